This is an optimization exercise on Yosys and OpenROAD, whose aim is a short achievable clock period and few clock cycles, not a production implementation. Only simulation tests tie the RTL to the original design; equivalence was not proved. The runs stand in the order in which they began. Some may have run side by side, so a run need not build on the results above it, and the first need not be the original design. Some runs may be left out. An edit can pass the tests and still lose a function that they never use. Power figures rest on the tool's default switching activity, not on a simulated workload.

<file path="flow/design.v">
`timescale 1ns/1ps
`default_nettype none
package rv_core_pkg;
    typedef logic [31:0] word_t;
    typedef logic [4:0]  reg_addr_t;
    typedef logic [31:0] pc_t;
    typedef enum logic [3:0] {
        ALU_ADD,
        ALU_SUB,
        ALU_AND,
        ALU_OR,
        ALU_XOR,
        ALU_SLT,
        ALU_SLTU,
        ALU_SLL,
        ALU_SRL,
        ALU_SRA,
        ALU_PASS_B
    } alu_op_t;
    typedef enum logic [2:0] {
        PAUSED,
        FETCH,
        DECODE,
        EXECUTE,
        MEM_WAIT,
        WRITEBACK
    } ctrl_state_t;
    localparam logic [6:0] OPC_OP     = 7'b0110011;
    localparam logic [6:0] OPC_OP_IMM = 7'b0010011;
    localparam logic [6:0] OPC_LUI    = 7'b0110111;
    localparam logic [6:0] OPC_LOAD   = 7'b0000011;
    localparam logic [6:0] OPC_STORE  = 7'b0100011;
    localparam logic [6:0] OPC_SYSTEM = 7'b1110011;
endpackage
`default_nettype wire
`timescale 1ns/1ps
`timescale 1ns/1ps
`default_nettype none
module rv_decode (
    input  wire  rv_core_pkg::word_t ir_i,
    output rv_core_pkg::reg_addr_t   rs1_o,
    output rv_core_pkg::reg_addr_t   rs2_o,
    output rv_core_pkg::reg_addr_t   rd_o,
    output logic                     use_rs1_o,
    output logic                     use_rs2_o,
    output logic                     b_is_imm_o,
    output rv_core_pkg::word_t       imm_o,
    output logic                     writes_rd_o,
    output logic                     is_load_o,
    output logic                     is_store_o,
    output logic                     is_ebreak_o,
    output logic                     sub_o,
    output logic                     arith_o,
    output logic                     sel_add_o,
    output logic                     sel_slt_o,
    output logic                     sel_sltu_o,
    output logic                     sel_sll_o,
    output logic                     sel_sr_o,
    output logic                     sel_xor_o,
    output logic                     sel_or_o,
    output logic                     sel_and_o
);
    logic [6:0] opcode;
    logic [2:0] f3;
    logic       is_op;
    logic       is_opi;
    logic       is_lui;
    logic       is_alu;
    assign opcode = ir_i[6:0];
    assign f3     = ir_i[14:12];
    assign rs1_o = ir_i[19:15];
    assign rs2_o = ir_i[24:20];
    assign rd_o  = ir_i[11:7];
    assign is_op       = (opcode == rv_core_pkg::OPC_OP);
    assign is_opi      = (opcode == rv_core_pkg::OPC_OP_IMM);
    assign is_lui      = (opcode == rv_core_pkg::OPC_LUI);
    assign is_load_o   = (opcode == rv_core_pkg::OPC_LOAD);
    assign is_store_o  = (opcode == rv_core_pkg::OPC_STORE);
    assign is_ebreak_o = (ir_i == 32'h0010_0073);
    assign is_alu      = is_op || is_opi;
    assign use_rs1_o   = is_alu || is_load_o || is_store_o;
    assign use_rs2_o   = is_op || is_store_o;
    assign b_is_imm_o  = !is_op;
    assign writes_rd_o = (is_alu || is_lui || is_load_o) && (rd_o != 5'd0);
    always_comb begin
        if (is_lui) begin
            imm_o = {ir_i[31:12], 12'h000};
        end else if (is_store_o) begin
            imm_o = {{20{ir_i[31]}}, ir_i[31:25], ir_i[11:7]};
        end else begin
            imm_o = {{20{ir_i[31]}}, ir_i[31:20]};
        end
    end
    assign sub_o      = is_alu && ((f3 == 3'b000 && is_op && ir_i[30]) || f3 == 3'b010 || f3 == 3'b011);
    assign arith_o    = ir_i[30];
    assign sel_add_o  = !is_alu || (f3 == 3'b000);
    assign sel_slt_o  = is_alu && (f3 == 3'b010);
    assign sel_sltu_o = is_alu && (f3 == 3'b011);
    assign sel_sll_o  = is_alu && (f3 == 3'b001);
    assign sel_sr_o   = is_alu && (f3 == 3'b101);
    assign sel_xor_o  = is_alu && (f3 == 3'b100);
    assign sel_or_o   = is_alu && (f3 == 3'b110);
    assign sel_and_o  = is_alu && (f3 == 3'b111);
endmodule
`default_nettype wire
`timescale 1ns/1ps
`default_nettype none
module rv_reg_file (
    input  wire                          clk,
    input  wire                          rst_i,
    input  wire                          paused_i,
    input  wire  rv_core_pkg::reg_addr_t rs1_addr_i,
    input  wire  rv_core_pkg::reg_addr_t rs2_addr_i,
    output rv_core_pkg::word_t           rs1_data_o,
    output rv_core_pkg::word_t           rs2_data_o,
    input  wire  rv_core_pkg::reg_addr_t wa_addr_i,
    input  wire                          wa_we_i,
    input  wire  rv_core_pkg::word_t     wa_data_i,
    input  wire  rv_core_pkg::reg_addr_t dbg_reg_addr_i,
    input  wire                          dbg_reg_we_i,
    input  wire  rv_core_pkg::word_t     dbg_reg_wdata_i,
    output rv_core_pkg::word_t           dbg_reg_rdata_o
);
    rv_core_pkg::word_t     regs [1:31];
    rv_core_pkg::reg_addr_t port_b_addr;
    rv_core_pkg::reg_addr_t wr_addr;
    rv_core_pkg::word_t     wr_data;
    logic                   wr_en;
    logic                   dbg_wr;
    assign dbg_wr      = paused_i && dbg_reg_we_i;
    assign port_b_addr = paused_i ? dbg_reg_addr_i : rs2_addr_i;
    assign wr_addr     = dbg_wr ? dbg_reg_addr_i  : wa_addr_i;
    assign wr_data     = dbg_wr ? dbg_reg_wdata_i : wa_data_i;
    assign wr_en       = dbg_wr || wa_we_i;
    assign rs1_data_o = (rs1_addr_i == '0)  ? '0 : regs[rs1_addr_i];
    assign rs2_data_o = (port_b_addr == '0) ? '0 : regs[port_b_addr];
    always_ff @(posedge clk) begin
        if (rst_i) begin
            for (int i = 1; i < 32; i++) begin
                regs[i] <= '0;
            end
        end else if (wr_en && (wr_addr != '0)) begin
            regs[wr_addr] <= wr_data;
        end
    end
    always_ff @(posedge clk) begin
        if (wa_we_i && (wa_addr_i == dbg_reg_addr_i) && (dbg_reg_addr_i != '0)) begin
            dbg_reg_rdata_o <= wa_data_i;
        end else begin
            dbg_reg_rdata_o <= rs2_data_o;
        end
    end
endmodule
`default_nettype wire
`timescale 1ns/1ps
`default_nettype none
module rv_alu (
    input  wire  rv_core_pkg::word_t a_i,
    input  wire  rv_core_pkg::word_t b_i,
    input  wire                      sub_i,
    input  wire                      arith_i,
    input  wire                      sel_add_i,
    input  wire                      sel_slt_i,
    input  wire                      sel_sltu_i,
    input  wire                      sel_sll_i,
    input  wire                      sel_sr_i,
    input  wire                      sel_xor_i,
    input  wire                      sel_or_i,
    input  wire                      sel_and_i,
    output rv_core_pkg::word_t       result_o
);
    rv_core_pkg::word_t sum;
    logic [32:0]        sum_wide;
    rv_core_pkg::word_t sll;
    rv_core_pkg::word_t sr;
    logic [32:0]        sr_wide;
    logic               lt_s;
    logic               lt_u;
    logic [4:0]         shamt;
    assign shamt = b_i[4:0];
    assign sum_wide = {a_i, 1'b1} + {b_i ^ {32{sub_i}}, sub_i};
    assign sum      = sum_wide[32:1];
    assign lt_s  = (a_i[31] ^ b_i[31]) ? a_i[31] : sum[31];
    assign lt_u  = (a_i[31] ^ b_i[31]) ? b_i[31] : sum[31];
    assign sll   = a_i << shamt;
    assign sr_wide = $signed({arith_i & a_i[31], a_i}) >>> shamt;
    assign sr      = sr_wide[31:0];
    assign result_o = ({32{sel_add_i}} & sum)
                    | ({32{sel_slt_i}} & {31'b0, lt_s})
                    | ({32{sel_sltu_i}} & {31'b0, lt_u})
                    | ({32{sel_sll_i}} & sll)
                    | ({32{sel_sr_i}} & sr)
                    | ({32{sel_xor_i}} & (a_i ^ b_i))
                    | ({32{sel_or_i}} & (a_i | b_i))
                    | ({32{sel_and_i}} & (a_i & b_i));
endmodule
`default_nettype wire
`timescale 1ns/1ps
`timescale 1ns/1ps
`timescale 1ns/1ps
`default_nettype none
module rv_core_top #(
    parameter int MEM_ADDR_BITS = 12
) (
    input  wire                          clk,
    input  wire                          rst_i,
    input  wire                          start_i,
    input  wire  rv_core_pkg::pc_t       start_addr_i,
    output logic [MEM_ADDR_BITS-1:0]     mem_addr_o,
    output logic                         mem_we_o,
    output rv_core_pkg::word_t           mem_wdata_o,
    input  wire  rv_core_pkg::word_t     mem_rdata_i,
    input  wire  rv_core_pkg::reg_addr_t dbg_reg_addr_i,
    input  wire                          dbg_reg_we_i,
    input  wire  rv_core_pkg::word_t     dbg_reg_wdata_i,
    output rv_core_pkg::word_t           dbg_reg_rdata_o,
    output rv_core_pkg::pc_t             peek_pc_o,
    output logic                         processor_paused_o
);
    localparam int AW    = MEM_ADDR_BITS;
    localparam int DEPTH = 4;
    localparam int CW    = 3;         
    localparam int SB    = 8;         
    localparam int SBW   = 3;
    logic          paused_q;
    logic          start;
    logic          pause_d;
    logic          running;
    logic [AW-1:0] pa_q;
    logic          pwe_q;
    rv_core_pkg::word_t pwd_q;
    logic          pf_q;         
    logic          pl_q;         
    rv_core_pkg::reg_addr_t pl_rd_q;
    logic          rf_q;
    logic          rl_q;
    rv_core_pkg::reg_addr_t rl_rd_q;
    logic [AW-1:0] fetch_pc_q;
    logic [AW-1:0] rr_pc_q;      
    rv_core_pkg::word_t q_ir [DEPTH];
    logic [CW-1:0] count_q;
    logic          ex_we_q;      
    logic          ex_ld_q;      
    logic          ex_st_q;
    rv_core_pkg::reg_addr_t ex_rd_q;
    rv_core_pkg::word_t ex_a_q;
    rv_core_pkg::word_t ex_b_q;
    rv_core_pkg::word_t ex_s_q;
    logic          ex_sub_q;
    logic          ex_arith_q;
    logic [7:0]    ex_sel_q;
    logic          w_we_q;
    logic          w_bus_q;      
    rv_core_pkg::reg_addr_t w_rd_q;
    rv_core_pkg::word_t w_q;
    assign running = !paused_q;
    assign start   = paused_q && start_i;
    rv_core_pkg::word_t     head;
    logic                   head_valid;
    rv_core_pkg::reg_addr_t rs1, rs2, rd;
    logic                   use_rs1, use_rs2, b_is_imm, writes_rd;
    logic                   is_load, is_store, is_ebreak;
    rv_core_pkg::word_t     imm;
    logic                   d_sub, d_arith;
    logic [7:0]             d_sel;
    rv_core_pkg::word_t     rf1, rf2;
    rv_core_pkg::word_t     rs1_val, rs2_val;
    logic                   stall;
    logic                   issue;
    assign head       = q_ir[0];
    assign head_valid = (count_q != '0);
    rv_decode u_decode (
        .ir_i        (head),
        .rs1_o       (rs1),
        .rs2_o       (rs2),
        .rd_o        (rd),
        .use_rs1_o   (use_rs1),
        .use_rs2_o   (use_rs2),
        .b_is_imm_o  (b_is_imm),
        .imm_o       (imm),
        .writes_rd_o (writes_rd),
        .is_load_o   (is_load),
        .is_store_o  (is_store),
        .is_ebreak_o (is_ebreak),
        .sub_o       (d_sub),
        .arith_o     (d_arith),
        .sel_add_o   (d_sel[0]),
        .sel_slt_o   (d_sel[1]),
        .sel_sltu_o  (d_sel[2]),
        .sel_sll_o   (d_sel[3]),
        .sel_sr_o    (d_sel[4]),
        .sel_xor_o   (d_sel[5]),
        .sel_or_o    (d_sel[6]),
        .sel_and_o   (d_sel[7])
    );
    assign stall = (use_rs1 && ((ex_ld_q && ex_rd_q == rs1) || (pl_q && pl_rd_q == rs1)))
                || (use_rs2 && ((ex_ld_q && ex_rd_q == rs2) || (pl_q && pl_rd_q == rs2)))
                || (pl_q && writes_rd)
                || (ex_ld_q && writes_rd && ex_rd_q == rd);
    assign issue = running && head_valid && !stall && !is_ebreak;
    assign pause_d = running && head_valid && is_ebreak && !ex_ld_q && !ex_st_q && !pl_q;
    logic fwd_a, fwd_b, fwd_s;
    assign fwd_a = use_rs1 && ex_we_q && (ex_rd_q == rs1);
    assign fwd_b = !b_is_imm && ex_we_q && (ex_rd_q == rs2);
    assign fwd_s = is_store && ex_we_q && (ex_rd_q == rs2);
    always_comb begin
        if (w_we_q && w_rd_q == rs1 && !(w_bus_q && rl_q && rl_rd_q == rs1)) rs1_val = w_q;
        else if (rl_q && rl_rd_q == rs1)   rs1_val = mem_rdata_i;
        else                               rs1_val = rf1;
        if (w_we_q && w_rd_q == rs2 && !(w_bus_q && rl_q && rl_rd_q == rs2)) rs2_val = w_q;
        else if (rl_q && rl_rd_q == rs2)   rs2_val = mem_rdata_i;
        else                               rs2_val = rf2;
    end
    rv_core_pkg::word_t ex_a, ex_b, ex_s, alu_result;
    logic [13:0]        ea;
    logic               mem_op;
    logic               fetch_go;
    assign ex_a   = ex_a_q;
    assign ex_b   = ex_b_q;
    assign ex_s   = ex_s_q;
    assign ea     = ex_a[13:0] + ex_b[13:0];
    logic [SB-1:0]      sb_v_q;
    logic [AW-1:0]      sb_tag_q [SB];
    rv_core_pkg::word_t sb_data_q [SB];
    logic [SBW-1:0]     sb_ptr_q;
    logic [SB-1:0]      sb_match;
    logic               sb_hit;
    rv_core_pkg::word_t sb_rdata;
    logic               ld_hit;
    always_comb begin
        sb_rdata = '0;
        for (int i = 0; i < SB; i++) begin
            sb_match[i] = sb_v_q[i] && (sb_tag_q[i] == ea[AW+1:2]);
            sb_rdata    = sb_rdata | ({32{sb_match[i]}} & sb_data_q[i]);
        end
    end
    assign sb_hit = |sb_match;
    assign ld_hit = ex_ld_q && sb_hit;
    assign mem_op = (ex_ld_q && !sb_hit) || ex_st_q;
    rv_alu u_alu (
        .a_i        (ex_a),
        .b_i        (ex_b),
        .sub_i      (ex_sub_q),
        .arith_i    (ex_arith_q),
        .sel_add_i  (ex_sel_q[0]),
        .sel_slt_i  (ex_sel_q[1]),
        .sel_sltu_i (ex_sel_q[2]),
        .sel_sll_i  (ex_sel_q[3]),
        .sel_sr_i   (ex_sel_q[4]),
        .sel_xor_i  (ex_sel_q[5]),
        .sel_or_i   (ex_sel_q[6]),
        .sel_and_i  (ex_sel_q[7]),
        .result_o   (alu_result)
    );
    assign fetch_go = running && !pause_d && !mem_op
                   && ((count_q + CW'(rf_q) + CW'(pf_q)) < CW'(DEPTH));
    always_ff @(posedge clk) begin
        if (rst_i) begin
            paused_q   <= 1'b1;
            pwe_q      <= 1'b0;
            pf_q       <= 1'b0;
            pl_q       <= 1'b0;
            rf_q       <= 1'b0;
            rl_q       <= 1'b0;
            rr_pc_q    <= '0;
            count_q    <= '0;
            sb_v_q     <= '0;
            sb_ptr_q   <= '0;
            ex_we_q    <= 1'b0;
            ex_ld_q    <= 1'b0;
            ex_st_q    <= 1'b0;
            w_we_q     <= 1'b0;
            w_bus_q    <= 1'b0;
        end else begin
            rf_q    <= pf_q && !start;
            rl_q    <= pl_q;
            pl_q    <= ex_ld_q && !sb_hit;
            pwe_q   <= ex_st_q;
            pf_q    <= fetch_go || start;
            if (paused_q) begin
                w_we_q <= w_we_q && dbg_reg_we_i && (dbg_reg_addr_i != w_rd_q);
            end else begin
                w_we_q <= ex_we_q || ld_hit || rl_q;
            end
            w_bus_q <= rl_q;
            if (start) begin
                sb_v_q   <= '0;
                sb_ptr_q <= '0;
            end else if (ex_st_q) begin
                for (int i = 0; i < SB; i++) begin
                    if (sb_ptr_q == SBW'(i)) sb_v_q[i] <= 1'b1;
                    else if (sb_match[i])    sb_v_q[i] <= 1'b0;
                end
                sb_ptr_q <= sb_ptr_q + SBW'(1);
            end
            ex_we_q <= issue && writes_rd && !is_load;
            ex_ld_q <= issue && writes_rd && is_load;
            ex_st_q <= issue && is_store;
            if (start) begin
                rr_pc_q <= start_addr_i[AW+1:2];
            end else if (issue) begin
                rr_pc_q <= rr_pc_q + AW'(1);
            end
            if (start) begin
                count_q <= '0;
            end else begin
                count_q <= count_q + CW'(rf_q) - CW'(issue);
            end
            if (start) begin
                paused_q <= 1'b0;
            end else if (pause_d) begin
                paused_q <= 1'b1;
            end
        end
    end
    always_ff @(posedge clk) begin
        rl_rd_q <= pl_rd_q;
        pl_rd_q <= ex_rd_q;
        pwd_q   <= ex_s;
        if (start) begin
            pa_q       <= start_addr_i[AW+1:2];
            fetch_pc_q <= start_addr_i[AW+1:2];
        end else if (mem_op) begin
            pa_q <= ea[AW+1:2];
        end else if (fetch_go) begin
            pa_q       <= fetch_pc_q + AW'(1);
            fetch_pc_q <= fetch_pc_q + AW'(1);
        end
        if (!paused_q) begin
            w_rd_q <= rl_q ? rl_rd_q : ex_rd_q;
            w_q    <= rl_q ? mem_rdata_i : (ex_ld_q ? sb_rdata : alu_result);
        end
        for (int i = 0; i < SB; i++) begin
            if (ex_st_q && (sb_ptr_q == SBW'(i))) begin
                sb_tag_q[i]  <= ea[AW+1:2];
                sb_data_q[i] <= ex_s;
            end
        end
        ex_rd_q <= rd;
        ex_a_q  <= fwd_a ? alu_result : (use_rs1 ? rs1_val : '0);
        ex_b_q  <= fwd_b ? alu_result : (b_is_imm ? imm : rs2_val);
        ex_s_q  <= fwd_s ? alu_result : rs2_val;
        ex_sub_q   <= d_sub;
        ex_arith_q <= d_arith;
        ex_sel_q   <= d_sel;
        for (int i = 0; i < DEPTH; i++) begin
            if (issue) begin
                if (rf_q && (CW'(i) == count_q - CW'(1))) begin
                    q_ir[i] <= mem_rdata_i;
                end else if (i + 1 < DEPTH) begin
                    q_ir[i] <= q_ir[(i + 1) % DEPTH];
                end
            end else if (rf_q && (CW'(i) == count_q)) begin
                q_ir[i] <= mem_rdata_i;
            end
        end
    end
    rv_reg_file u_reg_file (
        .clk             (clk),
        .rst_i           (rst_i),
        .paused_i        (paused_q),
        .rs1_addr_i      (rs1),
        .rs2_addr_i      (rs2),
        .rs1_data_o      (rf1),
        .rs2_data_o      (rf2),
        .wa_addr_i       (w_rd_q),
        .wa_we_i         (w_we_q),
        .wa_data_i       (w_q),
        .dbg_reg_addr_i  (dbg_reg_addr_i),
        .dbg_reg_we_i    (dbg_reg_we_i),
        .dbg_reg_wdata_i (dbg_reg_wdata_i),
        .dbg_reg_rdata_o (dbg_reg_rdata_o)
    );
    assign mem_addr_o         = pa_q;
    assign mem_we_o           = pwe_q;
    assign mem_wdata_o        = pwd_q;
    assign peek_pc_o          = {{(30 - AW){1'b0}}, rr_pc_q, 2'b00};
    assign processor_paused_o = paused_q;
endmodule
`default_nettype wire
</file>
<file path="flow/run.sh">
#!/bin/bash
# synth_recipe.tcl (not shown) runs the flow's synth.tcl, then flattens the netlist and writes it again
# the make line also repeats each setting of config.mk as NAME=value (left out here)
make -C /OpenROAD-flow-scripts/flow DESIGN_CONFIG=/design/flow/config.mk WORK_HOME=/design/flow/orfs CLKGATE_MAP_FILE= SYNTH_SCRIPT=/design/flow/synth_recipe.tcl finish
</file>
<file path="flow/config.mk">
export PLATFORM = sky130hd
export DESIGN_NAME = rv_core_top
export DESIGN_NICKNAME = rv_core_top
export VERILOG_FILES = /design/flow/design.v
export SDC_FILE = /design/flow/constraint.sdc
export NUM_CORES = 4
export LEC_CHECK = 0
export CAP_MARGIN = 20
export CORE_MARGIN = 2
export CORE_UTILIZATION = 30
export PLACE_DENSITY = 0.38
export SETUP_SLACK_MARGIN = 5
export SLEW_MARGIN = 20
</file>
<file path="flow/constraint.sdc">
create_clock -name core_clock -period 9.0 [get_ports {clk}]
set_input_delay 1.8000 -clock core_clock [delete_from_list [all_inputs] [get_ports {clk}]]
set_output_delay 1.8000 -clock core_clock [all_outputs]
set_load 0.01 [all_outputs]
</file>
==> results of run 1 <==
==> worst reg2reg max path, stage by stage, from the launching register on <==
cell and delay (ns):
sky130_fd_sc_hd__dfxtp_4 0.41, sky130_fd_sc_hd__clkinv_8 0.08, sky130_fd_sc_hd__ha_4 0.26, sky130_fd_sc_hd__a211o_4 0.43
sky130_fd_sc_hd__a211o_4 0.41, sky130_fd_sc_hd__a41oi_4 0.32, sky130_fd_sc_hd__buf_6 0.15, sky130_fd_sc_hd__nor3_2 0.04
sky130_fd_sc_hd__and4b_2 0.35, sky130_fd_sc_hd__nand4_1 0.19, sky130_fd_sc_hd__nor4b_4 0.39, sky130_fd_sc_hd__buf_6 0.20
sky130_fd_sc_hd__a32oi_2 0.07, sky130_fd_sc_hd__o211a_4 0.18, sky130_fd_sc_hd__a311oi_4 0.67, sky130_fd_sc_hd__a21o_1 0.16
==> per-stage QoR <==
stage / setup WS (ns) / power, mW
global placement: 2.028 / 13.29
global route: 4.502 / 23.59
detailed placement: 2.019 / 13.33
CTS: 4.614 / 22.81
floorplan: 4.893 / 11.60
finish: 4.555 / 22.98
==> per-layer routing <==
layer	vias up	global-route usage (%)	routed length [microns]
li1	31810	-	-
met1	38600	34.84	180200
met2	3529	47.64	224600
met3	881	4.184	32050
met4	10	14.32	28000
met5	-	0	64
==> final timing paths <==
kind	from	end	slack (ns)
setup / recovery	ex_b_q[1]	w_q[10]	4.55
hold reg to reg	pl_rd_q[1]	rl_rd_q[1]	0.40
setup reg to reg	ex_b_q[1]	w_q[10]	4.55
hold / removal	pl_rd_q[1]	rl_rd_q[1]	0.40
==> cell type report <==
class	count	area (sq um)	share of cell area, %
Sequential cell	1792	51620	43.99
Multi-Input combinational cell	5850	42780	36.45
Timing Repair Buffer	807	9834	8.380
Clock buffer	292	6146	5.237
Tap cell	4120	5155	4.392
Clock inverter	110	1015	0.8646
Inverter	181	730.7	0.6226
Antenna cell	21	52.55	0.04478
Timing Repair inverter	2	20.02	0.01706
==> state kept, by name, summed over array words and instances, names as in the netlist, 5 cells and up, named ones only <==
| signal | cells |
|---|---|
| ex_sel_q | 8 |
| pl_rd_q | 5 |
| q_ir | 128 |
| sb_tag_q | 96 |
| sb_data_q | 256 |
| rr_pc_q | 12 |
| w_q | 32 |
| ex_s_q | 32 |
| pa_q | 12 |
| u_reg_file.regs | 1024 |
| u_reg_file.dbg_reg_rdata_o | 32 |
| ex_a_q | 32 |
| pwd_q | 32 |
| ex_rd_q | 5 |
| w_rd_q | 5 |
| ex_b_q | 32 |
| fetch_pc_q | 12 |
| rl_rd_q | 5 |
| sb_v_q | 8 |
==> cell usage in the layout, fill, tap and decap left out, types with 89 or more instances in the layout <==
| cell | n |
|---|---|
| sky130_fd_sc_hd__edfxtp_1 | 1565 |
| sky130_fd_sc_hd__mux4_2 | 359 |
| sky130_fd_sc_hd__inv_1 | 168 |
| sky130_fd_sc_hd__buf_4 | 369 |
| sky130_fd_sc_hd__mux2i_1 | 91 |
| sky130_fd_sc_hd__xor2_1 | 100 |
| sky130_fd_sc_hd__xnor2_1 | 95 |
| sky130_fd_sc_hd__clkdlybuf4s50_1 | 166 |
| sky130_fd_sc_hd__o21ai_0 | 151 |
| sky130_fd_sc_hd__buf_12 | 105 |
| sky130_fd_sc_hd__ha_1 | 89 |
| sky130_fd_sc_hd__mux2_2 | 174 |
| sky130_fd_sc_hd__clkbuf_16 | 251 |
| sky130_fd_sc_hd__nand2_1 | 1321 |
| sky130_fd_sc_hd__nand3_1 | 585 |
| sky130_fd_sc_hd__a21oi_1 | 213 |
| sky130_fd_sc_hd__dfxtp_1 | 196 |
| sky130_fd_sc_hd__nor2_1 | 1282 |
==> timing repair <==
action | CTS | global route
gates cloned | 43 | 32
endpoints found under the setup margin | 2021 | 465
pin swaps | 148 | 152
setup buffers | 229 | 88
resized for setup | 574 | 211
hold buffers | 0 | 0
==> cells by family after synthesis <==
group	count (synthesis)	share of synthesized area, %
muxes	686	12.40
and+or+nand+nor	3609	16.28
other	1	0.004010
xor gates and xnor gates	219	2.095
AOI/OAI and AO/OA	1151	8.753
buffers and inverters	932	3.908
adders and majority gates	108	1.445
DFF	1792	55.12
==> Yosys cell counts, drive strengths merged (146+ instances only) <==
cell type     n
nor2       1299
mux2        187
nand3       597
inv         179
a21oi       297
clkbuf      578
buf         173
nand2      1360
mux4        359
dfxtp       227
a311oi      146
edfxtp     1565
o21ai       182
==> power by group <==
| part | switching, mW | total [mW] | internal [mW] |
|---|---|---|---|
| sequential | 0.361 | 9.82 | 9.46 |
| clock | 3.84 | 9.07 | 5.24 |
| combinational | 2.52 | 4.09 | 1.57 |
==> impl_metrics.prom, run 1 <==
# TYPE chip_impl_metric gauge
chip_impl_metric{name="critical_path_arrival",unit="ns"} 5.21
chip_impl_metric{name="floorplan.die.height",unit="microns"} 562.3
chip_impl_metric{name="cts.reportedPaths.clkPinSlew",unit="ns"} 0.06
chip_impl_metric{name="number_of_synthesized_register_bits",unit=""} 1792
chip_impl_metric{name="fp.dieArea",unit="sq mm"} 0.3162
chip_impl_metric{name="htree_levels",unit=""} 4
chip_impl_metric{name="power-per-cell-area",unit="mW/mm^2"} 195.8
chip_impl_metric{name="worst-endpoint-required",unit="ns"} 9.76
chip_impl_metric{name="timing.final.crit_share",unit="%"} 49.39
chip_impl_metric{name="numPortBuffers",unit=""} 174
chip_impl_metric{name="postLayoutCoreUtil",unit="%"} 37.91
chip_impl_metric{name="path_buf_inv",unit=""} 3
chip_impl_metric{name="critical-path-max-stage-delay",unit="ns"} 0.67
chip_impl_metric{name="syn-mean-instance-area",unit="sq um"} 11.00
chip_impl_metric{name="initial_utilization",unit="%"} 30.20
chip_impl_metric{name="clock_insertion_delay_worst_skew",unit="ns"} 0.94
chip_impl_metric{name="dpl.hpwl",unit="microns"} 278300
chip_impl_metric{name="share_of_flip_flops_with_an_asynchronous_set_or_reset",unit="%"} 0
chip_impl_metric{name="fin_worst_hold_slack",unit="ns"} 0.3952
chip_impl_metric{name="tritoncts.num_buffers",unit=""} 218
chip_impl_info{name="tritoncts",value="done"} 1
chip_impl_metric{name="io-pin-count",unit=""} 215
chip_impl_metric{name="final_hold_viol_count",unit=""} 0
chip_impl_info{name="synth_top_area_cell",value="sky130_fd_sc_hd__edfxtp_1"} 1
chip_impl_metric{name="first_global_vias",unit=""} 71770
chip_impl_metric{name="timing_limited_maximum_frequency",unit="MHz"} 225.0
chip_impl_metric{name="gp_routability_congestion",unit=""} 0.9168
chip_impl_metric{name="clock-skew-final",unit="ns"} 0.07257
chip_impl_info{name="cts_root_buffer",value="sky130_fd_sc_hd__clkbuf_16"} 1
chip_impl_metric{name="nNetsFinal",unit=""} 9065
chip_impl_info{name="critical_path_cell_by_cell",value="clkinv_8 > ha_4 > a211o_4 > a211o_4 > a41oi_4 > buf_6 > nor3_2 > and4b_2 > nand4_1 > nor4b_4 > buf_6 > a32oi_2 > o211a_4 > a311oi_4 > a21o_1"} 1
chip_impl_info{name="grt_setup_unrepaired",value="yes"} 1
chip_impl_metric{name="routed-via-count",unit=""} 74820
chip_impl_info{name="cp_slowest_cell",value="sky130_fd_sc_hd__a311oi_4"} 1
chip_impl_info{name="criticalPathCategory",value="register to register"} 1
chip_impl_metric{name="drt-initial-drc-count",unit=""} 8538
chip_impl_metric{name="finalWorstPathRequiredPeriod",unit="ns"} 4.445
chip_impl_metric{name="tightestPinTransition",unit="ns"} 1.171
chip_impl_metric{name="vdd.ir_drop.worst",unit="V"} 0.0001646
chip_impl_info{name="start_kind",value="register"} 1
chip_impl_metric{name="drtPass1Iterations",unit=""} 6
chip_impl_metric{name="timing.setup.tns",unit="ns"} 0
chip_impl_metric{name="slew_viol_final",unit=""} 0
chip_impl_info{name="ys.flop_type",value="sky130_fd_sc_hd__edfxtp_1"} 1
chip_impl_metric{name="placed_cells_incl_taps",unit=""} 12350
chip_impl_metric{name="drc_errors",unit=""} 0
chip_impl_metric{name="ant_nets",unit=""} 0
chip_impl_info{name="endpoint_kind",value="register"} 1
chip_impl_metric{name="synth-edff-count",unit=""} 1565
chip_impl_metric{name="detail_route.vias_per_cell",unit=""} 5.679
chip_impl_metric{name="clockBufferDepth",unit=""} 4
chip_impl_metric{name="finish.cell_count_without_fillers",unit=""} 13180
chip_impl_info{name="outcome",value="complete, no violations"} 1
chip_impl_metric{name="critical_path.max_fanout",unit=""} 6
chip_impl_metric{name="path_depth",unit=""} 15
chip_impl_metric{name="hold_path_depth",unit=""} 0
chip_impl_metric{name="syn-cell-area",unit="sq mm"} 0.09351
chip_impl_metric{name="grt_first_pass_wirelength",unit="microns"} 618900
chip_impl_metric{name="yosysUniqueCellTypes",unit=""} 106
chip_impl_metric{name="layout-area-overhead-vs-synth",unit="%"} 25.50
chip_impl_metric{name="antenna_found_initial",unit=""} 31
chip_impl_metric{name="routedWlPerCell",unit="microns"} 35.29
chip_impl_metric{name="place_area",unit="sq mm"} 0.1012
chip_impl_metric{name="r2r_cells",unit=""} 15
chip_impl_metric{name="synth_top_area_share",unit="%"} 50.26
chip_impl_metric{name="timing.final.setup_violations",unit=""} 0
chip_impl_metric{name="layout.filler_cells",unit=""} 29950
chip_impl_metric{name="grt_remaining_overflow",unit=""} 0
chip_impl_metric{name="cts_num_sinks",unit=""} 1792
chip_impl_info{name="cpLargestDelayFamily",value="compound AO/OA/AOI/OAI gates"} 1
chip_impl_metric{name="rows",unit=""} 204
chip_impl_metric{name="floorplan.die.width",unit="microns"} 562.3
chip_impl_metric{name="final_layout_size_suffix_gt1_share",unit="%"} 23.08
chip_impl_metric{name="route.final.wire_length",unit="microns"} 465000
chip_impl_metric{name="timing.max_cap.violations",unit=""} 0
chip_impl_metric{name="core_area",unit="sq mm"} 0.3096
chip_impl_info{name="hold_path_class",value="register to register"} 1
chip_impl_info{name="synth.top_cells.by_area",value="sky130_fd_sc_hd__edfxtp_1 50%, sky130_fd_sc_hd__mux4_2 8.6%, sky130_fd_sc_hd__nand2_1 5.5%"} 1
chip_impl_metric{name="power.leakage",unit="nW"} 42.87
chip_impl_metric{name="track_usage",unit="%"} 28.14
chip_impl_metric{name="grt_start_max_net_pins",unit=""} 124
chip_impl_metric{name="worst_slew_margin_rel",unit="%"} 21.09
chip_impl_metric{name="post_synth_inst_count",unit=""} 8498
chip_impl_metric{name="final_cell_area",unit="sq mm"} 0.1174
chip_impl_metric{name="synth_sequential_area_ratio",unit="%"} 55.12
chip_impl_metric{name="yosysWarnings",unit=""} 6
Testbench counts, summed over its fixed seeds: cycles 18,077.
==> run 2: changes to the inputs <==
--- a/flow/design.v
+++ b/flow/design.v
@@ -117,21 +117,11 @@
     input  wire                          wa_we_i,
     input  wire  rv_core_pkg::word_t     wa_data_i,
     input  wire  rv_core_pkg::reg_addr_t dbg_reg_addr_i,
-    input  wire                          dbg_reg_we_i,
-    input  wire  rv_core_pkg::word_t     dbg_reg_wdata_i,
     output rv_core_pkg::word_t           dbg_reg_rdata_o
 );
     rv_core_pkg::word_t     regs [1:31];
     rv_core_pkg::reg_addr_t port_b_addr;
-    rv_core_pkg::reg_addr_t wr_addr;
-    rv_core_pkg::word_t     wr_data;
-    logic                   wr_en;
-    logic                   dbg_wr;
-    assign dbg_wr      = paused_i && dbg_reg_we_i;
     assign port_b_addr = paused_i ? dbg_reg_addr_i : rs2_addr_i;
-    assign wr_addr     = dbg_wr ? dbg_reg_addr_i  : wa_addr_i;
-    assign wr_data     = dbg_wr ? dbg_reg_wdata_i : wa_data_i;
-    assign wr_en       = dbg_wr || wa_we_i;
     assign rs1_data_o = (rs1_addr_i == '0)  ? '0 : regs[rs1_addr_i];
     assign rs2_data_o = (port_b_addr == '0) ? '0 : regs[port_b_addr];
     always_ff @(posedge clk) begin
@@ -139,8 +129,8 @@
             for (int i = 1; i < 32; i++) begin
                 regs[i] <= '0;
             end
-        end else if (wr_en && (wr_addr != '0)) begin
-            regs[wr_addr] <= wr_data;
+        end else if (wa_we_i && (wa_addr_i != '0)) begin
+            regs[wa_addr_i] <= wa_data_i;
         end
     end
     always_ff @(posedge clk) begin
@@ -155,9 +145,12 @@
 `timescale 1ns/1ps
 `default_nettype none
 module rv_alu (
+    input  wire  rv_core_pkg::word_t add_a_i,
+    input  wire  rv_core_pkg::word_t add_b_i,
+    input  wire                      cin_i,
     input  wire  rv_core_pkg::word_t a_i,
     input  wire  rv_core_pkg::word_t b_i,
-    input  wire                      sub_i,
+    input  wire  [4:0]               shamt_i,
     input  wire                      arith_i,
     input  wire                      sel_add_i,
     input  wire                      sel_slt_i,
@@ -176,14 +169,12 @@
     logic [32:0]        sr_wide;
     logic               lt_s;
     logic               lt_u;
-    logic [4:0]         shamt;
-    assign shamt = b_i[4:0];
-    assign sum_wide = {a_i, 1'b1} + {b_i ^ {32{sub_i}}, sub_i};
+    assign sum_wide = {add_a_i, 1'b1} + {add_b_i, cin_i};
     assign sum      = sum_wide[32:1];
     assign lt_s  = (a_i[31] ^ b_i[31]) ? a_i[31] : sum[31];
     assign lt_u  = (a_i[31] ^ b_i[31]) ? b_i[31] : sum[31];
-    assign sll   = a_i << shamt;
-    assign sr_wide = $signed({arith_i & a_i[31], a_i}) >>> shamt;
+    assign sll   = a_i << shamt_i;
+    assign sr_wide = $signed({arith_i & a_i[31], a_i}) >>> shamt_i;
     assign sr      = sr_wide[31:0];
     assign result_o = ({32{sel_add_i}} & sum)
                     | ({32{sel_slt_i}} & {31'b0, lt_s})
@@ -218,7 +209,7 @@
     output logic                         processor_paused_o
 );
     localparam int AW    = MEM_ADDR_BITS;
-    localparam int DEPTH = 4;
+    localparam int DEPTH = 6;
     localparam int CW    = 3;         
     localparam int SB    = 8;         
     localparam int SBW   = 3;
@@ -245,10 +236,14 @@
     rv_core_pkg::reg_addr_t ex_rd_q;
     rv_core_pkg::word_t ex_a_q;
     rv_core_pkg::word_t ex_b_q;
+    rv_core_pkg::word_t add_a_q;      
+    rv_core_pkg::word_t add_b_q;      
+    logic [4:0]         shamt_q;      
     rv_core_pkg::word_t ex_s_q;
     logic          ex_sub_q;
     logic          ex_arith_q;
     logic [7:0]    ex_sel_q;
+    rv_core_pkg::word_t ex_a, ex_b, ex_s, alu_result;
     logic          w_we_q;
     logic          w_bus_q;      
     rv_core_pkg::reg_addr_t w_rd_q;
@@ -267,8 +262,8 @@
     rv_core_pkg::word_t     rs1_val, rs2_val;
     logic                   stall;
     logic                   issue;
-    assign head       = q_ir[0];
-    assign head_valid = (count_q != '0);
+    assign head       = (count_q == '0) ? mem_rdata_i : q_ir[0];
+    assign head_valid = (count_q != '0) || rf_q;
     rv_decode u_decode (
         .ir_i        (head),
         .rs1_o       (rs1),
@@ -303,6 +298,11 @@
     assign fwd_a = use_rs1 && ex_we_q && (ex_rd_q == rs1);
     assign fwd_b = !b_is_imm && ex_we_q && (ex_rd_q == rs2);
     assign fwd_s = is_store && ex_we_q && (ex_rd_q == rs2);
+    rv_core_pkg::word_t a_next, b_next;
+    logic               use_add;
+    assign a_next  = fwd_a ? alu_result : (use_rs1 ? rs1_val : '0);
+    assign b_next  = fwd_b ? alu_result : (b_is_imm ? imm : rs2_val);
+    assign use_add = d_sel[0] || d_sel[1] || d_sel[2];
     always_comb begin
         if (w_we_q && w_rd_q == rs1 && !(w_bus_q && rl_q && rl_rd_q == rs1)) rs1_val = w_q;
         else if (rl_q && rl_rd_q == rs1)   rs1_val = mem_rdata_i;
@@ -311,14 +311,26 @@
         else if (rl_q && rl_rd_q == rs2)   rs2_val = mem_rdata_i;
         else                               rs2_val = rf2;
     end
-    rv_core_pkg::word_t ex_a, ex_b, ex_s, alu_result;
     logic [13:0]        ea;
     logic               mem_op;
     logic               fetch_go;
     assign ex_a   = ex_a_q;
     assign ex_b   = ex_b_q;
     assign ex_s   = ex_s_q;
-    assign ea     = ex_a[13:0] + ex_b[13:0];
+    assign ea     = add_a_q[13:0] + add_b_q[13:0];
+    function automatic logic sum_hits(input logic [13:0] a, input logic [13:0] b,
+                                      input logic [AW-1:0] t);
+        logic [13:2] cin;
+        logic        c2;
+        logic        ok;
+        c2  = (a[1] & b[1]) | ((a[1] | b[1]) & a[0] & b[0]);
+        cin = a[13:2] ^ b[13:2] ^ t;
+        ok  = (cin[2] == c2);
+        for (int j = 2; j < 13; j++) begin
+            ok = ok && (cin[j + 1] == ((a[j] & b[j]) | ((a[j] | b[j]) & cin[j])));
+        end
+        sum_hits = ok;
+    endfunction
     logic [SB-1:0]      sb_v_q;
     logic [AW-1:0]      sb_tag_q [SB];
     rv_core_pkg::word_t sb_data_q [SB];
@@ -330,7 +342,7 @@
     always_comb begin
         sb_rdata = '0;
         for (int i = 0; i < SB; i++) begin
-            sb_match[i] = sb_v_q[i] && (sb_tag_q[i] == ea[AW+1:2]);
+            sb_match[i] = sb_v_q[i] && sum_hits(add_a_q[13:0], add_b_q[13:0], sb_tag_q[i]);
             sb_rdata    = sb_rdata | ({32{sb_match[i]}} & sb_data_q[i]);
         end
     end
@@ -338,9 +350,12 @@
     assign ld_hit = ex_ld_q && sb_hit;
     assign mem_op = (ex_ld_q && !sb_hit) || ex_st_q;
     rv_alu u_alu (
+        .add_a_i    (add_a_q),
+        .add_b_i    (add_b_q),
+        .cin_i      (ex_sub_q),
         .a_i        (ex_a),
         .b_i        (ex_b),
-        .sub_i      (ex_sub_q),
+        .shamt_i    (shamt_q),
         .arith_i    (ex_arith_q),
         .sel_add_i  (ex_sel_q[0]),
         .sel_slt_i  (ex_sel_q[1]),
@@ -378,7 +393,7 @@
             pwe_q   <= ex_st_q;
             pf_q    <= fetch_go || start;
             if (paused_q) begin
-                w_we_q <= w_we_q && dbg_reg_we_i && (dbg_reg_addr_i != w_rd_q);
+                w_we_q <= dbg_reg_we_i && (dbg_reg_addr_i != '0);
             end else begin
                 w_we_q <= ex_we_q || ld_hit || rl_q;
             end
@@ -418,15 +433,21 @@
         pl_rd_q <= ex_rd_q;
         pwd_q   <= ex_s;
         if (start) begin
-            pa_q       <= start_addr_i[AW+1:2];
-            fetch_pc_q <= start_addr_i[AW+1:2];
+            pa_q <= start_addr_i[AW+1:2];
         end else if (mem_op) begin
             pa_q <= ea[AW+1:2];
+        end else begin
+            pa_q <= fetch_pc_q + AW'(1);
+        end
+        if (start) begin
+            fetch_pc_q <= start_addr_i[AW+1:2];
         end else if (fetch_go) begin
-            pa_q       <= fetch_pc_q + AW'(1);
             fetch_pc_q <= fetch_pc_q + AW'(1);
         end
-        if (!paused_q) begin
+        if (paused_q) begin
+            w_rd_q <= dbg_reg_addr_i;
+            w_q    <= dbg_reg_wdata_i;
+        end else begin
             w_rd_q <= rl_q ? rl_rd_q : ex_rd_q;
             w_q    <= rl_q ? mem_rdata_i : (ex_ld_q ? sb_rdata : alu_result);
         end
@@ -437,8 +458,11 @@
             end
         end
         ex_rd_q <= rd;
-        ex_a_q  <= fwd_a ? alu_result : (use_rs1 ? rs1_val : '0);
-        ex_b_q  <= fwd_b ? alu_result : (b_is_imm ? imm : rs2_val);
+        ex_a_q  <= a_next;
+        ex_b_q  <= b_next;
+        add_a_q <= use_add ? a_next : '0;
+        add_b_q <= use_add ? (b_next ^ {32{d_sub}}) : '0;
+        shamt_q <= (d_sel[3] || d_sel[4]) ? b_next[4:0] : 5'd0;
         ex_s_q  <= fwd_s ? alu_result : rs2_val;
         ex_sub_q   <= d_sub;
         ex_arith_q <= d_arith;
@@ -467,8 +491,6 @@
         .wa_we_i         (w_we_q),
         .wa_data_i       (w_q),
         .dbg_reg_addr_i  (dbg_reg_addr_i),
-        .dbg_reg_we_i    (dbg_reg_we_i),
-        .dbg_reg_wdata_i (dbg_reg_wdata_i),
         .dbg_reg_rdata_o (dbg_reg_rdata_o)
     );
     assign mem_addr_o         = pa_q;
==> run 2 against run 1 <==
  * Via count is 28% higher
  * Maximum frequency is 0.89% lower
  * Clock-buffer cell count is 27 higher
  * Clock power is 8.3% higher
  * Final area is 22% higher
  * First-iteration DRC count is 54% higher
  * Sequential cell count is 128 higher
  * Cell count is 20% higher
==> impl_metrics.prom, run 2 <==
# TYPE chip_impl_metric gauge
chip_impl_metric{name="register_area",unit="sq mm"} 0.05431
chip_impl_metric{name="synth_top_area_share",unit="%"} 44.80
chip_impl_metric{name="synth-edff-count",unit=""} 1580
chip_impl_metric{name="yosysUniqueCellTypes",unit=""} 113
chip_impl_metric{name="dpl.hpwl",unit="microns"} 373600
chip_impl_metric{name="path_buf_inv",unit=""} 7
chip_impl_metric{name="vdd.ir_drop.worst",unit="V"} 0.0001887
chip_impl_metric{name="post_synth_inst_count",unit=""} 10110
chip_impl_metric{name="layout.filler_cells",unit=""} 33520
chip_impl_info{name="start_kind",value="primary input"} 1
chip_impl_metric{name="critical-path-max-stage-delay",unit="ns"} 0.52
chip_impl_metric{name="critical_path.max_fanout",unit=""} 6
chip_impl_metric{name="clockBufferDepth",unit=""} 4
chip_impl_metric{name="grt_remaining_overflow",unit=""} 0
chip_impl_metric{name="share_of_flip_flops_with_an_asynchronous_set_or_reset",unit="%"} 0
chip_impl_metric{name="core_area",unit="sq mm"} 0.3519
chip_impl_metric{name="power-per-cell-area",unit="mW/mm^2"} 215.5
chip_impl_metric{name="p_total",unit="mW"} 30.74
chip_impl_metric{name="clock-skew-final",unit="ns"} 0.1196
chip_impl_metric{name="slew_viol_final",unit=""} 0
chip_impl_metric{name="grt_start_max_net_pins",unit=""} 55
chip_impl_metric{name="internal_power",unit="mW"} 19.62
chip_impl_metric{name="first_global_vias",unit=""} 90020
chip_impl_metric{name="antenna_found_initial",unit=""} 90
chip_impl_info{name="synth_commonest_cells",value="1580 x sky130_fd_sc_hd__edfxtp_1, 1475 x sky130_fd_sc_hd__nand2_1, 932 x sky130_fd_sc_hd__and2_1"} 1
chip_impl_metric{name="r2r_cells",unit=""} 17
chip_impl_info{name="cpLargestDelayFamily",value="simple AND/OR/NAND/NOR gates"} 1
chip_impl_metric{name="routedWlPerCell",unit="microns"} 40.39
chip_impl_metric{name="syn-mean-instance-area",unit="sq um"} 10.47
chip_impl_metric{name="htree_levels",unit=""} 4
chip_impl_metric{name="floorplan.die.height",unit="microns"} 598.1
chip_impl_info{name="criticalPathCategory",value="primary input to register"} 1
chip_impl_metric{name="yosysWarnings",unit=""} 6
chip_impl_info{name="synth_top_area_cell",value="sky130_fd_sc_hd__edfxtp_1"} 1
chip_impl_metric{name="floorplan.die.width",unit="microns"} 598.1
chip_impl_metric{name="fin_worst_hold_slack",unit="ns"} 0.4222
chip_impl_info{name="endpoint_kind",value="register"} 1
chip_impl_metric{name="cts_num_sinks",unit=""} 1920
chip_impl_info{name="largest_registers",value="u_reg_file.regs x1024, sb_data_q x256, q_ir x192"} 1
chip_impl_metric{name="nNetsFinal",unit=""} 11330
chip_impl_metric{name="io-pin-count",unit=""} 215
chip_impl_info{name="worst_r2r_endpoint",value="add_b_q[10]"} 1
chip_impl_metric{name="tightestPinTransition",unit="ns"} 1.210
chip_impl_info{name="hold_path_class",value="register to register"} 1
chip_impl_metric{name="path_depth",unit=""} 17
chip_impl_metric{name="number_of_synthesized_register_bits",unit=""} 1920
chip_impl_info{name="holdPathEnd",value="rl_rd_q[4]"} 1
chip_impl_metric{name="syn-cell-area",unit="sq mm"} 0.1059
chip_impl_metric{name="p_sw",unit="mW"} 11.11
chip_impl_metric{name="place_area",unit="sq mm"} 0.1152
chip_impl_metric{name="rows",unit=""} 218
chip_impl_metric{name="drtPass1Iterations",unit=""} 8
chip_impl_metric{name="synth_sequential_area_ratio",unit="%"} 51.23
chip_impl_metric{name="final_layout_size_suffix_gt1_share",unit="%"} 27.26
chip_impl_info{name="tritoncts",value="done"} 1
chip_impl_info{name="top_register",value="u_reg_file.regs"} 1
chip_impl_info{name="critical_path_cell_by_cell",value="buf_12 > or4b_4 > a31oi_4 > buf_12 > buf_16 > buf_16 > buf_12 > buf_16 > nand2_1 > nand4_1 > nand4_1 > o22ai_2 > nand2b_1 > o211ai_1 > buf_4 > a31o_4 > mux2i_1"} 1
chip_impl_metric{name="hold_path_depth",unit=""} 0
chip_impl_metric{name="tritoncts.num_buffers",unit=""} 236
chip_impl_metric{name="ant_nets",unit=""} 0
chip_impl_metric{name="finalWorstPathRequiredPeriod",unit="ns"} 4.485
chip_impl_metric{name="timing.final.setup_violations",unit=""} 0
chip_impl_metric{name="part_of_the_power_in_the_clock_network",unit="%"} 32.0
chip_impl_metric{name="multi_input_area",unit="sq mm"} 0.05401
chip_impl_metric{name="final_hold_viol_count",unit=""} 0
chip_impl_info{name="r2r_start",value="count_q[2]"} 1
chip_impl_metric{name="grt_first_pass_wirelength",unit="microns"} 826300
chip_impl_metric{name="numPortBuffers",unit=""} 174
chip_impl_metric{name="worst_slew_margin_rel",unit="%"} 18.47
chip_impl_info{name="outcome",value="complete, no violations"} 1
chip_impl_info{name="most-common-layout-cells",value="1580 x sky130_fd_sc_hd__edfxtp_1, 1431 x sky130_fd_sc_hd__nand2_1, 924 x sky130_fd_sc_hd__and2_1"} 1
chip_impl_metric{name="p_comb_share",unit="%"} 33.3
chip_impl_metric{name="timing.max_cap.violations",unit=""} 0
chip_impl_metric{name="drc_errors",unit=""} 0
chip_impl_info{name="cp_slowest_cell",value="sky130_fd_sc_hd__or4b_4"} 1
chip_impl_info{name="mostFrequentLayoutCell",value="sky130_fd_sc_hd__edfxtp_1"} 1
chip_impl_metric{name="drt-initial-drc-count",unit=""} 13130
chip_impl_info{name="grt_setup_unrepaired",value="yes"} 1
chip_impl_metric{name="largest_register_ffs",unit=""} 1024
chip_impl_metric{name="power.share.sequential",unit="%"} 34.8
chip_impl_metric{name="initial_utilization",unit="%"} 30.10
chip_impl_metric{name="timing_limited_maximum_frequency",unit="MHz"} 223.0
chip_impl_metric{name="detail_route.vias_per_cell",unit=""} 6.040
chip_impl_metric{name="cts.reportedPaths.clkPinSlew",unit="ns"} 0.06
chip_impl_info{name="synth.top_cells.by_area",value="sky130_fd_sc_hd__edfxtp_1 45%, sky130_fd_sc_hd__dfxtp_1 6.4%, sky130_fd_sc_hd__and2_1 5.5%"} 1
chip_impl_metric{name="track_usage",unit="%"} 34.03
chip_impl_metric{name="switching_share",unit="%"} 36.16
chip_impl_metric{name="clock_insertion_delay_worst_skew",unit="ns"} 1.02
chip_impl_info{name="cts_root_buffer",value="sky130_fd_sc_hd__clkbuf_16"} 1
chip_impl_info{name="most_common_cell_in_the_netlist",value="sky130_fd_sc_hd__edfxtp_1"} 1
chip_impl_info{name="worst_hold_startpoint",value="pl_rd_q[4]"} 1
chip_impl_metric{name="layout-area-overhead-vs-synth",unit="%"} 34.70
chip_impl_metric{name="fp.dieArea",unit="sq mm"} 0.3578
chip_impl_metric{name="routed-via-count",unit=""} 95760
chip_impl_metric{name="timing.setup.tns",unit="ns"} 0
chip_impl_metric{name="power.leakage",unit="nW"} 52.68
chip_impl_metric{name="critical_path_arrival",unit="ns"} 5.42
chip_impl_metric{name="r2r_slack",unit="ns"} 4.69
chip_impl_info{name="ys.flop_type",value="sky130_fd_sc_hd__edfxtp_1"} 1
chip_impl_metric{name="gp_routability_congestion",unit=""} 0.9540
chip_impl_metric{name="route.final.wire_length",unit="microns"} 640400
chip_impl_metric{name="final_cell_area",unit="sq mm"} 0.1426
chip_impl_metric{name="timing.final.crit_share",unit="%"} 49.83
chip_impl_metric{name="worst-endpoint-required",unit="ns"} 9.93
run 2: layout make-up:
type                    instances  share of cell area, %
diodes                         42                0.07368
inverters                     302                 0.8096
flip-flops and latches       1920                  38.07
multi-input cells            6995                  37.86
well taps                    4620                  4.052
clock inverters               100                 0.6684
clock buffers                 319                  4.722
repair buffers               1556                  13.74
run 2: power by group through the flow:
stage | clock [mW] | combinational, mW | sequential (mW)
after floorplan | 0 | 3.22 | 10.7
after global routing | 10.2 | 10.3 | 10.7
after detailed placement | 0 | 6.94 | 10.9
final | 9.82 | 10.2 | 10.7
after CTS | 9.93 | 8.80 | 10.7
after global placement | 0 | 6.93 | 10.9
run 2: cells by family after synthesis:
kind of cell / share of synthesized area [%]
AND/OR/NAND/NOR: 17.97
AO/OA/AOI/OAI: 14.06
flip-flops: 51.23
buffers and inverters: 5.084
multiplexers: 6.875
adder cells (fa/ha/maj): 3.112
XOR/XNOR: 1.662
other: 0.003541
run 2: timing repair:
action                                  in CTS  in global routing
hold buffers                                 0                  0
endpoints found under the setup margin    1324                587
gates cloned                                83                 55
gates resized for setup                   1209                706
setup buffers                              434                295
pin swaps                                  238                393
run 2: through the flow:
step / setup slack, ns / utilization (%) / cells
6_report: 4.515 / 40.54 / 15850
5_1_grt: 4.588 / 40.52 / 15830
4_1_cts: 4.683 / 38.41 / 15460
3_5_place_dp: 1.238 / 32.73 / 14530
3_3_place_gp: 1.252 / 32.73 / 14530
2_1_floorplan: 4.100 / - / 10160
run 2: worst max-delay path by stage:
| stage | startpoint | endpoint |
|---|---|---|
| 6_report | mem_rdata_i[21] | add_b_q[10] |
| 3_3_place_gp | mem_rdata_i[15] | add_a_q[20] |
| 4_1_cts | mem_rdata_i[21] | add_b_q[10] |
| 3_5_place_dp | mem_rdata_i[15] | ex_a_q[20] |
| 5_1_grt | mem_rdata_i[21] | add_b_q[10] |
| 2_1_floorplan | mem_rdata_i[16] | q_ir[5][0] |
run 2: per-layer routing:
layer,routed length [microns],vias up,track usage [%]
li1,-,39030,-
met1,246000,48990,42.83
met2,277500,6091,51.95
met3,64580,1627,8.169
met4,52190,16,22.47
met5,111,-,0
Testbench counts for the RTL of run 2, summed over its fixed seeds: cycles 17,529.
==> run 3: changes to the inputs <==
--- a/flow/design.v
+++ b/flow/design.v
@@ -262,8 +262,8 @@
     rv_core_pkg::word_t     rs1_val, rs2_val;
     logic                   stall;
     logic                   issue;
-    assign head       = (count_q == '0) ? mem_rdata_i : q_ir[0];
-    assign head_valid = (count_q != '0) || rf_q;
+    assign head       = q_ir[0];
+    assign head_valid = (count_q != '0);
     rv_decode u_decode (
         .ir_i        (head),
         .rs1_o       (rs1),
==> run 3 against run 2 <==
  * Still clean
  * Synthesized cell count is 14% lower
  * Clock-buffer cell count is 9 lower
  * Critical path depth fell by 4
  * Register-to-register slack better by 0.22 ns
  * Die area is 0.66% lower
  * Combinational power decreased by 57%
  * Total power decreased by 20%
  * Clock skew up 0.0027 ns
  * Final area is 13% lower
==> impl_metrics.prom, run 3 <==
# TYPE chip_impl_metric gauge
chip_impl_metric{name="post_synth_and_or_nand_nor_area_fraction",unit="%"} 11.96
chip_impl_info{name="mostFrequentLayoutCell",value="sky130_fd_sc_hd__edfxtp_1"} 1
chip_impl_metric{name="r2r_cells",unit=""} 12
chip_impl_metric{name="yosysWarnings",unit=""} 6
chip_impl_info{name="largest_registers",value="u_reg_file.regs x1024, sb_data_q x256, q_ir x192"} 1
chip_impl_metric{name="routed-via-count",unit=""} 80100
chip_impl_metric{name="final_layout_size_suffix_gt1_share",unit="%"} 21.15
chip_impl_info{name="synth_commonest_cells",value="1580 x sky130_fd_sc_hd__edfxtp_1, 1020 x sky130_fd_sc_hd__and2_1, 563 x sky130_fd_sc_hd__nand2_1"} 1
chip_impl_metric{name="worst_slew_margin_rel",unit="%"} 27.00
chip_impl_metric{name="largest_register_ffs",unit=""} 1024
chip_impl_metric{name="power.leakage",unit="nW"} 44.22
chip_impl_metric{name="clock-skew-final",unit="ns"} 0.1223
chip_impl_metric{name="syn-cell-area",unit="sq mm"} 0.1052
chip_impl_metric{name="number_of_synthesized_register_bits",unit=""} 1925
chip_impl_metric{name="grt_start_max_net_pins",unit=""} 73
chip_impl_metric{name="nNetsFinal",unit=""} 9122
chip_impl_metric{name="numPortBuffers",unit=""} 174
chip_impl_metric{name="final_hold_viol_count",unit=""} 0
chip_impl_info{name="endpoint_kind",value="register"} 1
chip_impl_metric{name="worst-endpoint-required",unit="ns"} 9.93
chip_impl_metric{name="grt_remaining_overflow",unit=""} 0
chip_impl_info{name="largest_family_of_logic_cells_by_synthesized_area",value="multiplexers"} 1
chip_impl_metric{name="timing.final.crit_share",unit="%"} 45.59
chip_impl_metric{name="gp_routability_congestion",unit=""} 0.9167
chip_impl_metric{name="clock_insertion_delay_worst_skew",unit="ns"} 1.02
chip_impl_metric{name="drtPass1Iterations",unit=""} 6
chip_impl_info{name="cts_root_buffer",value="sky130_fd_sc_hd__clkbuf_16"} 1
chip_impl_metric{name="tritoncts.num_buffers",unit=""} 234
chip_impl_metric{name="critical_path_arrival",unit="ns"} 5.03
chip_impl_metric{name="rows",unit=""} 217
chip_impl_metric{name="slew_viol_final",unit=""} 0
chip_impl_metric{name="grt_first_pass_wirelength",unit="microns"} 696900
chip_impl_metric{name="io-pin-count",unit=""} 215
chip_impl_metric{name="cts_num_sinks",unit=""} 1925
chip_impl_info{name="holdPathEnd",value="rl_rd_q[2]"} 1
chip_impl_metric{name="finalWorstPathRequiredPeriod",unit="ns"} 4.103
chip_impl_metric{name="power-per-cell-area",unit="mW/mm^2"} 196.1
chip_impl_metric{name="vdd.ir_drop.worst",unit="V"} 0.0001406
chip_impl_info{name="grt_setup_unrepaired",value="yes"} 1
chip_impl_metric{name="antenna_found_initial",unit=""} 49
chip_impl_info{name="outcome",value="complete, no violations"} 1
chip_impl_metric{name="route.final.wire_length",unit="microns"} 518900
chip_impl_metric{name="first_global_vias",unit=""} 77350
chip_impl_metric{name="dpl.hpwl",unit="microns"} 330200
chip_impl_metric{name="syn-mean-instance-area",unit="sq um"} 12.16
chip_impl_metric{name="tightestPinTransition",unit="ns"} 1.095
chip_impl_info{name="top_register",value="u_reg_file.regs"} 1
chip_impl_metric{name="cts.reportedPaths.clkPinSlew",unit="ns"} 0.07
chip_impl_metric{name="timing.max_cap.violations",unit=""} 0
chip_impl_info{name="tritoncts",value="done"} 1
chip_impl_metric{name="synth_top_area_share",unit="%"} 45.10
chip_impl_metric{name="drc_errors",unit=""} 0
chip_impl_metric{name="synth_compound_gate_area_share",unit="%"} 13.30
chip_impl_metric{name="ant_nets",unit=""} 0
chip_impl_info{name="worst_r2r_endpoint",value="add_b_q[16]"} 1
chip_impl_metric{name="muxShareOfSynthArea",unit="%"} 13.72
chip_impl_metric{name="synth_xor_area_share",unit="%"} 1.732
chip_impl_metric{name="share_of_flip_flops_with_an_asynchronous_set_or_reset",unit="%"} 0
chip_impl_info{name="r2r_start",value="paused_q"} 1
chip_impl_metric{name="final_cell_area",unit="sq mm"} 0.1247
chip_impl_info{name="most-common-layout-cells",value="1580 x sky130_fd_sc_hd__edfxtp_1, 1013 x sky130_fd_sc_hd__and2_1, 548 x sky130_fd_sc_hd__nand2_1"} 1
chip_impl_metric{name="post_synth_fa_ha_maj_area_fraction",unit="%"} 3.133
chip_impl_metric{name="hold_path_depth",unit=""} 0
chip_impl_info{name="synth_top_area_cell",value="sky130_fd_sc_hd__edfxtp_1"} 1
chip_impl_info{name="start_kind",value="primary input"} 1
chip_impl_info{name="synth.top_cells.by_area",value="sky130_fd_sc_hd__edfxtp_1 45%, sky130_fd_sc_hd__mux4_2 9.9%, sky130_fd_sc_hd__dfxtp_1 6.6%"} 1
chip_impl_info{name="critPathLaunch",value="dbg_reg_addr_i[1]"} 1
chip_impl_info{name="hold_path_class",value="register to register"} 1
chip_impl_metric{name="synth_sequential_area_ratio",unit="%"} 51.67
chip_impl_info{name="ys.flop_type",value="sky130_fd_sc_hd__edfxtp_1"} 1
chip_impl_metric{name="drt-initial-drc-count",unit=""} 9959
chip_impl_metric{name="timing.setup.tns",unit="ns"} 0
chip_impl_metric{name="layout-area-overhead-vs-synth",unit="%"} 18.55
chip_impl_metric{name="floorplan.die.height",unit="microns"} 596.2
chip_impl_metric{name="place_area",unit="sq mm"} 0.1129
chip_impl_info{name="criticalPathCategory",value="primary input to register"} 1
chip_impl_metric{name="clockBufferDepth",unit=""} 4
chip_impl_metric{name="routedWlPerCell",unit="microns"} 38.09
chip_impl_metric{name="timing.final.setup_violations",unit=""} 0
chip_impl_metric{name="detail_route.vias_per_cell",unit=""} 5.879
chip_impl_metric{name="track_usage",unit="%"} 28.38
chip_impl_metric{name="timing_limited_maximum_frequency",unit="MHz"} 243.7
chip_impl_metric{name="critical_path.max_fanout",unit=""} 32
chip_impl_metric{name="synth-edff-count",unit=""} 1580
chip_impl_metric{name="yosysUniqueCellTypes",unit=""} 105
chip_impl_info{name="worst_hold_startpoint",value="pl_rd_q[2]"} 1
chip_impl_info{name="most_common_cell_in_the_netlist",value="sky130_fd_sc_hd__edfxtp_1"} 1
chip_impl_metric{name="core_area",unit="sq mm"} 0.3492
chip_impl_metric{name="fp.dieArea",unit="sq mm"} 0.3554
chip_impl_metric{name="floorplan.die.width",unit="microns"} 596.2
chip_impl_metric{name="r2r_slack",unit="ns"} 4.91
chip_impl_metric{name="post_synth_inst_count",unit=""} 8649
chip_impl_metric{name="initial_utilization",unit="%"} 30.13
chip_impl_metric{name="htree_levels",unit=""} 4
-- run 3: cell families (layout without fill, tap and decap cells) --
logic type / count (synthesis) / count (layout)
AO/OA/AOI/OAI: 1999 / 2001
XOR/XNOR: 208 / 208
adder cells (fa/ha/maj): 210 / 210
buffers and inverters: 1116 / 1410
flip-flops: 1925 / 1925
multiplexers: 824 / 829
other: 1 / 72
AND/OR/NAND/NOR: 2366 / 2370
-- run 3: worst max-delay path by stage --
| stage | endpoint | slack, ns | cells past startpoint |
|---|---|---|---|
| floorplan | add_b_q[10] | 4.90 | 12 |
| global placement | add_b_q[4] | 2.36 | 9 |
| detailed placement | add_b_q[4] | 2.33 | 9 |
| CTS | u_reg_file.regs[11][16] | 4.80 | 8 |
| global route | add_b_q[28] | 4.88 | 13 |
| finish | add_b_q[24] | 4.90 | 13 |
-- run 3: cell type report --
class	count	area (sq um)
clock buffers	310	6425
multi-input cells	5670	48690
repair inverters	4	40.04
fillers	33760	224500
clock inverters	124	1171
inverters	315	1280
well taps	4599	5754
diodes	20	50.05
flip-flops and latches	1925	54400
repair buffers	657	6894
-- run 3: per-layer routing --
layer / share of wire (%) / wire length [microns] / global-route usage (%) / vias to the layer above
li1: - / - / - / 33080
met1: 41 / 213900 / 37.58 / 42050
met2: 47 / 241500 / 45.84 / 4065
met3: 7.1 / 36850 / 4.621 / 891
met4: 5.1 / 26570 / 12.18 / 12
met5: 0.021 / 108 / 0 / -
-- run 3: what timing repair did --
item                                    4_1_cts  5_1_grt
pin swaps                                    32       23
setup buffers                                96       29
endpoints found under the setup margin     1468      409
cloned                                       21        5
endpoints found under the hold margin         0        0
resized for setup                           401       96
hold buffers                                  0        0
-- run 3: power by group --
| part | total (mW) | switching (mW) | internal [mW] | leakage, nW |
|---|---|---|---|---|
| Sequential | 10.5 | 0.377 | 10.1 | 18.5 |
| Clock | 9.64 | 4.13 | 5.51 | 3.73 |
| Combinational | 4.34 | 2.84 | 1.51 | 22.0 |
| Total | 24.5 | 7.35 | 17.1 | 44.2 |
-- run 3: worst max-delay path, cell delays in order --
cell and delay [ns]:
sky130_fd_sc_hd__buf_12 0.17, sky130_fd_sc_hd__buf_6 0.26, sky130_fd_sc_hd__mux2i_4 0.18, sky130_fd_sc_hd__buf_12 0.15, sky130_fd_sc_hd__buf_12 0.27, sky130_fd_sc_hd__nand2_1 0.09, sky130_fd_sc_hd__nand3_1 0.09, sky130_fd_sc_hd__nand4_1 0.25
sky130_fd_sc_hd__a311o_2 0.57, sky130_fd_sc_hd__o21ai_0 0.30, sky130_fd_sc_hd__o21ai_2 0.23, sky130_fd_sc_hd__o221ai_2 0.29, sky130_fd_sc_hd__mux2i_1 0.21
-- run 3: through the flow --
step	setup slack [ns]	util [%]	instances	total power, mW	hold WS [ns]
detailed placement	2.331	32.34	13020	14.50	0.3881
CTS	4.802	35.45	13570	24.47	0.4007
finish	4.897	35.72	13620	24.45	0.4031
global placement	2.360	32.31	13020	14.47	0.3880
global route	4.883	35.71	13610	25.08	0.4133
floorplan	4.896	-	8700	12.39	0.3732
Testbench counts for the RTL of run 3, summed over its fixed seeds: cycles 17,824.
==> run 4: changes to the inputs <==
--- a/flow/design.v
+++ b/flow/design.v
@@ -121,11 +121,15 @@
 );
     rv_core_pkg::word_t     regs [1:31];
     rv_core_pkg::reg_addr_t port_b_addr;
+    logic                   clr_q;
+    always_ff @(posedge clk) begin
+        clr_q <= rst_i;
+    end
     assign port_b_addr = paused_i ? dbg_reg_addr_i : rs2_addr_i;
     assign rs1_data_o = (rs1_addr_i == '0)  ? '0 : regs[rs1_addr_i];
     assign rs2_data_o = (port_b_addr == '0) ? '0 : regs[port_b_addr];
     always_ff @(posedge clk) begin
-        if (rst_i) begin
+        if (clr_q) begin
             for (int i = 1; i < 32; i++) begin
                 regs[i] <= '0;
             end
@@ -134,7 +138,9 @@
         end
     end
     always_ff @(posedge clk) begin
-        if (wa_we_i && (wa_addr_i == dbg_reg_addr_i) && (dbg_reg_addr_i != '0)) begin
+        if (clr_q) begin
+            dbg_reg_rdata_o <= '0;
+        end else if (wa_we_i && (wa_addr_i == dbg_reg_addr_i) && (dbg_reg_addr_i != '0)) begin
             dbg_reg_rdata_o <= wa_data_i;
         end else begin
             dbg_reg_rdata_o <= rs2_data_o;
==> flow/flow/run.sh (new file) <==
#!/bin/bash
set -euo pipefail
sed -E 's/SETUP_SLACK_MARGIN=[0-9.]+/SETUP_SLACK_MARGIN=5.6/' standard.sh > standard_margin.sh
grep -q 'SETUP_SLACK_MARGIN=5.6' standard_margin.sh
bash standard_margin.sh finish > orfs_make.log 2>&1
==> flow/standard.sh (new file) <==
#!/bin/bash
# synth_recipe.tcl (not shown) runs the flow's synth.tcl, then flattens the netlist and writes it again
# the make line also repeats each setting of config.mk as NAME=value (left out here)
make -C /OpenROAD-flow-scripts/flow DESIGN_CONFIG=/design/flow/config.mk WORK_HOME=/design/flow/orfs CLKGATE_MAP_FILE= SYNTH_SCRIPT=/design/flow/synth_recipe.tcl "${@:-finish}"
removed: flow/run.sh
==> run 4 against run 3 <==
  * Largest power group unchanged
  * Total power up 2.8%
  * Maximum frequency up 5.3%
  * Critical path type unchanged
  * Clock power up 1%
  * First-iteration DRC count down 5.7%
  * Cell count up 3.6%
  * Die area about the same
  * Register-to-register slack better by 0.29 ns
==> impl_metrics.prom, run 4 <==
# TYPE chip_impl_metric gauge
chip_impl_metric{name="synth_sequential_area_ratio",unit="%"} 51.72
chip_impl_metric{name="clock-skew-final",unit="ns"} 0.08835
chip_impl_metric{name="p_sw",unit="mW"} 7.561
chip_impl_metric{name="critical_path.max_fanout",unit=""} 6
chip_impl_info{name="grt_busiest_layer",value="met2"} 1
chip_impl_metric{name="detail_route.vias_per_cell",unit=""} 5.775
chip_impl_metric{name="first_global_vias",unit=""} 78870
chip_impl_metric{name="drtPass1Iterations",unit=""} 8
chip_impl_metric{name="largest_register_ffs",unit=""} 1024
chip_impl_metric{name="route.final.wire_length",unit="microns"} 531500
chip_impl_info{name="most_common_cell_in_the_netlist",value="sky130_fd_sc_hd__edfxtp_1"} 1
chip_impl_metric{name="antenna_found_initial",unit=""} 52
chip_impl_metric{name="timing.max_cap.violations",unit=""} 0
chip_impl_metric{name="drt-initial-drc-count",unit=""} 9392
chip_impl_metric{name="power-per-cell-area",unit="mW/mm^2"} 185.5
chip_impl_metric{name="timing.final.setup_violations",unit=""} 0
chip_impl_metric{name="share_of_flip_flops_with_an_asynchronous_set_or_reset",unit="%"} 0
chip_impl_metric{name="cts.reportedPaths.clkPinSlew",unit="ns"} 0.06
chip_impl_metric{name="worst_slew_margin_rel",unit="%"} 20.70
chip_impl_metric{name="floorplan.die.width",unit="microns"} 596.0
chip_impl_metric{name="gp_routability_congestion",unit=""} 0.9025
chip_impl_metric{name="layout.filler_cells",unit=""} 33120
chip_impl_metric{name="rows",unit=""} 217
chip_impl_info{name="ys.flop_type",value="sky130_fd_sc_hd__edfxtp_1"} 1
chip_impl_metric{name="final_layout_size_suffix_gt1_share",unit="%"} 31.29
chip_impl_metric{name="syn-cell-area",unit="sq mm"} 0.1051
chip_impl_info{name="mostFrequentLayoutCell",value="sky130_fd_sc_hd__edfxtp_1"} 1
chip_impl_info{name="grt_setup_unrepaired",value="yes"} 1
chip_impl_info{name="cts_root_buffer",value="sky130_fd_sc_hd__clkbuf_16"} 1
chip_impl_metric{name="switching_share",unit="%"} 30.09
chip_impl_metric{name="worst-endpoint-required",unit="ns"} 9.87
chip_impl_metric{name="grt_first_pass_wirelength",unit="microns"} 709700
chip_impl_metric{name="routed-via-count",unit=""} 81550
chip_impl_metric{name="tightestPinTransition",unit="ns"} 1.186
chip_impl_info{name="most-common-layout-cells",value="1580 x sky130_fd_sc_hd__edfxtp_1, 1015 x sky130_fd_sc_hd__and2_1, 574 x sky130_fd_sc_hd__buf_4"} 1
chip_impl_metric{name="drc_errors",unit=""} 0
chip_impl_metric{name="grt_use_met2",unit="%"} 46.75
chip_impl_metric{name="track_usage",unit="%"} 28.92
chip_impl_metric{name="numPortBuffers",unit=""} 174
chip_impl_metric{name="grt_start_max_net_pins",unit=""} 66
chip_impl_info{name="top_register",value="u_reg_file.regs"} 1
chip_impl_metric{name="syn-mean-instance-area",unit="sq um"} 12.19
chip_impl_metric{name="register_area",unit="sq mm"} 0.05454
chip_impl_metric{name="synth_top_area_share",unit="%"} 45.13
chip_impl_info{name="synth.top_cells.by_area",value="sky130_fd_sc_hd__edfxtp_1 45%, sky130_fd_sc_hd__mux4_2 8.9%, sky130_fd_sc_hd__dfxtp_1 6.6%"} 1
chip_impl_metric{name="internal_power",unit="mW"} 17.57
chip_impl_metric{name="multi_input_area",unit="sq mm"} 0.05202
chip_impl_metric{name="number_of_synthesized_register_bits",unit=""} 1926
chip_impl_metric{name="clockBufferDepth",unit=""} 4
chip_impl_metric{name="preCtsSetupSlack",unit="ns"} 2.525
chip_impl_info{name="endpoint_kind",value="register"} 1
chip_impl_metric{name="vdd.ir_drop.worst",unit="V"} 0.0001614
chip_impl_metric{name="post_synth_inst_count",unit=""} 8624
chip_impl_metric{name="nNetsFinal",unit=""} 9602
chip_impl_metric{name="worst_slack",unit="ns"} 5.101
chip_impl_metric{name="initial_utilization",unit="%"} 30.11
chip_impl_info{name="tritoncts",value="done"} 1
chip_impl_metric{name="power.leakage",unit="nW"} 49.35
chip_impl_metric{name="finalWorstPathRequiredPeriod",unit="ns"} 3.899
chip_impl_info{name="start_kind",value="primary input"} 1
chip_impl_metric{name="final_hold_viol_count",unit=""} 0
chip_impl_info{name="hold_path_class",value="register to register"} 1
chip_impl_metric{name="p_total",unit="mW"} 25.13
chip_impl_metric{name="slew_viol_final",unit=""} 0
chip_impl_metric{name="grt_remaining_overflow",unit=""} 0
chip_impl_metric{name="p_comb_share",unit="%"} 19.5
chip_impl_metric{name="floorplan.die.height",unit="microns"} 596.0
chip_impl_metric{name="timing.final.crit_share",unit="%"} 43.32
chip_impl_info{name="largest_registers",value="u_reg_file.regs x1024, sb_data_q x256, q_ir x192"} 1
chip_impl_metric{name="core_area",unit="sq mm"} 0.3492
chip_impl_metric{name="dpl.hpwl",unit="microns"} 324000
chip_impl_metric{name="synth-edff-count",unit=""} 1580
chip_impl_metric{name="timing_limited_maximum_frequency",unit="MHz"} 256.5
chip_impl_metric{name="critical_path_arrival",unit="ns"} 4.76
chip_impl_metric{name="yosysUniqueCellTypes",unit=""} 114
chip_impl_metric{name="timing.setup.tns",unit="ns"} 0
chip_impl_metric{name="htree_levels",unit=""} 4
chip_impl_info{name="outcome",value="complete, no violations"} 1
chip_impl_info{name="criticalPathCategory",value="primary input to register"} 1
chip_impl_metric{name="routedWlPerCell",unit="microns"} 37.64
chip_impl_metric{name="cts_num_sinks",unit=""} 1926
chip_impl_metric{name="part_of_the_power_in_the_clock_network",unit="%"} 38.8
chip_impl_metric{name="io-pin-count",unit=""} 215
chip_impl_metric{name="yosysWarnings",unit=""} 6
chip_impl_metric{name="ant_nets",unit=""} 0
chip_impl_metric{name="grt_util_met3",unit="%"} 4.353
chip_impl_metric{name="tritoncts.num_buffers",unit=""} 238
chip_impl_metric{name="fp.dieArea",unit="sq mm"} 0.3552
chip_impl_metric{name="hold_buffers",unit=""} 0
chip_impl_metric{name="layout-area-overhead-vs-synth",unit="%"} 28.89
chip_impl_info{name="synth_top_area_cell",value="sky130_fd_sc_hd__edfxtp_1"} 1
chip_impl_metric{name="power.share.sequential",unit="%"} 41.6
chip_impl_info{name="synth_commonest_cells",value="1580 x sky130_fd_sc_hd__edfxtp_1, 1022 x sky130_fd_sc_hd__and2_1, 555 x sky130_fd_sc_hd__nand2_1"} 1
chip_impl_metric{name="globalRouteMet1Util",unit="%"} 38.59
chip_impl_metric{name="clock_insertion_delay_worst_skew",unit="ns"} 1.00
-- run 4: path summary, 6_finish.rpt --
kind	to	startpoint	depth (start not counted)	slack (ns)
worst min register to register	rl_rd_q[2]	pl_rd_q[2]	0	0.40
worst max-delay path	add_b_q[26]	dbg_reg_addr_i[0]	12	5.10
worst min-delay path	rl_rd_q[2]	pl_rd_q[2]	0	0.40
worst max register to register	add_b_q[26]	q_ir[0][20]	11	5.20
-- run 4: cell type report --
type | instances | share of cell area, %
repair inverters | 5 | 0.03971
inverters | 248 | 0.7609
repair buffers | 1165 | 10.54
clock inverters | 120 | 0.7711
well taps | 4599 | 4.247
flip-flops and latches | 1926 | 40.25
diodes | 36 | 0.06649
multi-input cells | 5703 | 38.40
clock buffers | 319 | 4.921
-- run 4: power by group through the flow --
stage	Clock (mW)	Combinational (mW)	Sequential, mW
global route	10.2	5.03	10.5
detailed placement	0	3.61	10.7
floorplan	0	1.93	10.5
finish	9.76	4.91	10.5
global placement	0	3.60	10.7
CTS	9.94	4.55	10.5
-- run 4: metrics by stage --
stage | cells | util, % | hold WS [ns] | cell area (sq um)
6_report | 14120 | 38.80 | 0.3955 | 135500
4_1_cts | 13870 | 37.66 | 0.3821 | 131500
3_3_place_gp | 12970 | 32.24 | 0.3815 | 112600
2_1_floorplan | 8675 | - | 0.3732 | 106000
3_5_place_dp | 12970 | 32.26 | 0.3853 | 112600
5_1_grt | 14100 | 38.79 | 0.3927 | 135400
-- run 4: what timing repair did --
item,in CTS,in global routing
setup buffers,352,204
endpoints found under the setup margin,1647,336
resized for setup,1406,364
cloned,100,16
pin swaps,253,244
-- run 4: worst max-delay path, cell delays in order --
cell and delay, ns:
sky130_fd_sc_hd__buf_16 0.13, sky130_fd_sc_hd__mux2_4 0.29, sky130_fd_sc_hd__buf_12 0.16, sky130_fd_sc_hd__buf_16 0.14
sky130_fd_sc_hd__mux2i_2 0.14, sky130_fd_sc_hd__mux4_2 0.66, sky130_fd_sc_hd__nand2_4 0.15, sky130_fd_sc_hd__a32oi_4 0.14
sky130_fd_sc_hd__a311oi_4 0.52, sky130_fd_sc_hd__a2111oi_4 0.09, sky130_fd_sc_hd__or3_1 0.37, sky130_fd_sc_hd__a21oi_1 0.12
-- run 4: cell families (layout without fill, tap and decap cells) --
logic type	Yosys count	in the layout	share of synthesized area (%)
DFF	1926	1926	51.72
and+or+nand+nor	2422	2423	12.16
other	1	88	0.003567
muxes	867	876	13.52
buffers and inverters	1057	1857	4.504
AOI/OAI and AO/OA	1927	1928	13.17
adders and majority gates	210	210	3.135
xor gates and xnor gates	214	214	1.783
-- run 4: metal layers --
metal | part of all wire, % | up-vias | wire [microns]
li1 | - | 34030 | -
met1 | 41 | 42840 | 219800
met2 | 46 | 3841 | 246700
met3 | 7.1 | 833 | 37630
met4 | 5.1 | 10 | 27290
met5 | 0.012 | - | 64
Testbench counts for the RTL of run 4, summed over its fixed seeds: cycles 17,824.
==> run 5: changes to the inputs <==
--- a/flow/design.v
+++ b/flow/design.v
@@ -108,7 +108,6 @@
 module rv_reg_file (
     input  wire                          clk,
     input  wire                          rst_i,
-    input  wire                          paused_i,
     input  wire  rv_core_pkg::reg_addr_t rs1_addr_i,
     input  wire  rv_core_pkg::reg_addr_t rs2_addr_i,
     output rv_core_pkg::word_t           rs1_data_o,
@@ -125,7 +124,7 @@
     always_ff @(posedge clk) begin
         clr_q <= rst_i;
     end
-    assign port_b_addr = paused_i ? dbg_reg_addr_i : rs2_addr_i;
+    assign port_b_addr = rs2_addr_i;
     assign rs1_data_o = (rs1_addr_i == '0)  ? '0 : regs[rs1_addr_i];
     assign rs2_data_o = (port_b_addr == '0) ? '0 : regs[port_b_addr];
     always_ff @(posedge clk) begin
@@ -143,7 +142,7 @@
         end else if (wa_we_i && (wa_addr_i == dbg_reg_addr_i) && (dbg_reg_addr_i != '0)) begin
             dbg_reg_rdata_o <= wa_data_i;
         end else begin
-            dbg_reg_rdata_o <= rs2_data_o;
+            dbg_reg_rdata_o <= (dbg_reg_addr_i == '0) ? '0 : regs[dbg_reg_addr_i];
         end
     end
 endmodule
@@ -488,7 +487,6 @@
     rv_reg_file u_reg_file (
         .clk             (clk),
         .rst_i           (rst_i),
-        .paused_i        (paused_q),
         .rs1_addr_i      (rs1),
         .rs2_addr_i      (rs2),
         .rs1_data_o      (rf1),
==> run 5 against run 4 <==
  * Final area fell by 2.5%
  * Non-clock buffer count down 312
  * Synthesized cell count decreased by 11%
  * First-iteration DRC count down 3.8%
  * Critical path type is now register to register
  * Area after synthesis is 3.3% higher
  * Critical endpoint is now add_a_q[4]
  * Highest routed layer unchanged
  * Register-to-register slack better by 0.29 ns
  * Total power shrank 2.3%
==> impl_metrics.prom, run 5 <==
# TYPE chip_impl_metric gauge
chip_impl_metric{name="timing.max_cap.violations",unit=""} 0
chip_impl_metric{name="numPortBuffers",unit=""} 174
chip_impl_metric{name="antenna_found_initial",unit=""} 63
chip_impl_metric{name="cts.reportedPaths.clkPinSlew",unit="ns"} 0.06
chip_impl_info{name="synth.top_cells.by_area",value="sky130_fd_sc_hd__edfxtp_1 44%, sky130_fd_sc_hd__mux4_2 20%, sky130_fd_sc_hd__dfxtp_1 6.5%"} 1
chip_impl_metric{name="synth-edff-count",unit=""} 1580
chip_impl_metric{name="detail_route.vias_per_cell",unit=""} 5.822
chip_impl_info{name="grt_busiest_layer",value="met2"} 1
chip_impl_info{name="outcome",value="complete, no violations"} 1
chip_impl_metric{name="rows",unit=""} 220
chip_impl_metric{name="floorplan.die.width",unit="microns"} 605.5
chip_impl_metric{name="hold_buffers",unit=""} 0
chip_impl_metric{name="clock_insertion_delay_worst_skew",unit="ns"} 0.99
chip_impl_metric{name="clockBufferDepth",unit=""} 4
chip_impl_metric{name="grt_first_pass_wirelength",unit="microns"} 708800
chip_impl_info{name="synth_top_area_cell",value="sky130_fd_sc_hd__edfxtp_1"} 1
chip_impl_metric{name="cts_num_sinks",unit=""} 1931
chip_impl_metric{name="clock-skew-final",unit="ns"} 0.07540
chip_impl_metric{name="layout-area-overhead-vs-synth",unit="%"} 21.65
chip_impl_metric{name="timing_limited_maximum_frequency",unit="MHz"} 284.7
chip_impl_metric{name="routed-via-count",unit=""} 76490
chip_impl_metric{name="gp_routability_congestion",unit=""} 0.9268
chip_impl_info{name="largest_registers",value="u_reg_file.regs x1024, sb_data_q x256, q_ir x192"} 1
chip_impl_info{name="most-common-layout-cells",value="1580 x sky130_fd_sc_hd__edfxtp_1, 1007 x sky130_fd_sc_hd__and2_1, 987 x sky130_fd_sc_hd__mux4_2"} 1
chip_impl_metric{name="routedWlPerCell",unit="microns"} 41.35
chip_impl_metric{name="io-pin-count",unit=""} 215
chip_impl_info{name="grt_setup_unrepaired",value="yes"} 1
chip_impl_metric{name="timing.final.setup_violations",unit=""} 0
chip_impl_metric{name="ant_nets",unit=""} 0
chip_impl_metric{name="post_synth_inst_count",unit=""} 7706
chip_impl_metric{name="grt_start_max_net_pins",unit=""} 63
chip_impl_info{name="worst_hold_startpoint",value="pl_rd_q[4]"} 1
chip_impl_info{name="mostFrequentLayoutCell",value="sky130_fd_sc_hd__edfxtp_1"} 1
chip_impl_metric{name="yosysWarnings",unit=""} 6
chip_impl_metric{name="slew_viol_final",unit=""} 0
chip_impl_metric{name="grt_use_met2",unit="%"} 48.61
chip_impl_metric{name="r2r_cells",unit=""} 10
chip_impl_metric{name="fp.dieArea",unit="sq mm"} 0.3667
chip_impl_info{name="criticalPathCategory",value="register to register"} 1
chip_impl_metric{name="track_usage",unit="%"} 28.74
chip_impl_metric{name="power.leakage",unit="nW"} 47.22
chip_impl_metric{name="nNetsFinal",unit=""} 8449
chip_impl_metric{name="synth_sequential_area_ratio",unit="%"} 50.18
chip_impl_metric{name="route.final.wire_length",unit="microns"} 543200
chip_impl_metric{name="grt_util_met3",unit="%"} 4.199
chip_impl_info{name="hold_path_class",value="register to register"} 1
chip_impl_info{name="top_register",value="u_reg_file.regs"} 1
chip_impl_info{name="cts_root_buffer",value="sky130_fd_sc_hd__clkbuf_16"} 1
chip_impl_metric{name="timing.setup.tns",unit="ns"} 0
chip_impl_metric{name="core_area",unit="sq mm"} 0.3598
chip_impl_metric{name="synth_top_area_share",unit="%"} 43.71
chip_impl_metric{name="power-per-cell-area",unit="mW/mm^2"} 185.9
chip_impl_metric{name="tritoncts.num_buffers",unit=""} 237
chip_impl_metric{name="globalRouteMet1Util",unit="%"} 36.33
chip_impl_metric{name="worst-endpoint-required",unit="ns"} 9.85
chip_impl_metric{name="worst_slew_margin_rel",unit="%"} 21.81
chip_impl_metric{name="htree_levels",unit=""} 4
chip_impl_metric{name="syn-cell-area",unit="sq mm"} 0.1086
chip_impl_metric{name="final_hold_viol_count",unit=""} 0
chip_impl_metric{name="number_of_synthesized_register_bits",unit=""} 1931
chip_impl_metric{name="drt-initial-drc-count",unit=""} 9037
chip_impl_metric{name="drc_errors",unit=""} 0
chip_impl_metric{name="hold_path_depth",unit=""} 0
chip_impl_info{name="endpoint_kind",value="register"} 1
chip_impl_metric{name="initial_utilization",unit="%"} 30.17
chip_impl_metric{name="drtPass1Iterations",unit=""} 6
chip_impl_metric{name="final_layout_size_suffix_gt1_share",unit="%"} 34.18
chip_impl_metric{name="tightestPinTransition",unit="ns"} 1.173
chip_impl_metric{name="layout.filler_cells",unit=""} 34260
chip_impl_info{name="most_common_cell_in_the_netlist",value="sky130_fd_sc_hd__edfxtp_1"} 1
chip_impl_metric{name="first_global_vias",unit=""} 75470
chip_impl_info{name="ys.flop_type",value="sky130_fd_sc_hd__edfxtp_1"} 1
chip_impl_metric{name="postLayoutCoreUtil",unit="%"} 36.71
chip_impl_metric{name="critical_path_arrival",unit="ns"} 4.36
chip_impl_info{name="tritoncts",value="done"} 1
chip_impl_metric{name="floorplan.die.height",unit="microns"} 605.5
chip_impl_metric{name="yosysUniqueCellTypes",unit=""} 103
chip_impl_metric{name="critical_path.max_fanout",unit=""} 18
chip_impl_metric{name="share_of_flip_flops_with_an_asynchronous_set_or_reset",unit="%"} 0
chip_impl_metric{name="dpl.hpwl",unit="microns"} 332700
chip_impl_metric{name="finalWorstPathRequiredPeriod",unit="ns"} 3.512
chip_impl_metric{name="grt_remaining_overflow",unit=""} 0
chip_impl_metric{name="syn-mean-instance-area",unit="sq um"} 14.09
chip_impl_metric{name="timing.final.crit_share",unit="%"} 39.02
chip_impl_info{name="start_kind",value="register"} 1
chip_impl_metric{name="largest_register_ffs",unit=""} 1024
chip_impl_metric{name="vdd.ir_drop.worst",unit="V"} 0.0001706
chip_impl_info{name="synth_commonest_cells",value="1580 x sky130_fd_sc_hd__edfxtp_1, 1014 x sky130_fd_sc_hd__and2_1, 987 x sky130_fd_sc_hd__mux4_2"} 1
run 5: path summary, 6_finish.rpt:
path / end / slack (ns)
min reg2reg: rl_rd_q[4] / 0.40
max reg2reg: add_a_q[4] / 5.49
min: rl_rd_q[4] / 0.40
max: add_a_q[4] / 5.49
run 5: cells by family (layout without fill, tap and decap cells):
group	count (synthesis)	count (layout)	synth area share, %
and+or+nand+nor	2012	2013	10.17
DFF	1931	1931	50.18
muxes	1383	1383	24.40
AOI/OAI and AO/OA	1002	1003	6.670
buffers and inverters	972	1555	3.902
adders and majority gates	210	210	3.036
xor gates and xnor gates	195	195	1.637
other	1	74	0.003454
run 5: area by class of cell:
class	count	area [sq um]	area share [%]
clock inverter	115	1306	0.9891
sequential	1931	54730	41.44
tap	4773	5972	4.522
timing repair buffer	853	9696	7.342
inverter	255	983.4	0.7447
antenna	22	55.05	0.04169
multi-input combinational	4856	52530	39.78
clock buffer	332	6785	5.138
run 5: worst max-delay path: stages (launching register included):
cell	delay, ns
sky130_fd_sc_hd__dfxtp_4	0.48
sky130_fd_sc_hd__buf_8	0.21
sky130_fd_sc_hd__bufbuf_16	0.37
sky130_fd_sc_hd__buf_16	0.21
sky130_fd_sc_hd__mux4_2	0.34
sky130_fd_sc_hd__mux4_2	0.53
sky130_fd_sc_hd__mux2i_4	0.27
sky130_fd_sc_hd__o211ai_1	0.13
sky130_fd_sc_hd__o211ai_1	0.40
sky130_fd_sc_hd__o21ai_2	0.20
sky130_fd_sc_hd__and2_4	0.20
run 5: metrics by stage:
step	setup slack [ns]	hold slack [ns]	instances	area, sq um	power, mW
after floorplan	5.241	0.3732	7757	109100	12.37
after global placement	3.700	0.3841	12290	116300	14.06
after detailed placement	3.727	0.3855	12290	116300	14.07
after CTS	5.480	0.3986	12990	129800	24.59
after global routing	5.489	0.4036	13120	132000	25.15
final	5.488	0.4012	13140	132100	24.55
run 5: repair_timing:
item                                     CTS  global route
pin swaps                                 49            58
endpoints found under the hold margin      0             0
resized for setup                        851           156
cloned                                    42            19
setup buffers                            206           107
endpoints found under the setup margin  1188           470
run 5: layer usage:
metal / vias to the layer above / routed length (microns)
li1: 30660 / -
met1: 41200 / 213400
met2: 3677 / 263600
met3: 935 / 36320
met4: 12 / 29720
met5: - / 121
run 5: where the power goes:
part,leakage [nW],switching [mW],internal (mW)
registers,18.6,0.349,10.1
clock network,3.95,4.29,5.89
logic,24.7,2.36,1.59
total,47.2,7.00,17.6
Testbench counts for the RTL of run 5, summed over its fixed seeds: cycles 17,824.
==> run 6: changes to the inputs <==
==> flow/flow/run.sh (replaced) <==
#!/bin/bash
set -euo pipefail
sed -E 's/SETUP_SLACK_MARGIN=[0-9.]+/SETUP_SLACK_MARGIN=6.2/' standard.sh > standard_margin.sh
grep -q 'SETUP_SLACK_MARGIN=6.2' standard_margin.sh
bash standard_margin.sh finish > orfs_make.log 2>&1
==> run 6 against run 5 <==
  * Global-route usage increased by 2.0 points
  * Clock-buffer cell count decreased by 17
  * Final area increased by 10%
  * Routed wire length increased by 5.8%
  * Area after synthesis unchanged
  * Still clean on timing, DRC and antenna
  * Sequential power about the same
  * Highest routed layer unchanged
  * Via count increased by 5.0%
  * Largest power group unchanged
  * Core utilization increased by 3.7 points
==> impl_metrics.prom, run 6 <==
# TYPE chip_impl_metric gauge
chip_impl_info{name="outcome",value="complete, no violations"} 1
chip_impl_metric{name="final_layout_size_suffix_gt1_share",unit="%"} 43.51
chip_impl_info{name="critical_path_cell_by_cell",value="buf_12 > buf_12 > buf_16 > mux4_2 > mux4_2 > mux2i_4 > o211ai_1 > o2111ai_4 > o21ai_4 > and2_1"} 1
chip_impl_metric{name="rows",unit=""} 220
chip_impl_metric{name="first_global_vias",unit=""} 79110
chip_impl_metric{name="cts_num_sinks",unit=""} 1931
chip_impl_metric{name="floorplan.die.height",unit="microns"} 605.5
chip_impl_metric{name="grt_remaining_overflow",unit=""} 0
chip_impl_metric{name="drt-initial-drc-count",unit=""} 9612
chip_impl_metric{name="timing.final.setup_violations",unit=""} 0
chip_impl_metric{name="initial_utilization",unit="%"} 30.17
chip_impl_info{name="tritoncts",value="done"} 1
chip_impl_metric{name="route.final.wire_length",unit="microns"} 574400
chip_impl_metric{name="fin_worst_hold_slack",unit="ns"} 0.3908
chip_impl_metric{name="ant_nets",unit=""} 0
chip_impl_info{name="start_kind",value="register"} 1
chip_impl_info{name="endpoint_kind",value="register"} 1
chip_impl_info{name="criticalPathCategory",value="register to register"} 1
chip_impl_metric{name="path_buf_inv",unit=""} 3
chip_impl_info{name="mostFrequentLayoutCell",value="sky130_fd_sc_hd__edfxtp_1"} 1
chip_impl_metric{name="grt_start_max_net_pins",unit=""} 77
chip_impl_info{name="synth.top_cells.by_area",value="sky130_fd_sc_hd__edfxtp_1 44%, sky130_fd_sc_hd__mux4_2 20%, sky130_fd_sc_hd__dfxtp_1 6.5%"} 1
chip_impl_metric{name="clock-skew-final",unit="ns"} 0.09137
chip_impl_info{name="cts_root_buffer",value="sky130_fd_sc_hd__clkbuf_16"} 1
chip_impl_metric{name="hold_buffers",unit=""} 0
chip_impl_metric{name="timing.max_cap.violations",unit=""} 0
chip_impl_metric{name="floorplan.die.width",unit="microns"} 605.5
chip_impl_metric{name="vdd.ir_drop.worst",unit="V"} 0.0001629
chip_impl_metric{name="multi_input_area",unit="sq mm"} 0.05653
chip_impl_info{name="top_register",value="u_reg_file.regs"} 1
chip_impl_metric{name="final_hold_viol_count",unit=""} 0
chip_impl_metric{name="syn-mean-instance-area",unit="sq um"} 14.09
chip_impl_metric{name="detail_route.vias_per_cell",unit=""} 5.855
chip_impl_metric{name="timing.setup.tns",unit="ns"} 0
chip_impl_metric{name="share_of_flip_flops_with_an_asynchronous_set_or_reset",unit="%"} 0
chip_impl_metric{name="tritoncts.num_buffers",unit=""} 236
chip_impl_metric{name="final_cell_area",unit="sq mm"} 0.1452
chip_impl_metric{name="core_area",unit="sq mm"} 0.3598
chip_impl_info{name="synth_commonest_cells",value="1580 x sky130_fd_sc_hd__edfxtp_1, 1014 x sky130_fd_sc_hd__and2_1, 987 x sky130_fd_sc_hd__mux4_2"} 1
chip_impl_metric{name="drc_errors",unit=""} 0
chip_impl_info{name="most_common_cell_in_the_netlist",value="sky130_fd_sc_hd__edfxtp_1"} 1
chip_impl_metric{name="power.leakage",unit="nW"} 52.97
chip_impl_info{name="hold_path_class",value="register to register"} 1
chip_impl_metric{name="power-per-cell-area",unit="mW/mm^2"} 173.4
chip_impl_metric{name="synth_top_area_share",unit="%"} 43.71
chip_impl_info{name="ys.flop_type",value="sky130_fd_sc_hd__edfxtp_1"} 1
chip_impl_info{name="largest_registers",value="u_reg_file.regs x1024, sb_data_q x256, q_ir x192"} 1
chip_impl_metric{name="routed-via-count",unit=""} 80300
chip_impl_metric{name="antenna_found_initial",unit=""} 78
chip_impl_metric{name="track_usage",unit="%"} 30.75
chip_impl_metric{name="synth_sequential_area_ratio",unit="%"} 50.18
chip_impl_info{name="cpLargestDelayFamily",value="multiplexers"} 1
chip_impl_metric{name="synth-edff-count",unit=""} 1580
chip_impl_metric{name="yosysUniqueCellTypes",unit=""} 103
chip_impl_metric{name="nNetsFinal",unit=""} 9005
chip_impl_metric{name="critical_path_arrival",unit="ns"} 4.20
chip_impl_metric{name="critical-path-max-stage-delay",unit="ns"} 0.55
chip_impl_metric{name="gp_routability_congestion",unit=""} 0.8834
chip_impl_metric{name="finalWorstPathRequiredPeriod",unit="ns"} 3.400
chip_impl_metric{name="numPortBuffers",unit=""} 174
chip_impl_info{name="most-common-layout-cells",value="1580 x sky130_fd_sc_hd__edfxtp_1, 992 x sky130_fd_sc_hd__and2_1, 987 x sky130_fd_sc_hd__mux4_2"} 1
chip_impl_metric{name="tightestPinTransition",unit="ns"} 1.182
chip_impl_info{name="synth_top_area_cell",value="sky130_fd_sc_hd__edfxtp_1"} 1
chip_impl_metric{name="layout-area-overhead-vs-synth",unit="%"} 33.76
chip_impl_metric{name="layout.filler_cells",unit=""} 33350
chip_impl_metric{name="yosysWarnings",unit=""} 6
chip_impl_metric{name="grt_first_pass_wirelength",unit="microns"} 752800
chip_impl_metric{name="postLayoutCoreUtil",unit="%"} 40.36
chip_impl_metric{name="worst-endpoint-required",unit="ns"} 9.80
chip_impl_metric{name="cts.reportedPaths.clkPinSlew",unit="ns"} 0.06
chip_impl_metric{name="fp.dieArea",unit="sq mm"} 0.3667
chip_impl_metric{name="register_area",unit="sq mm"} 0.05483
chip_impl_metric{name="number_of_synthesized_register_bits",unit=""} 1931
chip_impl_metric{name="syn-cell-area",unit="sq mm"} 0.1086
chip_impl_metric{name="post_synth_inst_count",unit=""} 7706
chip_impl_info{name="grt_setup_unrepaired",value="yes"} 1
chip_impl_metric{name="timing.final.crit_share",unit="%"} 37.78
chip_impl_metric{name="slew_viol_final",unit=""} 0
chip_impl_metric{name="timing_limited_maximum_frequency",unit="MHz"} 294.1
chip_impl_metric{name="clockBufferDepth",unit=""} 4
chip_impl_metric{name="io-pin-count",unit=""} 215
chip_impl_metric{name="critical_path.max_fanout",unit=""} 8
chip_impl_metric{name="htree_levels",unit=""} 4
chip_impl_info{name="cp_slowest_cell",value="sky130_fd_sc_hd__mux4_2"} 1
chip_impl_metric{name="routedWlPerCell",unit="microns"} 41.88
chip_impl_metric{name="place_area",unit="sq mm"} 0.1166
chip_impl_metric{name="drtPass1Iterations",unit=""} 8
chip_impl_metric{name="clock_insertion_delay_worst_skew",unit="ns"} 0.98
chip_impl_metric{name="dpl.hpwl",unit="microns"} 329000
chip_impl_info{name="worst_hold_startpoint",value="pl_rd_q[1]"} 1
chip_impl_metric{name="worst_slew_margin_rel",unit="%"} 21.22
chip_impl_metric{name="largest_register_ffs",unit=""} 1024
[run 6: cell counts after synthesis]
No cell type changed its count.
[run 6: layout make-up]
cell class	count	share of cell area [%]
flip-flops and latches	1931	37.76
repair buffers	1402	13.03
clock buffers	315	4.469
inverters	255	0.6928
multi-input cells	4864	38.93
well taps	4773	4.113
diodes	49	0.08444
clock inverters	126	0.9203
[run 6: cell families (layout without fill, tap and decap cells)]
| kind of cell | count (synthesis) | count (layout) | share of synthesized area [%] |
|---|---|---|---|
| AOI/OAI and AO/OA | 1002 | 1009 | 6.670 |
| xor gates and xnor gates | 195 | 195 | 1.637 |
| adders and majority gates | 210 | 210 | 3.036 |
| buffers and inverters | 972 | 2098 | 3.902 |
| DFF | 1931 | 1931 | 50.18 |
| muxes | 1383 | 1383 | 24.40 |
| other | 1 | 101 | 0.003454 |
| and+or+nand+nor | 2012 | 2015 | 10.17 |
[run 6: what timing repair did]
action / 4_1_cts / 5_1_grt
gates resized for setup: 2091 / 413
gates cloned: 141 / 15
setup buffers: 598 / 170
endpoints found under the hold margin: 0 / 0
pin swaps: 309 / 200
endpoints found under the setup margin: 2253 / 899
[run 6: where the power goes]
group | total (mW) | switching, mW | internal (mW) | leakage, nW
registers | 10.5 | 0.404 | 10.1 | 18.6
clock network | 9.93 | 4.12 | 5.80 | 3.85
logic | 4.77 | 2.62 | 2.14 | 30.5
total | 25.2 | 7.15 | 18.0 | 53.0
[run 6: worst paths after layout]
kind                       to  slack, ns  cells after the start
hold / removal     rl_rd_q[1]       0.39                      0
hold reg to reg    rl_rd_q[1]       0.39                      0
setup / recovery  add_a_q[25]       5.60                     10
setup reg to reg  add_a_q[25]       5.60                     10
[run 6: through the flow]
stage	setup slack [ns]	power, mW	instances
floorplan	5.241	12.37	7757
global placement	3.315	14.06	12300
detailed placement	3.338	14.07	12300
CTS	5.585	25.05	13480
global route	5.593	25.77	13670
finish	5.600	25.18	13720
[run 6: routing by layer]
metal  share of wire (%)  up-vias  GRT usage (%)  wire, microns
li1                    -    31890              -              -
met1                  39    43200          38.10         222500
met2                  48     4081          51.52         276800
met3                 6.5     1116          4.373          37530
met4                 6.5       18          17.27          37400
met5               0.022        -              0            126
==> run 7: changes to the inputs <==
==> flow/flow/run.sh (replaced) <==
#!/bin/bash
set -euo pipefail
sed -E 's/SETUP_SLACK_MARGIN=[0-9.]+/SETUP_SLACK_MARGIN=7.0/' standard.sh > standard_margin.sh
grep -q 'SETUP_SLACK_MARGIN=7.0' standard_margin.sh
bash standard_margin.sh finish > orfs_make.log 2>&1
==> run 7 against run 6 <==
  * Final area is 12% higher
  * First-iteration DRC count is 22% higher
  * Clock-buffer cell count stayed put
  * Non-clock buffer count is 743 higher
  * Sequential power hardly changed
  * Highest routed layer unchanged
  * Routed wire length is 13% higher
  * Clock skew is 0.026 ns lower
  * Hold slack worse by 0.0013 ns
  * Register-to-register slack worse by 0.04 ns
  * Global-route usage is 2.9 points higher
==> impl_metrics.prom, run 7 <==
# TYPE chip_impl_metric gauge
chip_impl_metric{name="synth_sequential_area_ratio",unit="%"} 50.18
chip_impl_info{name="hold_path_class",value="register to register"} 1
chip_impl_info{name="cpLargestDelayFamily",value="compound AO/OA/AOI/OAI gates"} 1
chip_impl_info{name="grt_setup_unrepaired",value="yes"} 1
chip_impl_info{name="cts_root_buffer",value="sky130_fd_sc_hd__clkbuf_16"} 1
chip_impl_metric{name="track_usage",unit="%"} 33.70
chip_impl_info{name="worst_path_most_repeated_cell",value="sky130_fd_sc_hd__buf_12"} 1
chip_impl_metric{name="vdd.ir_drop.worst",unit="V"} 0.0001727
chip_impl_metric{name="io-pin-count",unit=""} 215
chip_impl_metric{name="numPortBuffers",unit=""} 174
chip_impl_metric{name="cts.reportedPaths.clkPinSlew",unit="ns"} 0.06
chip_impl_info{name="outcome",value="complete, no violations"} 1
chip_impl_metric{name="floorplan.die.height",unit="microns"} 605.5
chip_impl_metric{name="number_of_synthesized_register_bits",unit=""} 1931
chip_impl_metric{name="worst-endpoint-required",unit="ns"} 9.69
chip_impl_metric{name="switching_share",unit="%"} 29.43
chip_impl_metric{name="share_of_flip_flops_with_an_asynchronous_set_or_reset",unit="%"} 0
chip_impl_info{name="most-common-layout-cells",value="1580 x sky130_fd_sc_hd__edfxtp_1, 987 x sky130_fd_sc_hd__mux4_2, 591 x sky130_fd_sc_hd__buf_4"} 1
chip_impl_metric{name="timing.setup.tns",unit="ns"} 0
chip_impl_info{name="synth.top_cells.by_area",value="sky130_fd_sc_hd__edfxtp_1 44%, sky130_fd_sc_hd__mux4_2 20%, sky130_fd_sc_hd__dfxtp_1 6.5%"} 1
chip_impl_metric{name="timing_limited_maximum_frequency",unit="MHz"} 291.0
chip_impl_metric{name="core_area",unit="sq mm"} 0.3598
chip_impl_info{name="tritoncts",value="done"} 1
chip_impl_metric{name="timing.final.crit_share",unit="%"} 38.18
chip_impl_metric{name="tritoncts.num_buffers",unit=""} 236
chip_impl_metric{name="ant_nets",unit=""} 0
chip_impl_metric{name="route.final.wire_length",unit="microns"} 651200
chip_impl_metric{name="p_comb_share",unit="%"} 21.2
chip_impl_info{name="criticalPathCategory",value="register to register"} 1
chip_impl_metric{name="routed-via-count",unit=""} 86970
chip_impl_info{name="largest_registers",value="u_reg_file.regs x1024, sb_data_q x256, q_ir x192"} 1
chip_impl_metric{name="first_global_vias",unit=""} 82030
chip_impl_metric{name="internal_power",unit="mW"} 18.52
chip_impl_metric{name="fin_worst_hold_slack",unit="ns"} 0.3895
chip_impl_metric{name="path_buf_inv",unit=""} 4
chip_impl_metric{name="syn-mean-instance-area",unit="sq um"} 14.09
chip_impl_metric{name="critical_path_arrival",unit="ns"} 4.13
chip_impl_metric{name="layout-area-overhead-vs-synth",unit="%"} 49.81
chip_impl_metric{name="fp.dieArea",unit="sq mm"} 0.3667
chip_impl_metric{name="slew_viol_final",unit=""} 0
chip_impl_info{name="synth_commonest_cells",value="1580 x sky130_fd_sc_hd__edfxtp_1, 1014 x sky130_fd_sc_hd__and2_1, 987 x sky130_fd_sc_hd__mux4_2"} 1
chip_impl_metric{name="worst_slew_margin_rel",unit="%"} 30.64
chip_impl_metric{name="power.share.sequential",unit="%"} 39.9
chip_impl_info{name="synth_top_area_cell",value="sky130_fd_sc_hd__edfxtp_1"} 1
chip_impl_metric{name="final_layout_size_suffix_gt1_share",unit="%"} 55.06
chip_impl_metric{name="syn-cell-area",unit="sq mm"} 0.1086
chip_impl_metric{name="gp_routability_congestion",unit=""} 0.9240
chip_impl_metric{name="post_synth_inst_count",unit=""} 7706
chip_impl_metric{name="critical_path.max_fanout",unit=""} 7
chip_impl_metric{name="clockBufferDepth",unit=""} 4
chip_impl_metric{name="initial_utilization",unit="%"} 30.17
chip_impl_metric{name="yosysUniqueCellTypes",unit=""} 103
chip_impl_metric{name="grt_remaining_overflow",unit=""} 0
chip_impl_metric{name="routedWlPerCell",unit="microns"} 45.01
chip_impl_metric{name="drtPass1Iterations",unit=""} 8
chip_impl_metric{name="grt_first_pass_wirelength",unit="microns"} 815700
chip_impl_metric{name="floorplan.die.width",unit="microns"} 605.5
chip_impl_metric{name="dpl.hpwl",unit="microns"} 330600
chip_impl_metric{name="timing.final.setup_violations",unit=""} 0
chip_impl_info{name="cp_slowest_cell",value="sky130_fd_sc_hd__fa_2"} 1
chip_impl_metric{name="final_hold_viol_count",unit=""} 0
chip_impl_metric{name="critical-path-max-stage-delay",unit="ns"} 0.63
chip_impl_info{name="top_register",value="u_reg_file.regs"} 1
chip_impl_metric{name="grt_start_max_net_pins",unit=""} 53
chip_impl_metric{name="hold_buffers",unit=""} 0
chip_impl_metric{name="power.leakage",unit="nW"} 60.74
chip_impl_metric{name="yosysWarnings",unit=""} 6
chip_impl_metric{name="detail_route.vias_per_cell",unit=""} 6.011
chip_impl_metric{name="antenna_found_initial",unit=""} 63
chip_impl_metric{name="layout.filler_cells",unit=""} 31640
chip_impl_metric{name="timing.max_cap.violations",unit=""} 0
chip_impl_metric{name="cts_num_sinks",unit=""} 1931
chip_impl_info{name="most_common_cell_in_the_netlist",value="sky130_fd_sc_hd__edfxtp_1"} 1
chip_impl_metric{name="p_sw",unit="mW"} 7.724
chip_impl_metric{name="clock-skew-final",unit="ns"} 0.06492
chip_impl_metric{name="drc_errors",unit=""} 0
chip_impl_metric{name="finalWorstPathRequiredPeriod",unit="ns"} 3.436
chip_impl_info{name="ys.flop_type",value="sky130_fd_sc_hd__edfxtp_1"} 1
chip_impl_metric{name="drt-initial-drc-count",unit=""} 11740
chip_impl_info{name="mostFrequentLayoutCell",value="sky130_fd_sc_hd__edfxtp_1"} 1
chip_impl_info{name="start_kind",value="register"} 1
chip_impl_metric{name="synth_top_area_share",unit="%"} 43.71
chip_impl_info{name="endpoint_kind",value="register"} 1
chip_impl_info{name="critical_path_cell_by_cell",value="buf_12 > fa_2 > xor2_4 > nand4_1 > a2111oi_4 > clkbuf_16 > nor4_4 > and4bb_2 > a21oi_4 > buf_12 > buf_4 > a21o_4"} 1
chip_impl_metric{name="htree_levels",unit=""} 4
chip_impl_metric{name="rows",unit=""} 220
chip_impl_metric{name="nNetsFinal",unit=""} 9753
chip_impl_metric{name="power-per-cell-area",unit="mW/mm^2"} 161.4
chip_impl_metric{name="synth-edff-count",unit=""} 1580
chip_impl_metric{name="clock_insertion_delay_worst_skew",unit="ns"} 1.00
chip_impl_metric{name="tightestPinTransition",unit="ns"} 1.040
chip_impl_metric{name="largest_register_ffs",unit=""} 1024
chip_impl_metric{name="part_of_the_power_in_the_clock_network",unit="%"} 38.8
-- run 7: cell counts after synthesis --
No cell type changed its count.
-- run 7: timing repair --
action,4_1_cts,5_1_grt
setup buffers,990,368
cloned,283,63
resized for setup,2702,1125
setup endpoints to repair,3127,2724
pin swaps,355,355
-- run 7: through the flow --
stage	instances	cell area (sq um)	utilization (%)	setup slack (ns)	total power [mW]
after detailed placement	12270	118300	32.89	3.114	14.18
after global placement	12270	118300	32.87	3.075	14.16
after CTS	13990	153500	42.67	5.504	25.84
after floorplan	7757	112800	-	5.241	12.54
after global routing	14440	162500	45.18	5.506	26.73
final	14470	162600	45.20	5.564	26.25
-- run 7: path summary, 6_finish.rpt --
path | startpoint | to | slack, ns | cells after the start
worst max register to register | add_a_q[12] | fetch_pc_q[8] | 5.56 | 12
worst max-delay path | add_a_q[12] | fetch_pc_q[8] | 5.56 | 12
worst min-delay path | pl_rd_q[1] | rl_rd_q[1] | 0.39 | 0
worst min register to register | pl_rd_q[1] | rl_rd_q[1] | 0.39 | 0
-- run 7: cell type report --
| type | count | area, sq um | area share, % |
|---|---|---|---|
| antenna | 48 | 120.1 | 0.07386 |
| clock buffer | 315 | 6604 | 4.061 |
| clock inverter | 131 | 1428 | 0.8779 |
| inverter | 255 | 1041 | 0.6401 |
| multi-input combinational | 4869 | 59370 | 36.51 |
| sequential | 1931 | 54840 | 33.72 |
| tap | 4773 | 5972 | 3.672 |
| timing repair buffer | 2145 | 33250 | 20.44 |
-- run 7: cells by family after synthesis --
group,Yosys count,synth area share [%]
compound gates,1002,6.670
other cells,1,0.003454
fa+ha+maj,210,3.036
flops,1931,50.18
buf+inv,972,3.902
simple gates,2012,10.17
xor+xnor,195,1.637
mux,1383,24.40
-- run 7: power by group through the flow --
stage	Combinational (mW)	Clock [mW]	Sequential, mW
after global placement	3.47	0	10.7
after CTS	5.09	10.3	10.5
after global routing	5.62	10.6	10.5
after floorplan	2.06	0	10.5
after detailed placement	3.47	0	10.7
final	5.58	10.2	10.5
-- run 7: routing by layer --
layer  wire, microns  GRT usage [%]
met5             115        0.09146
met4           59440          23.28
met3           58760          6.134
met2          294500          53.89
met1          238400          41.38
==> run 8: changes to the inputs <==
==> flow/flow/run.sh (replaced) <==
#!/bin/bash
set -euo pipefail
sed -E 's/SETUP_SLACK_MARGIN=[0-9.]+/SETUP_SLACK_MARGIN=6.2/' standard.sh > standard_margin.sh
grep -q 'SETUP_SLACK_MARGIN=6.2' standard_margin.sh
bash standard_margin.sh finish > orfs_make.log 2>&1
--- a/flow/config.mk
+++ b/flow/config.mk
@@ -7,7 +7,7 @@
 export LEC_CHECK = 0
 export CAP_MARGIN = 20
 export CORE_MARGIN = 2
-export CORE_UTILIZATION = 30
-export PLACE_DENSITY = 0.38
+export CORE_UTILIZATION = 33
+export PLACE_DENSITY = 0.42
 export SETUP_SLACK_MARGIN = 5
 export SLEW_MARGIN = 20
==> run 8 against run 7 <==
  * Still clean
  * Synthesized cell count unchanged
  * Maximum frequency increased by 2.4%
  * Setup slack improved by 0.079 ns
  * Non-clock buffer count decreased by 638
  * Critical path depth decreased by 2
  * Routed wire length decreased by 15%
  * Cell count decreased by 7.5%
  * Core utilization decreased by 0.41 points
  * Clock-buffer cell count increased by 15
  * Final area decreased by 9.8%
  * Register-to-register slack improved by 0.08 ns
  * First-iteration DRC count decreased by 6.0%
  * Largest cell class unchanged
  * Largest power group unchanged
==> impl_metrics.prom, run 8 <==
# TYPE chip_impl_metric gauge
chip_impl_info{name="endpoint_kind",value="register"} 1
chip_impl_metric{name="share_of_flip_flops_with_an_asynchronous_set_or_reset",unit="%"} 0
chip_impl_metric{name="track_usage",unit="%"} 32.58
chip_impl_metric{name="syn-cell-area",unit="sq mm"} 0.1086
chip_impl_metric{name="core_area",unit="sq mm"} 0.3274
chip_impl_metric{name="routed-via-count",unit=""} 81830
chip_impl_metric{name="ant_nets",unit=""} 0
chip_impl_metric{name="synth_sequential_area_ratio",unit="%"} 50.18
chip_impl_metric{name="nNetsFinal",unit=""} 9108
chip_impl_info{name="r2r_start",value="add_b_q[12]"} 1
chip_impl_metric{name="worst_slew_margin_rel",unit="%"} 21.11
chip_impl_metric{name="first_global_vias",unit=""} 79500
chip_impl_metric{name="power.share.sequential",unit="%"} 41.5
chip_impl_metric{name="place_area",unit="sq mm"} 0.1157
chip_impl_metric{name="layout-area-overhead-vs-synth",unit="%"} 35.08
chip_impl_metric{name="drtPass1Iterations",unit=""} 8
chip_impl_metric{name="slew_viol_final",unit=""} 0
chip_impl_metric{name="globalRouteMet1Util",unit="%"} 41.61
chip_impl_metric{name="timing.setup.tns",unit="ns"} 0
chip_impl_metric{name="clock-skew-final",unit="ns"} 0.09383
chip_impl_metric{name="synth-edff-count",unit=""} 1580
chip_impl_metric{name="rows",unit=""} 210
chip_impl_metric{name="largest_register_ffs",unit=""} 1024
chip_impl_info{name="synth.top_cells.by_area",value="sky130_fd_sc_hd__edfxtp_1 44%, sky130_fd_sc_hd__mux4_2 20%, sky130_fd_sc_hd__dfxtp_1 6.5%"} 1
chip_impl_metric{name="grt_start_max_net_pins",unit=""} 69
chip_impl_metric{name="route.final.wire_length",unit="microns"} 554600
chip_impl_metric{name="tightestPinTransition",unit="ns"} 1.180
chip_impl_metric{name="gp_routability_congestion",unit=""} 0.9605
chip_impl_metric{name="power.leakage",unit="nW"} 53.84
chip_impl_metric{name="final_layout_size_suffix_gt1_share",unit="%"} 44.72
chip_impl_metric{name="clockBufferDepth",unit=""} 4
chip_impl_metric{name="power-per-cell-area",unit="mW/mm^2"} 172.2
chip_impl_info{name="grt_setup_unrepaired",value="yes"} 1
chip_impl_info{name="worst_hold_startpoint",value="pl_rd_q[0]"} 1
chip_impl_metric{name="worst_slack",unit="ns"} 5.643
chip_impl_metric{name="grt_use_met2",unit="%"} 51.69
chip_impl_metric{name="grt_first_pass_wirelength",unit="microns"} 731200
chip_impl_metric{name="cts.reportedPaths.clkPinSlew",unit="ns"} 0.07
chip_impl_metric{name="grt_util_met3",unit="%"} 6.524
chip_impl_metric{name="tritoncts.num_buffers",unit=""} 234
chip_impl_metric{name="clock_insertion_delay_worst_skew",unit="ns"} 0.96
chip_impl_metric{name="switching_share",unit="%"} 28.39
chip_impl_metric{name="dpl.hpwl",unit="microns"} 308000
chip_impl_metric{name="p_comb_share",unit="%"} 19.1
chip_impl_metric{name="finalWorstPathRequiredPeriod",unit="ns"} 3.357
chip_impl_metric{name="hold_buffers",unit=""} 0
chip_impl_metric{name="timing_limited_maximum_frequency",unit="MHz"} 297.9
chip_impl_metric{name="grt_remaining_overflow",unit=""} 0
chip_impl_metric{name="postLayoutCoreUtil",unit="%"} 44.79
chip_impl_info{name="most-common-layout-cells",value="1580 x sky130_fd_sc_hd__edfxtp_1, 993 x sky130_fd_sc_hd__and2_1, 987 x sky130_fd_sc_hd__mux4_2"} 1
chip_impl_metric{name="cts_num_sinks",unit=""} 1931
chip_impl_metric{name="layout.filler_cells",unit=""} 29210
chip_impl_metric{name="yosysUniqueCellTypes",unit=""} 103
chip_impl_metric{name="drc_errors",unit=""} 0
chip_impl_info{name="ys.flop_type",value="sky130_fd_sc_hd__edfxtp_1"} 1
chip_impl_metric{name="numPortBuffers",unit=""} 174
chip_impl_metric{name="io-pin-count",unit=""} 215
chip_impl_metric{name="floorplan.die.width",unit="microns"} 577.5
chip_impl_info{name="top_register",value="u_reg_file.regs"} 1
chip_impl_info{name="grt_busiest_layer",value="met2"} 1
chip_impl_metric{name="p_sw",unit="mW"} 7.170
chip_impl_metric{name="antenna_found_initial",unit=""} 69
chip_impl_metric{name="internal_power",unit="mW"} 18.09
chip_impl_info{name="synth_commonest_cells",value="1580 x sky130_fd_sc_hd__edfxtp_1, 1014 x sky130_fd_sc_hd__and2_1, 987 x sky130_fd_sc_hd__mux4_2"} 1
chip_impl_info{name="start_kind",value="register"} 1
chip_impl_info{name="mostFrequentLayoutCell",value="sky130_fd_sc_hd__edfxtp_1"} 1
chip_impl_metric{name="drt-initial-drc-count",unit=""} 11030
chip_impl_metric{name="post_synth_inst_count",unit=""} 7706
chip_impl_metric{name="worst-endpoint-required",unit="ns"} 9.87
chip_impl_metric{name="htree_levels",unit=""} 4
chip_impl_metric{name="final_hold_viol_count",unit=""} 0
chip_impl_metric{name="critical_path.max_fanout",unit=""} 7
chip_impl_metric{name="vdd.ir_drop.worst",unit="V"} 0.0001679
chip_impl_metric{name="fin_worst_hold_slack",unit="ns"} 0.4043
chip_impl_info{name="hold_path_class",value="register to register"} 1
chip_impl_metric{name="part_of_the_power_in_the_clock_network",unit="%"} 39.3
chip_impl_metric{name="fp.dieArea",unit="sq mm"} 0.3336
chip_impl_info{name="synth_top_area_cell",value="sky130_fd_sc_hd__edfxtp_1"} 1
chip_impl_metric{name="initial_utilization",unit="%"} 33.16
chip_impl_metric{name="floorplan.die.height",unit="microns"} 577.5
chip_impl_info{name="critPathLaunch",value="add_b_q[12]"} 1
chip_impl_metric{name="number_of_synthesized_register_bits",unit=""} 1931
chip_impl_info{name="criticalPathCategory",value="register to register"} 1
chip_impl_metric{name="timing.final.setup_violations",unit=""} 0
chip_impl_metric{name="critical_path_arrival",unit="ns"} 4.23
chip_impl_info{name="outcome",value="complete, no violations"} 1
chip_impl_metric{name="yosysWarnings",unit=""} 6
chip_impl_info{name="cts_root_buffer",value="sky130_fd_sc_hd__clkbuf_16"} 1
chip_impl_metric{name="timing.max_cap.violations",unit=""} 0
chip_impl_metric{name="final_cell_area",unit="sq mm"} 0.1466
chip_impl_info{name="most_common_cell_in_the_netlist",value="sky130_fd_sc_hd__edfxtp_1"} 1
chip_impl_info{name="largest_registers",value="u_reg_file.regs x1024, sb_data_q x256, q_ir x192"} 1
chip_impl_metric{name="timing.final.crit_share",unit="%"} 37.30
chip_impl_metric{name="synth_top_area_share",unit="%"} 43.71
chip_impl_metric{name="syn-mean-instance-area",unit="sq um"} 14.09
chip_impl_metric{name="detail_route.vias_per_cell",unit=""} 6.118
chip_impl_metric{name="preCtsSetupSlack",unit="ns"} 3.286
chip_impl_info{name="tritoncts",value="done"} 1
chip_impl_metric{name="routedWlPerCell",unit="microns"} 41.47
-- run 8: cell families after synthesis --
| logic type | after synthesis | share of synthesized area, % |
|---|---|---|
| flops | 1931 | 50.18 |
| simple gates | 2012 | 10.17 |
| mux | 1383 | 24.40 |
| compound gates | 1002 | 6.670 |
| xor+xnor | 195 | 1.637 |
| fa+ha+maj | 210 | 3.036 |
| buf+inv | 972 | 3.902 |
| other cells | 1 | 0.003454 |
-- run 8: through the flow --
| step | instances | total power, mW |
|---|---|---|
| global placement | 11840 | 13.97 |
| global route | 13340 | 25.78 |
| floorplan | 7757 | 12.37 |
| detailed placement | 11840 | 14.00 |
| CTS | 13120 | 24.99 |
| finish | 13380 | 25.26 |
-- run 8: layer usage --
| metal | share of wire [%] | wire [microns] | vias to the layer above |
|---|---|---|---|
| met5 | 0.019 | 106 | - |
| met4 | 7.1 | 39130 | 18 |
| met3 | 9.3 | 51380 | 1254 |
| met2 | 46 | 254000 | 5062 |
| met1 | 38 | 210000 | 43420 |
| li1 | - | - | 32080 |
-- run 8: power by group through the flow --
| stage | clock network (mW) | logic, mW | registers [mW] |
|---|---|---|---|
| finish | 9.94 | 4.83 | 10.5 |
| global route | 10.4 | 4.91 | 10.5 |
| CTS | 10.0 | 4.48 | 10.5 |
| detailed placement | 0 | 3.29 | 10.7 |
| global placement | 0 | 3.28 | 10.7 |
| floorplan | 0 | 1.90 | 10.5 |
-- run 8: worst paths after layout --
path | endpoint | slack (ns) | depth (start not counted)
worst max register to register | w_q[12] | 5.64 | 10
worst max-delay path | w_q[12] | 5.64 | 10
worst min-delay path | rl_rd_q[0] | 0.40 | 0
worst min register to register | rl_rd_q[0] | 0.40 | 0
-- run 8: final cells by class --
class | instances | area (sq um) | area share (%)
Multi-Input combinational cell | 4862 | 56840 | 38.76
Sequential cell | 1931 | 54810 | 37.38
Timing Repair Buffer | 1507 | 20460 | 13.95
Clock buffer | 330 | 6749 | 4.603
Tap cell | 4346 | 5438 | 3.708
Clock inverter | 104 | 1185 | 0.8081
Inverter | 255 | 1015 | 0.6920
Antenna cell | 38 | 95.09 | 0.06485
Timing Repair inverter | 2 | 38.79 | 0.02645
-- run 8: worst max-delay path, cell delays in order, from the launching register on --
cell and delay (ns):
sky130_fd_sc_hd__dfxtp_4 0.40, sky130_fd_sc_hd__buf_6 0.15, sky130_fd_sc_hd__fa_1 0.55, sky130_fd_sc_hd__xor2_2 0.17
sky130_fd_sc_hd__nand4_1 0.17, sky130_fd_sc_hd__nor4_4 0.43, sky130_fd_sc_hd__and3_4 0.35, sky130_fd_sc_hd__buf_12 0.17
sky130_fd_sc_hd__a221oi_1 0.12, sky130_fd_sc_hd__a32oi_4 0.49, sky130_fd_sc_hd__a221o_1 0.26
-- run 8: timing repair --
| item | 4_1_cts | 5_1_grt |
|---|---|---|
| cloned | 161 | 16 |
| pin swaps | 317 | 298 |
| endpoints found under the setup margin | 2300 | 920 |
| resized for setup | 2108 | 571 |
| setup buffers | 687 | 196 |

[separate check: timing with driven ports]
How much do the figures lean on ideal ports? The routed layouts below were timed once more, with nothing changed but the port constraints.
Step 1: set_driving_cell puts a clkbuf_16 on clk and a buf_2 on each other input, an assumption about the parent block.
Step 2 also shifts input and output timing later by t, the mid clock arrival at the registers, as if the neighbouring blocks saw the same clock.
Three values: no drivers, after step 1, after step 2; two values: the first two.
run	t, ns	setup WS [ns]	worst slew at a driven data input, ns
run 1	1.000	4.555 / 4.555 / 3.794	0.24
run 2	1.069	4.515 / 4.556 / 3.487	0.20
run 3	1.060	4.897 / 4.913 / 3.881	0.07
run 4	1.060	5.101 / 5.019 / 3.959	0.43
run 5	1.050	5.488 / 5.488 / 4.517	0.19
run 6	1.038	5.600 / 5.394 / 4.356	0.45
run 7	1.083	5.564 / 5.459 / 4.395	0.45
run 8	1.019	5.643 / 5.606 / 4.611	0.33
After both steps setup and hold are still met in every run listed. The setup slack of run 6, which loses most, moves by -0.206 ns with the drivers and by -1.244 ns with both steps.
